This is an optimization exercise on Yosys and OpenROAD, whose aim is small area, not a production implementation.
Only simulation tests tie the RTL to the original design; equivalence was not proved.
The runs stand in the order in which they began. Some may have run side by side, so a run need not build on the results above it, and the first need not be the original design.
The series may have gaps, and a smaller design here may also do less where the tests do not look.
Power and IR drop assume default switching activity. The clock port is modelled as an ideal driver; clocking choices that lean on that would not hold on a real chip.

<file path="design/flow/run.sh">
#!/bin/bash
# synth_recipe.tcl (not shown) runs the flow's synth.tcl, then flattens the netlist and writes it again
# the make line also repeats each setting of config.mk as NAME=value (left out here)
make -C /OpenROAD-flow-scripts/flow DESIGN_CONFIG=/design/flow/config.mk WORK_HOME=/design/flow/orfs CLKGATE_MAP_FILE= SYNTH_SCRIPT=/design/flow/synth_recipe.tcl finish
</file>
<file path="design/flow/config.mk">
export PLATFORM = sky130hd
export DESIGN_NAME = output_collector
export DESIGN_NICKNAME = output_collector
export VERILOG_FILES = /design/flow/design.v
export SDC_FILE = /design/flow/constraint.sdc
export NUM_CORES = 4
export LEC_CHECK = 0
export CAP_MARGIN = 20
export CORE_MARGIN = 2
export CORE_UTILIZATION = 40
export SLEW_MARGIN = 20
</file>
<file path="design/flow/constraint.sdc">
create_clock -name core_clock -period 7.0 [get_ports {clk}]
set_input_delay 1.4000 -clock core_clock [delete_from_list [all_inputs] [get_ports {clk}]]
set_output_delay 1.4000 -clock core_clock [all_outputs]
set_load 0.01 [all_outputs]
</file>
<file path="design/flow/design.v">
package output_collector_pkg;
    localparam int LANES       = 3;
    localparam int ACC_WIDTH   = 32;
    localparam int COORD_WIDTH = 32;
    typedef struct packed {
        logic [COORD_WIDTH-1:0]                x;
        logic [COORD_WIDTH-1:0]                y;
        logic [COORD_WIDTH-1:0]                ch;
        logic [LANES-1:0]                      lane_mask;
        logic [LANES-1:0][ACC_WIDTH-1:0]       data;
    } beat_t;
    typedef enum logic [1:0] {
        ST_IDLE = 2'd0,
        ST_EMIT = 2'd1,
        ST_DONE = 2'd2
    } state_t;
endpackage
module sync_fifo #(
    parameter int WIDTH = 8,
    parameter int DEPTH = 8,
    localparam int AW   = $clog2(DEPTH),
    localparam int CW   = AW + 1
) (
    input  logic             clk,
    input  logic             arst_n_in,
    input  logic             push_i,
    input  logic [WIDTH-1:0] wr_data_i,
    input  logic             pop_i,
    output logic [WIDTH-1:0] head_o,
    output logic [WIDTH-1:0] next_o,
    output logic             full_o,
    output logic             empty_o,
    output logic [CW-1:0]    count_o,
    output logic             almost_full_o
);
    logic [WIDTH-1:0] mem [DEPTH];
    logic [AW-1:0]    wr_ptr_q;
    logic [AW-1:0]    rd_ptr_q;
    logic [CW-1:0]    count_q;
    logic             do_push;
    logic             do_pop;
    assign full_o        = (count_q == CW'(DEPTH));
    assign empty_o       = (count_q == '0);
    assign count_o       = count_q;
    assign almost_full_o = (count_q >= CW'(DEPTH - 2));
    assign do_pop  = pop_i && !empty_o;
    assign do_push = push_i && (!full_o || do_pop);
    always_ff @(posedge clk) begin
        if (!arst_n_in) begin
            wr_ptr_q <= '0;
            rd_ptr_q <= '0;
            count_q  <= '0;
        end else begin
            if (do_push) begin
                wr_ptr_q <= wr_ptr_q + AW'(1);
            end
            if (do_pop) begin
                rd_ptr_q <= rd_ptr_q + AW'(1);
            end
            count_q <= count_q + CW'(do_push) - CW'(do_pop);
        end
    end
    always_ff @(posedge clk) begin
        if (do_push) begin
            mem[wr_ptr_q] <= wr_data_i;
        end
    end
    assign head_o = mem[rd_ptr_q];
    assign next_o = mem[rd_ptr_q + AW'(1)];
endmodule
import output_collector_pkg::*;
module output_collector #(
    parameter int FEATURE_MAP_WIDTH  = 4,
    parameter int FEATURE_MAP_HEIGHT = 4,
    parameter int OUTPUT_NB_CHANNELS = 6,
    parameter int OUT_WIDTH          = 16,
    parameter int FIFO_DEPTH         = 8
) (
    input  logic                       clk,
    input  logic                       arst_n_in,
    input  logic                       output_valid,
    input  logic [31:0]                output_x,
    input  logic [31:0]                output_y,
    input  logic [31:0]                output_ch,
    input  logic [LANES*ACC_WIDTH-1:0] ods_data,
    output logic                       almost_full,
    output logic                       overflow,
    output logic                       host_valid,
    input  logic                       host_ready,
    output logic [OUT_WIDTH-1:0]       host_data,
    output logic [31:0]                host_x,
    output logic [31:0]                host_y,
    output logic [31:0]                host_ch,
    output logic                       frame_done
);
    localparam int          CW          = $clog2(FIFO_DEPTH) + 1;
    localparam logic [31:0] FRAME_WORDS =
        32'(FEATURE_MAP_WIDTH * FEATURE_MAP_HEIGHT * OUTPUT_NB_CHANNELS);
    output_collector_pkg::beat_t         in_beat;
    output_collector_pkg::beat_t         head_beat;
    output_collector_pkg::beat_t         next_beat;
    output_collector_pkg::beat_t         pop_src;
    output_collector_pkg::beat_t         load_beat;
    logic          push_req;
    logic          fifo_pop;
    logic          fifo_full;
    logic          fifo_empty;
    logic          fifo_almost_full;
    logic [CW-1:0] fifo_count;
    output_collector_pkg::state_t state_q, state_d;
    logic [1:0]            lane_q, lane_d;
    logic [31:0]           word_cnt_q, word_cnt_d;
    logic                  mid_frame_q, mid_frame_d;
    logic                  host_valid_q, host_valid_d;
    logic [OUT_WIDTH-1:0]  host_data_q, host_data_d;
    logic [31:0]           host_x_q, host_x_d;
    logic [31:0]           host_y_q, host_y_d;
    logic [31:0]           host_ch_q, host_ch_d;
    logic                  frame_done_q, frame_done_d;
    logic                  overflow_q, overflow_d;
    logic                  load_en;
    logic [1:0]            load_lane;
    logic [1:0]            nxt_lane;
    logic                  frame_end;
    function automatic logic [ACC_WIDTH-1:0] sat_to_out(input logic [ACC_WIDTH-1:0] value,
                                                        input int out_width);
        logic signed [ACC_WIDTH-1:0] v;
        logic signed [ACC_WIDTH-1:0] max_v;
        logic signed [ACC_WIDTH-1:0] min_v;
        v     = $signed(value);
        max_v = $signed((ACC_WIDTH'(1) << (out_width - 1)) - ACC_WIDTH'(1));
        min_v = ~max_v;   
        if (v > max_v) begin
            sat_to_out = max_v;
        end else if (v < min_v) begin
            sat_to_out = min_v;
        end else begin
            sat_to_out = v;
        end
    endfunction
    function automatic logic [1:0] first_lane(input logic [LANES-1:0] mask);
        logic [1:0] lane;
        lane = '0;
        for (int k = LANES - 1; k >= 0; k--) begin
            if (mask[k]) begin
                lane = 2'(k);
            end
        end
        first_lane = lane;
    endfunction
    function automatic logic [1:0] next_lane(input logic [LANES-1:0] mask,
                                             input logic [1:0]       cur);
        logic [1:0] lane;
        lane = cur;
        for (int k = LANES - 1; k >= 0; k--) begin
            if (mask[k] && (k > $unsigned(cur))) begin
                lane = 2'(k);
            end
        end
        next_lane = lane;
    endfunction
    function automatic logic is_last_lane(input logic [LANES-1:0] mask,
                                          input logic [1:0]       cur);
        is_last_lane = (next_lane(mask, cur) == cur);
    endfunction
    function automatic logic [OUT_WIDTH-1:0] lane_word(input output_collector_pkg::beat_t b, input logic [1:0] lane);
        logic [ACC_WIDTH-1:0] sat;
        sat = sat_to_out(b.data[lane], OUT_WIDTH);
        lane_word = sat[OUT_WIDTH-1:0];
    endfunction
    always_comb begin
        in_beat.x         = output_x;
        in_beat.y         = output_y;
        in_beat.ch        = output_ch;
        in_beat.data      = ods_data;
        in_beat.lane_mask = '0;
        for (int k = 0; k < LANES; k++) begin
            in_beat.lane_mask[k] = (({1'b0, output_ch} + 33'(k)) < 33'(OUTPUT_NB_CHANNELS));
        end
    end
    assign push_req   = output_valid && (in_beat.lane_mask != '0);
    assign overflow_d = overflow_q | (push_req && fifo_full && !fifo_pop);
    sync_fifo #(
        .WIDTH ($bits(in_beat)),
        .DEPTH (FIFO_DEPTH)
    ) u_fifo (
        .clk           (clk),
        .arst_n_in     (arst_n_in),
        .push_i        (push_req),
        .wr_data_i     (in_beat),
        .pop_i         (fifo_pop),
        .head_o        (head_beat),
        .next_o        (next_beat),
        .full_o        (fifo_full),
        .empty_o       (fifo_empty),
        .count_o       (fifo_count),
        .almost_full_o (fifo_almost_full)
    );
    always_comb begin
        state_d      = state_q;
        lane_d       = lane_q;
        word_cnt_d   = word_cnt_q;
        mid_frame_d  = mid_frame_q;
        host_valid_d = host_valid_q;
        host_data_d  = host_data_q;
        host_x_d     = host_x_q;
        host_y_d     = host_y_q;
        host_ch_d    = host_ch_q;
        frame_done_d = 1'b0;
        fifo_pop     = 1'b0;
        load_en      = 1'b0;
        load_beat    = head_beat;
        load_lane    = lane_q;
        nxt_lane     = next_lane(head_beat.lane_mask, lane_q);
        frame_end    = (word_cnt_q == FRAME_WORDS - 32'd1);
        pop_src      = (fifo_count > CW'(1)) ? next_beat : in_beat;
        case (state_q)
            ST_IDLE: begin
                if (!fifo_empty) begin
                    load_en   = 1'b1;
                    load_lane = first_lane(head_beat.lane_mask);
                    state_d   = ST_EMIT;
                end
            end
            ST_EMIT: begin
                if (host_ready) begin
                    word_cnt_d = word_cnt_q + 32'd1;
                    if (is_last_lane(head_beat.lane_mask, lane_q)) begin
                        fifo_pop = 1'b1;
                        if (frame_end) begin
                            state_d      = ST_DONE;
                            mid_frame_d  = 1'b0;
                            host_valid_d = 1'b0;
                            frame_done_d = 1'b1;
                        end else if ((fifo_count > CW'(1)) || push_req) begin
                            load_en   = 1'b1;
                            load_beat = pop_src;
                            load_lane = first_lane(pop_src.lane_mask);
                        end else begin
                            state_d      = ST_IDLE;
                            host_valid_d = 1'b0;
                        end
                    end else if (frame_end) begin
                        state_d      = ST_DONE;
                        mid_frame_d  = 1'b1;
                        lane_d       = nxt_lane;
                        host_valid_d = 1'b0;
                        frame_done_d = 1'b1;
                    end else begin
                        load_en   = 1'b1;
                        load_lane = nxt_lane;
                    end
                end
            end
            ST_DONE: begin
                word_cnt_d  = '0;
                mid_frame_d = 1'b0;
                if (mid_frame_q) begin
                    load_en = 1'b1;
                    state_d = ST_EMIT;
                end else if (!fifo_empty) begin
                    load_en   = 1'b1;
                    load_lane = first_lane(head_beat.lane_mask);
                    state_d   = ST_EMIT;
                end else begin
                    state_d = ST_IDLE;
                end
            end
            default: begin
                state_d = ST_IDLE;
            end
        endcase
        if (load_en) begin
            lane_d       = load_lane;
            host_valid_d = 1'b1;
            host_data_d  = lane_word(load_beat, load_lane);
            host_x_d     = load_beat.x;
            host_y_d     = load_beat.y;
            host_ch_d    = load_beat.ch + 32'(load_lane);
        end
    end
    always_ff @(posedge clk) begin
        if (!arst_n_in) begin
            state_q      <= ST_IDLE;
            lane_q       <= '0;
            word_cnt_q   <= '0;
            mid_frame_q  <= 1'b0;
            host_valid_q <= 1'b0;
            host_data_q  <= '0;
            host_x_q     <= '0;
            host_y_q     <= '0;
            host_ch_q    <= '0;
            frame_done_q <= 1'b0;
            overflow_q   <= 1'b0;
        end else begin
            state_q      <= state_d;
            lane_q       <= lane_d;
            word_cnt_q   <= word_cnt_d;
            mid_frame_q  <= mid_frame_d;
            host_valid_q <= host_valid_d;
            host_data_q  <= host_data_d;
            host_x_q     <= host_x_d;
            host_y_q     <= host_y_d;
            host_ch_q    <= host_ch_d;
            frame_done_q <= frame_done_d;
            overflow_q   <= overflow_d;
        end
    end
    assign almost_full = fifo_almost_full;
    assign overflow    = overflow_q;
    assign host_valid  = host_valid_q;
    assign host_data   = host_data_q;
    assign host_x      = host_x_q;
    assign host_y      = host_y_q;
    assign host_ch     = host_ch_q;
    assign frame_done  = frame_done_q;
endmodule
</file>
==> results.toml, run 1 <==
[run_status]
status = "no timing/DRC/antenna violations"

[sta]
hold_viol = 0
finalSetupTns_ns = 0
tightest_slew_ns = 1.04
min_period_ns = 6.07
setup_violations = 0
slew_headroom_pct = 30.4
fin_skew_ns = 0.0280
setup_ws_ns = 0.933
slew_violations = 0
hold-worst-slack_ns = 0.453
period_share_pct = 86.7
max_freq_mhz = 165
rsz0062_at_grt = "no"

[route]
via_per_inst = 6.11
wl_per_cell_microns = 28.5
drtAntennaViolNets = 0
drc_errors = 0
finalWirelength_microns = 232000
vias = 49800
drt-initial-drc-count = 4515
first_pass_iters = 6

[synthesis]
synth_cell_types = 84
async_flop_share_pct = 0
synth_area_leaders = "edfxtp_1 (56%), mux4_2 (21%), mux2i_1 (4.5%)"
synth-seq-cells = 1725
syn_area_sq_um = 83000
syn_area_per_cell_sq_um = 16.9
synth_top_area_share_pct = 56.5
synth_edf_count = 1560
yosys_most_used_dff = "edfxtp_1"
synth-seq-area-share_pct = 60.4
synth-warning-count = 2
netlist_instances = 4900
post-synth-top-area-cell = "edfxtp_1"

[global_routing]
antenna_found_initial = 36
grt_pass1_wl_microns = 341000
grt_pass1_vias = 50600
grtUsageTotal_pct = 21.8
grt-ovfl-total = 0
grt_max_degree = 150

[placed_design]
gp_congestion = 0.883
dpl_cell_area_sq_um = 90600
place_hpwl_microns = 138000
port_buffers = 311
pre_cts_ws_ns = 0.0844

[floorplanning]
io_pins = 312
core_area_sq_um = 207000
rows = 167
die_x_microns = 459
start_util_pct = 40.1
dieHeight_microns = 459
die_area_sq_um = 211000

[min_path]
hold_class = "register to register"

[power]
power_density_nw_per_um2 = 220
leakage_nw = 28.1
irDropWorstVdd_mv = 0.253

[worst_setup_path]
crit_arrival_ns = 6.82
criticalPathCategory = "input port to register"
worstSetupStartpointType = "input port"
crit_fanout = 12
cp.required_ns = 7.75
end_kind = "register"

[cells_and_area]
nets = 5466
drive_above_1_share_pct = 26.7
final_cell_area_sq_um = 96700
syn2layout_area_growth_pct = 16.6

[clocking]
cts.hold.buffers_added = 0
cts.path.max_buffers = 3
cts.clk_slew.worst_paths_ns = 0.06
cts-resized-gates = 0
clock_latency_ns = 0.85
cts_buffers = 188
cts_post_setup_buffers_inserted = 0
root_buffer = "clkbuf_16"
tritoncts = "done"
cts_sinks = 1725
ctsHtreeMaxLevel = 4

[flow_run]
maxCapViolations = 0
-- worst max-delay path: stages --
cell             delay (ns)
clkdlybuf4s50_1        0.80
ha_4                   0.24
nand4_1                0.21
nor3_4                 0.39
a22oi_1                0.10
or4_1                  0.51
nor4_2                 0.32
and4_4                 0.35
a21oi_4                0.10
buf_4                  0.17
nand2_1                0.05
o21ai_0                0.11
ha_1                   0.30
a21oi_1                0.14
a211oi_2               0.21
and3_1                 0.53
nand2_1                0.21
or3_1                  0.40
a311oi_1               0.25
-- placed cells by master, fill, tap and decap left out, drive strengths merged, types with 8 or more instances in the layout --
| master | count |
|---|---|
| nor3b | 22 |
| clkdlybuf4s50 | 311 |
| or4 | 8 |
| bufinv | 12 |
| nor2b | 10 |
| nand2b | 8 |
| or2 | 11 |
| clkbuf | 241 |
| inv | 40 |
| and2 | 13 |
| a31oi | 9 |
| o31a | 10 |
| nor3 | 29 |
| a21oi | 211 |
| mux4 | 780 |
| clkinv | 77 |
| ha | 13 |
| o21ai | 96 |
| xor2 | 36 |
| mux2i | 370 |
| buf | 250 |
| and3 | 19 |
| nand2 | 118 |
| o211ai | 14 |
| or3 | 18 |
| nor4 | 31 |
| clkinvlp | 12 |
| dfxtp | 165 |
| diode | 15 |
| nand3 | 68 |
| mux2 | 51 |
| xnor2 | 18 |
| a211oi | 294 |
| o22ai | 12 |
| nand4 | 34 |
| edfxtp | 1560 |
| a2111oi | 24 |
| nor2 | 366 |
-- layout make-up --
class	instances	area, sq um
flip-flops and latches	1725	50200
diodes	15	37.5
repair buffers	561	5820
fillers	17400	110000
inverters	29	111
clock buffers	241	4990
well taps	2704	3380
clock inverters	112	1070
multi-input cells	2750	31200
-- where the power goes --
| group | total [W] | leakage (nW) | switching [W] | internal (W) |
|---|---|---|---|---|
| logic | 0.000380 | 9.85 | 0.000245 | 0.000136 |
| clock network | 0.00971 | 2.93 | 0.00419 | 0.00552 |
| registers | 0.0112 | 15.3 | 0.0000000000226 | 0.0112 |
-- layer usage --
metal	track usage [%]	share of wire, %
met1	29.4	41
met2	36.2	49
met4	5.80	2.4
met5	0	0.098
met3	4.06	6.9
-- final timing paths --
check | from | cells after the start | slack (ns) | end
worst max-delay path | output_ch[0] | 19 | 0.93 | host_ch_q[21]
worst min-delay path | host_ch_q[0] | 2 | 0.45 | host_ch_q[0]
worst max register to register | register | 14 | 1.54 | host_ch_q[21]
worst min register to register | host_ch_q[0] | 2 | 0.45 | host_ch_q[0]
-- state kept, by name (all words and copies together) (netlist names), 2 cells and up, named ones only --
signal	count
host_ch_q	32
host_data_q	16
host_x_q	32
host_y_q	32
lane_q	2
state_q	2
u_fifo.count_q	4
u_fifo.mem	1560
u_fifo.rd_ptr_q	3
u_fifo.wr_ptr_q	3
word_cnt_q	32
-- cell families after synthesis --
logic type	after synthesis	synth area share, %
AO/OA/AOI/OAI	716	5.82
buffers and inverters	425	2.28
multiplexers	1201	26.3
adder cells (fa/ha/maj)	15	0.244
AND/OR/NAND/NOR	764	4.31
XOR/XNOR	54	0.570
flip-flops	1725	60.4
-- metrics by stage --
stage          total power (W)  instances  util [%]
2_1_floorplan           0.0115       4900         -
3_3_place_gp            0.0118       7769      43.9
3_5_place_dp            0.0118       7769      43.9
4_1_cts                 0.0215       8122      46.8
5_1_grt                 0.0220       8126      46.8
6_report                0.0213       8137      46.8
-- cells in the mapped netlist (all sizes together) (2+ instances only) --
library cell  number
a2111oi           24
a211oi           294
a21boi             2
a21o               5
a21oi            211
a221oi             2
a22oi              6
a311oi             5
a31o               2
a31oi              9
and2              13
and3              19
and4               5
buf              198
clkbuf           198
dfxtp            165
edfxtp          1560
fa                 2
ha                13
inv               29
mux2              51
mux2i            370
mux4             780
nand2            118
nand2b             8
nand3             68
nand4             34
nand4b             2
nor2             366
nor2b             10
nor3              29
nor3b             22
nor4              31
o2111ai            2
o211ai            14
o21a               5
o21ai             96
o22ai             12
o31a              10
o31ai              7
or2               11
or3               18
or4                8
xnor2             18
xor2              36
==> inputs of run 2 (changes only) <==
==> design/flow/design.v (replaced) <==
package output_collector_pkg;
    localparam int LANES       = 3;
    localparam int ACC_WIDTH   = 32;
    localparam int COORD_WIDTH = 32;
    typedef struct packed {
        logic [COORD_WIDTH-1:0]                x;
        logic [COORD_WIDTH-1:0]                y;
        logic [COORD_WIDTH-1:0]                ch;
        logic [LANES-1:0]                      lane_mask;
        logic [LANES-1:0][ACC_WIDTH-1:0]       data;
    } beat_t;
    typedef enum logic [1:0] {
        ST_IDLE = 2'd0,
        ST_EMIT = 2'd1,
        ST_DONE = 2'd2
    } state_t;
endpackage
module output_collector #(
    parameter int FEATURE_MAP_WIDTH  = 4,
    parameter int FEATURE_MAP_HEIGHT = 4,
    parameter int OUTPUT_NB_CHANNELS = 6,
    parameter int OUT_WIDTH          = 16,
    parameter int FIFO_DEPTH         = 8
) (
    input  logic                       clk,
    input  logic                       arst_n_in,
    input  logic                       output_valid,
    input  logic [31:0]                output_x,
    input  logic [31:0]                output_y,
    input  logic [31:0]                output_ch,
    input  logic [95:0]                ods_data,
    output logic                       almost_full,
    output logic                       overflow,
    output logic                       host_valid,
    input  logic                       host_ready,
    output logic [OUT_WIDTH-1:0]       host_data,
    output logic [31:0]                host_x,
    output logic [31:0]                host_y,
    output logic [31:0]                host_ch,
    output logic                       frame_done
);
    localparam int FRAME_WORDS = FEATURE_MAP_WIDTH * FEATURE_MAP_HEIGHT * OUTPUT_NB_CHANNELS;
    function automatic logic [15:0] sat16(input logic [31:0] v);
        if (v[31] == 1'b0 && v[30:15] != 16'h0000) begin
            sat16 = 16'h7FFF;
        end else if (v[31] == 1'b1 && v[30:15] != 16'hFFFF) begin
            sat16 = 16'h8000;
        end else begin
            sat16 = v[15:0];
        end
    endfunction
    logic [31:0] mem_x  [8];
    logic [31:0] mem_y  [8];
    logic [2:0]  mem_ch [8];
    logic [15:0] mem_d0 [8];
    logic [15:0] mem_d1 [8];
    logic [15:0] mem_d2 [8];
    logic [2:0] wr_ptr_q, rd_ptr_q;
    logic [3:0] count_q;
    logic       hv_q;         
    logic       fd_q;         
    logic       mid_q;        
    logic [1:0] lane_q;
    logic [6:0] wcnt_q;
    logic       ovf_q;
    logic       push_req, full, empty, do_push, pop;
    logic       last_lane, frame_end, take;
    logic [2:0] head_ch;
    assign push_req = output_valid && (output_ch < 32'd6);
    assign full     = count_q[3];
    assign empty    = (count_q == 4'd0);
    assign head_ch  = mem_ch[rd_ptr_q];
    assign last_lane = (lane_q == 2'd2) || ({1'b0, head_ch} + {2'b0, lane_q} == 4'd5);
    assign frame_end = (wcnt_q == 7'(FRAME_WORDS - 1));
    assign take      = hv_q && host_ready;
    assign pop       = take && last_lane;
    assign do_push   = push_req && (!full || pop);
    always_ff @(posedge clk) begin
        if (do_push) begin
            mem_x[wr_ptr_q]  <= output_x;
            mem_y[wr_ptr_q]  <= output_y;
            mem_ch[wr_ptr_q] <= output_ch[2:0];
            mem_d0[wr_ptr_q] <= sat16(ods_data[31:0]);
            mem_d1[wr_ptr_q] <= sat16(ods_data[63:32]);
            mem_d2[wr_ptr_q] <= sat16(ods_data[95:64]);
        end
    end
    always_ff @(posedge clk) begin
        if (!arst_n_in) begin
            wr_ptr_q <= '0;
            rd_ptr_q <= '0;
            count_q  <= '0;
            hv_q     <= 1'b0;
            fd_q     <= 1'b0;
            mid_q    <= 1'b0;
            lane_q   <= '0;
            wcnt_q   <= '0;
            ovf_q    <= 1'b0;
        end else begin
            if (do_push) wr_ptr_q <= wr_ptr_q + 3'd1;
            if (pop)     rd_ptr_q <= rd_ptr_q + 3'd1;
            count_q <= count_q + 4'(do_push) - 4'(pop);
            if (push_req && full && !pop) ovf_q <= 1'b1;
            fd_q  <= 1'b0;
            mid_q <= 1'b0;
            if (take) begin
                if (frame_end) begin
                    wcnt_q <= '0;
                    hv_q   <= 1'b0;
                    fd_q   <= 1'b1;
                    mid_q  <= !last_lane;
                    lane_q <= lane_q + 2'd1;
                end else begin
                    wcnt_q <= wcnt_q + 7'd1;
                    if (last_lane) begin
                        lane_q <= '0;
                        hv_q   <= (count_q != 4'd1) || push_req;
                    end else begin
                        lane_q <= lane_q + 2'd1;
                    end
                end
            end else if (fd_q && mid_q) begin
                hv_q <= 1'b1;
            end else if (!hv_q && !empty) begin
                hv_q   <= 1'b1;
                lane_q <= '0;
            end
        end
    end
    always_comb begin
        case (lane_q)
            2'd0:    host_data = mem_d0[rd_ptr_q];
            2'd1:    host_data = mem_d1[rd_ptr_q];
            default: host_data = mem_d2[rd_ptr_q];
        endcase
    end
    assign host_x      = mem_x[rd_ptr_q];
    assign host_y      = mem_y[rd_ptr_q];
    assign host_ch     = {29'd0, head_ch + {1'b0, lane_q}};
    assign host_valid  = hv_q;
    assign frame_done  = fd_q;
    assign overflow    = ovf_q;
    assign almost_full = (count_q >= 4'd6);
endmodule
==> results.toml, run 2 <==
[sta]
hold-worst-slack_ns = 0.471
setup_ws_ns = 1.55
hold_viol = 0
tightest_slew_ns = 1.08
max_freq_mhz = 183
min_period_ns = 5.45
setup_violations = 0
period_share_pct = 77.9
fin_skew_ns = 0.0327
slew_headroom_pct = 27.7
slew_violations = 0
rsz0062_at_grt = "no"

[cells_and_area]
mostFrequentLayoutCells = "edfxtp_1 (920), clkdlybuf4s50_1 (282), mux4_2 (228)"
final_common_cell = "edfxtp_1"
nets = 2201
largestRegisters = "mem_x: 256 flops, mem_y: 256 flops"
fin_util_pct = 48.6
syn2layout_area_growth_pct = 20.5
num-fill-cells = 7413
final_cell_area_sq_um = 44500
drive_above_1_share_pct = 25.2

[floorplanning]
io_pins = 312
die_x_microns = 308
die_area_sq_um = 94900
core_area_sq_um = 91700
start_util_pct = 40.3
rows = 111
dieHeight_microns = 308

[synthesis]
synth_top_area_share_pct = 74.7
synth-seq-area-share_pct = 76.1
yosys_most_used_dff = "edfxtp_1"
syn_area_per_cell_sq_um = 22.3
netlist_instances = 1660
synth_commonest_cells = "edfxtp_1 (920), mux4_2 (228), mux2_2 (97)"
post-synth-top-area-cell = "edfxtp_1"
synth_edf_count = 920
synth_most_common_cell = "edfxtp_1"
synth_area_leaders = "edfxtp_1 (75%), mux4_2 (14%), mux2_2 (3.0%)"
syn_area_sq_um = 37000
synth-warning-count = 1
synth-seq-cells = 946
async_flop_share_pct = 0
synth_cell_types = 53

[clocking]
clock_latency_ns = 0.67
cts_sinks = 946
root_buffer = "clkbuf_16"
cts.hold.buffers_added = 0
tritoncts = "done"
cts_buffers = 97
cts.clk_slew.worst_paths_ns = 0.06
cts_post_setup_buffers_inserted = 0
ctsHtreeMaxLevel = 3
cts.path.max_buffers = 3
cts-resized-gates = 0

[worst_setup_path]
slowest_delay_ns = 0.81
critPathTopFamily = "buffers and inverters"
cp_slowest_cell = "dfxtp_4"
crit_arrival_ns = 4.05
cp.required_ns = 5.60
end_kind = "output pin"
crit_chain = "buf_12 -> mux4_2 -> mux2i_1 -> nor3_1 -> a221o_1 -> clkdlybuf4s50_1"
worstSetupStartpointType = "register"
r2r-end = "mem_d0[2][5]"
criticalPathCategory = "register to output pin"
worst-r2r-cell-count = 12
rrSetupSlack_ns = 1.80
crit_fanout = 90
path_buf_inv = 2

[min_path]
min-delay-start = "ovf_q"
hold_class = "register to register"
hold_path_depth = 1
hold_end = "ovf_q"

[power]
power_w = 0.0118
leakage_nw = 13.5
irDropWorstVdd_mv = 0.190
power_density_nw_per_um2 = 264

[route]
drc_errors = 0
via_per_inst = 5.37
drtAntennaViolNets = 0
finalWirelength_microns = 80600
vias = 17500
first_pass_iters = 5
wl_per_cell_microns = 24.7
drt-initial-drc-count = 1425

[global_routing]
antenna_found_initial = 11
grt_max_degree = 116
grt_pass1_vias = 18600
grt-ovfl-total = 0
grtUsageTotal_pct = 17.1
grt_pass1_wl_microns = 120000

[placed_design]
place_hpwl_microns = 44600
gp_congestion = 0.762
dpl_cell_area_sq_um = 41300
pre_cts_ws_ns = 1.71
port_buffers = 282

[flow_run]
maxCapViolations = 0

[run_status]
status = "no timing/DRC/antenna violations"
run 2: cell types whose count changed after synthesis, moves of 77 or more:
cell and change:
clkbuf_1 -157, a211oi_1 -289, buf_2 -77, dfxtp_1 -139, a21oi_1 -195, mux2i_1 -345
mux4_2 -552, edfxtp_1 -640, nand2_1 -96, nor2_1 -350
run 2: worst max path at each step:
stage	startpoint	end	cells after the start
after floorplan	register	mem_ch[3][0]	15
after global placement	register	mem_x[0][25]	12
after detailed placement	register	mem_d0[2][11]	12
after CTS	register	host_data[6]	5
after global routing	register	host_data[10]	6
final	register	host_data[15]	6
run 2: metrics by stage:
stage                     setup TNS (ns)  instances
final                                  0       3260
after global routing                   0       3260
after CTS                              0       3256
after detailed placement               0       3075
after global placement                 0       3075
after floorplan                 -1038.40       1688
run 2: area by class of cell:
class                           instances  area, sq um  area share (%)
Timing Repair Buffer                  314         3250            7.29
Multi-Input combinational cell        617         8430            18.9
Clock buffer                          118         2550            5.72
Sequential cell                       946        28200            63.2
Inverter                               13         48.8           0.110
Tap cell                             1186         1480            3.33
Antenna cell                            3         7.51          0.0169
Clock inverter                         63          624            1.40
run 2: kinds of logic after synthesis:
family / Yosys count / synth area share (%)
muxes: 350 / 17.5
and+or+nand+nor: 123 / 1.82
other: 1 / 0.0101
xor gates and xnor gates: 10 / 0.237
AOI/OAI and AO/OA: 89 / 2.02
buffers and inverters: 125 / 1.67
adders and majority gates: 16 / 0.582
DFF: 946 / 76.1
run 2: worst reg2reg max path, cell delays in order (launching register included):
cell and delay [ns]:
dfxtp_4 0.81, mux4_2 0.59, mux2_2 0.29, ha_1 0.21, inv_1 0.08, fa_1 0.26, nand2b_1 0.10, a2111oi_0 0.37
nand3_1 0.26, a41oi_4 0.38, nand2b_2 0.22, nor2_4 0.77, buf_12 0.45
run 2: where the power goes:
| group | switching [W] | internal [W] | leakage [nW] |
|---|---|---|---|
| clock | 0.00215 | 0.00294 | 1.54 |
| sequential | 0.00000942 | 0.00622 | 8.40 |
| combinational | 0.000231 | 0.000223 | 3.52 |
run 2: layer usage:
| layer | track usage (%) | wire length (microns) |
|---|---|---|
| met5 | 0 | 92 |
| met4 | 5.47 | 1680 |
| met3 | 3.42 | 4670 |
| met2 | 28.0 | 39800 |
| met1 | 22.9 | 34300 |
==> inputs of run 3 (changes only) <==
--- a/design/flow/design.v
+++ b/design/flow/design.v
@@ -55,7 +55,8 @@
     logic [15:0] mem_d0 [8];
     logic [15:0] mem_d1 [8];
     logic [15:0] mem_d2 [8];
-    logic [2:0] wr_ptr_q, rd_ptr_q;
+    logic [2:0] wr_ptr_q;
+    logic [7:0] rd_oh_q;      
     logic [3:0] count_q;
     logic       hv_q;         
     logic       fd_q;         
@@ -69,7 +70,22 @@
     assign push_req = output_valid && (output_ch < 32'd6);
     assign full     = count_q[3];
     assign empty    = (count_q == 4'd0);
-    assign head_ch  = mem_ch[rd_ptr_q];
+    logic [7:0]  rd_sel;
+    logic [31:0] head_x, head_y;
+    logic [15:0] head_d0, head_d1, head_d2;
+    always_comb begin
+        head_x = '0; head_y = '0; head_ch = '0;
+        head_d0 = '0; head_d1 = '0; head_d2 = '0;
+        for (int i = 0; i < 8; i++) begin
+            rd_sel[i] = rd_oh_q[i];
+            head_x  = head_x  | ({32{rd_sel[i]}} & mem_x[i]);
+            head_y  = head_y  | ({32{rd_sel[i]}} & mem_y[i]);
+            head_ch = head_ch | ({3{rd_sel[i]}}  & mem_ch[i]);
+            head_d0 = head_d0 | ({16{rd_sel[i]}} & mem_d0[i]);
+            head_d1 = head_d1 | ({16{rd_sel[i]}} & mem_d1[i]);
+            head_d2 = head_d2 | ({16{rd_sel[i]}} & mem_d2[i]);
+        end
+    end
     assign last_lane = (lane_q == 2'd2) || ({1'b0, head_ch} + {2'b0, lane_q} == 4'd5);
     assign frame_end = (wcnt_q == 7'(FRAME_WORDS - 1));
     assign take      = hv_q && host_ready;
@@ -88,7 +104,7 @@
     always_ff @(posedge clk) begin
         if (!arst_n_in) begin
             wr_ptr_q <= '0;
-            rd_ptr_q <= '0;
+            rd_oh_q  <= 8'd1;
             count_q  <= '0;
             hv_q     <= 1'b0;
             fd_q     <= 1'b0;
@@ -98,7 +114,7 @@
             ovf_q    <= 1'b0;
         end else begin
             if (do_push) wr_ptr_q <= wr_ptr_q + 3'd1;
-            if (pop)     rd_ptr_q <= rd_ptr_q + 3'd1;
+            if (pop)     rd_oh_q  <= {rd_oh_q[6:0], rd_oh_q[7]};
             count_q <= count_q + 4'(do_push) - 4'(pop);
             if (push_req && full && !pop) ovf_q <= 1'b1;
             fd_q  <= 1'b0;
@@ -129,13 +145,13 @@
     end
     always_comb begin
         case (lane_q)
-            2'd0:    host_data = mem_d0[rd_ptr_q];
-            2'd1:    host_data = mem_d1[rd_ptr_q];
-            default: host_data = mem_d2[rd_ptr_q];
+            2'd0:    host_data = head_d0;
+            2'd1:    host_data = head_d1;
+            default: host_data = head_d2;
         endcase
     end
-    assign host_x      = mem_x[rd_ptr_q];
-    assign host_y      = mem_y[rd_ptr_q];
+    assign host_x      = head_x;
+    assign host_y      = head_y;
     assign host_ch     = {29'd0, head_ch + {1'b0, lane_q}};
     assign host_valid  = hv_q;
     assign frame_done  = fd_q;
==> design/flow/flow/run.sh (new file) <==
#!/bin/bash
set -euo pipefail
cd "$(dirname "$0")/.."
CTS="-sink_clustering_enable -repair_clock_nets -dont_use_dummy_load -sink_clustering_size 30 -sink_clustering_max_diameter 100 -buf_list sky130_fd_sc_hd__clkbuf_16 -tree_buf sky130_fd_sc_hd__clkbuf_2 -root_buf sky130_fd_sc_hd__clkbuf_4"
bash standard.sh "BUFFER_PORTS_ARGS=-buffer_cell sky130_fd_sc_hd__buf_1" "CTS_ARGS=$CTS" finish > standard.log 2>&1
==> design/flow/standard.sh (new file) <==
#!/bin/bash
# synth_recipe.tcl (not shown) runs the flow's synth.tcl, then flattens the netlist and writes it again
# the make line also repeats each setting of config.mk as NAME=value (left out here)
make -C /OpenROAD-flow-scripts/flow DESIGN_CONFIG=/design/flow/config.mk WORK_HOME=/design/flow/orfs CLKGATE_MAP_FILE= SYNTH_SCRIPT=/design/flow/synth_recipe.tcl "${@:-finish}"
removed: design/flow/run.sh
==> results.toml, run 3 <==
[floorplanning]
start_util_pct = 40.3
rows = 108
io_pins = 312
dieHeight_microns = 299
die_area_sq_um = 89600
core_area_sq_um = 86600
die_x_microns = 299

[worst_setup_path]
criticalPathCategory = "register to output pin"
startpoint = "rd_oh_q[0]"
rrSetupSlack_ns = 2.04
crit_fanout = 64
r2r_start = "rd_oh_q[2]"
crit_arrival_ns = 4.08
cp.required_ns = 5.60
end_kind = "output pin"
worstSetupStartpointType = "register"

[cells_and_area]
drive_above_1_share_pct = 5.67
num-fill-cells = 7445
largestRegisters = "mem_x: 256 flops, mem_y: 256 flops"
fin_cells = 3330
nets = 2384
fin_util_pct = 44.4
register_area_sq_um = 28200
final_common_cell = "edfxtp_1"
multi_input_area_sq_um = 6190
mostFrequentLayoutCells = "edfxtp_1 (920), a22oi_1 (456), buf_1 (282)"
syn2layout_area_growth_pct = 10.2
final_cell_area_sq_um = 38500

[clocking]
ctsHtreeMaxLevel = 2
tritoncts = "done"
cts.path.max_buffers = 3
cts_post_setup_buffers_inserted = 0
cts_sinks = 948
cts-resized-gates = 0
cts.hold.buffers_added = 0
cts.clk_slew.worst_paths_ns = 0.11
cts_buffers = 38
clock_latency_ns = 0.97
root_buffer = "clkbuf_4"

[placed_design]
gp_congestion = 0.772
pre_cts_ws_ns = 1.88
dpl_cell_area_sq_um = 37600
port_buffers = 282
post-place-cells = 3285
place_hpwl_microns = 51200

[synthesis]
netlist_instances = 1926
async_flop_share_pct = 0
synth-seq-area-share_pct = 80.8
post-synth-top-area-cell = "edfxtp_1"
synth_cell_types = 51
synth_edf_count = 920
yosys_most_used_dff = "edfxtp_1"
syn_area_sq_um = 34900
synth_commonest_cells = "edfxtp_1 (920), a22oi_1 (456), nand4_1 (113)"
synth_most_common_cell = "edfxtp_1"
synth-warning-count = 1
synth_area_leaders = "edfxtp_1 (79%), a22oi_1 (9.8%), nand4_1 (2.0%)"
synth_top_area_share_pct = 79.2
syn_area_per_cell_sq_um = 18.1
synth-seq-cells = 948

[flow_run]
maxCapViolations = 0

[global_routing]
grtUsageTotal_pct = 19.4
grt-ovfl-total = 0
grt_pass1_vias = 19800
antenna_found_initial = 10
grt_max_degree = 116
grt_pass1_wl_microns = 130000

[power]
switchingPower_w = 0.00194
irDropWorstVdd_mv = 0.214
p_sw_share_pct = 21.1
leakage_nw = 10.8
clkPwrFrac_pct = 26.5
power_w = 0.00918
power_density_nw_per_um2 = 239
power.internal_w = 0.00724
sequentialPowerShare_pct = 68.0
combPwrFrac_pct = 5.5

[sta]
min_period_ns = 5.48
fin_skew_ns = 0.152
period_share_pct = 78.2
max_freq_mhz = 183
rsz0062_at_grt = "no"
setup_ws_ns = 1.52
hold_viol = 0
slew_headroom_pct = 27.0
tightest_slew_ns = 1.10
setup_violations = 0
slew_violations = 0

[route]
finalWirelength_microns = 89000
via_per_inst = 5.85
first_pass_iters = 5
drt-initial-drc-count = 1822
drtAntennaViolNets = 0
vias = 19500
wl_per_cell_microns = 26.7
drc_errors = 0

[run_status]
status = "no timing/DRC/antenna violations"

[min_path]
min-delay-start = "wcnt_q[1]"
hold_class = "register to register"
-- run 3: changes by cell type after synthesis, sizes merged, moves of 6 or more --
| cell | previous run | this run |
|---|---|---|
| nand2 | 22 | 34 |
| nor2 | 13 | 7 |
| clkbuf | 40 | 92 |
| a22oi | 1 | 460 |
| nor3 | 20 | 7 |
| a41oi | 5 | 19 |
| a21boi | 2 | 9 |
| mux4 | 228 | 0 |
| buf | 72 | 60 |
| nand4 | 14 | 113 |
| mux2 | 98 | 0 |
| mux2i | 24 | 2 |
| xor2 | 8 | 2 |
-- run 3: per-layer routing --
| layer | vias up | global-route usage (%) | routed length (microns) | part of all wire (%) |
|---|---|---|---|---|
| met1 | 10100 | 25.5 | 36400 | 41 |
| met5 | - | 0 | 108 | 0.12 |
| met3 | 107 | 3.57 | 6130 | 6.9 |
| met4 | 16 | 4.48 | 1840 | 2.1 |
| met2 | 745 | 33.4 | 44500 | 50 |
| li1 | 8477 | - | - | - |
-- run 3: final cells by class --
| class | count | share of cell area (%) |
|---|---|---|
| tap | 1155 | 3.76 |
| inverter | 14 | 0.137 |
| multi-input combinational | 840 | 16.1 |
| clock buffer | 38 | 2.24 |
| antenna | 4 | 0.0260 |
| sequential | 948 | 73.3 |
| timing repair buffer | 331 | 4.40 |
-- run 3: final timing paths --
check,depth (start not counted),to
worst min register to register,2,wcnt_q[1]
worst max register to register,13,mem_d0[7][3]
worst max-delay path,5,host_data[5]
worst min-delay path,2,wcnt_q[1]
-- run 3: cell families after synthesis --
group	Yosys count	synth area share, %
flip-flops	948	80.8
AO/OA/AOI/OAI	576	12.7
AND/OR/NAND/NOR	211	3.53
buffers and inverters	166	2.23
adder cells (fa/ha/maj)	15	0.581
XOR/XNOR	7	0.176
multiplexers	2	0.0574
other	1	0.0107
-- run 3: power groups by stage --
stage          clock (W)  sequential [W]  combinational, W
2_1_floorplan          0         0.00637          0.000254
3_3_place_gp           0         0.00637          0.000500
3_5_place_dp           0         0.00637          0.000511
4_1_cts          0.00249         0.00624          0.000511
5_1_grt          0.00266         0.00624          0.000549
6_report         0.00243         0.00624          0.000504
-- run 3: per-stage QoR --
step | hold WS [ns] | setup TNS, ns
floorplan | 0.454 | -430.53
global placement | 0.468 | 0
detailed placement | 0.498 | 0
CTS | 0.508 | 0
global route | 0.554 | 0
finish | 0.505 | 0
-- run 3: critical path: stages, from the launching register on --
cell and delay, ns:
dfxtp_4 0.90, buf_4 0.95, a22oi_1 0.25, a41oi_1 0.61, a221o_1 0.26, buf_1 0.17
==> inputs of run 4 (changes only) <==
--- a/design/flow/config.mk
+++ b/design/flow/config.mk
@@ -7,5 +7,5 @@
 export LEC_CHECK = 0
 export CAP_MARGIN = 20
 export CORE_MARGIN = 2
-export CORE_UTILIZATION = 40
+export CORE_UTILIZATION = 60
 export SLEW_MARGIN = 20
==> results.toml, run 4 <==
[synthesis]
syn_area_per_cell_sq_um = 18.1
synth_cell_types = 51
synth-seq-area-share_pct = 80.8
netlist_instances = 1926
synth_commonest_cells = "edfxtp_1 (920), a22oi_1 (456), nand4_1 (113)"
syn_area_sq_um = 34900
synth-warning-count = 1
yosys_most_used_dff = "edfxtp_1"
synth_most_common_cell = "edfxtp_1"
async_flop_share_pct = 0
synth-seq-cells = 948
synth_top_area_share_pct = 79.2
post-synth-top-area-cell = "edfxtp_1"
synth_edf_count = 920
synth_area_leaders = "edfxtp_1 (79%), a22oi_1 (9.8%), nand4_1 (2.0%)"

[clocking]
clock_latency_ns = 0.92
cts-resized-gates = 0
cts.hold.buffers_added = 0
cts.clk_slew.worst_paths_ns = 0.11
cts.path.max_buffers = 3
cts_post_setup_buffers_inserted = 0
cts_sinks = 948
root_buffer = "clkbuf_4"
tritoncts = "done"
ctsHtreeMaxLevel = 2
cts_buffers = 37

[sta]
tightest_slew_ns = 1.14
min_period_ns = 5.29
hold_viol = 0
max_freq_mhz = 189
period_share_pct = 75.5
finalSetupTns_ns = 0
rsz0062_at_grt = "no"
setup_violations = 0
slew_violations = 0
fin_skew_ns = 0.0772
slew_headroom_pct = 24.3

[power]
irDropWorstVdd_mv = 0.188
power_density_nw_per_um2 = 241
combPwrFrac_pct = 5.3
sequentialPowerShare_pct = 68.6
p_sw_share_pct = 20.6
leakage_nw = 10.7
switchingPower_w = 0.00187
power.internal_w = 0.00721
clkPwrFrac_pct = 26.1

[min_path]
hold_class = "register to register"

[floorplanning]
die_x_microns = 245
io_pins = 312
dieHeight_microns = 245
start_util_pct = 60.6
core_area_sq_um = 57600
rows = 88
die_area_sq_um = 60100

[placed_design]
post-place-cells = 2884
place_hpwl_microns = 43500
port_buffers = 282
dpl_cell_area_sq_um = 36800
gp_congestion = 0.792

[cells_and_area]
syn2layout_area_growth_pct = 7.92
largestRegisters = "mem_x: 256 flops, mem_y: 256 flops"
mostFrequentLayoutCells = "edfxtp_1 (920), a22oi_1 (456), buf_1 (282)"
fin_cells = 2924
drive_above_1_share_pct = 4.92
num-fill-cells = 4014
final_common_cell = "edfxtp_1"
final_cell_area_sq_um = 37700
nets = 2369

[worst_setup_path]
path_buf_inv = 2
critPathTopFamily = "buffers and inverters"
end_kind = "output pin"
crit_arrival_ns = 3.89
crit_fanout = 60
crit_chain = "buf_4 -> a22oi_1 -> a41oi_1 -> a221o_1 -> buf_1"
cp.required_ns = 5.60
cp_slowest_cell = "dfxtp_4"
rrSetupSlack_ns = 2.02
slowest_delay_ns = 0.98
worstSetupStartpointType = "register"
criticalPathCategory = "register to output pin"

[global_routing]
grt-ovfl-total = 0
grt_max_degree = 96
grtUsageTotal_pct = 27.6
grt_pass1_wl_microns = 123000
antenna_found_initial = 7
grt_pass1_vias = 19200

[route]
vias = 19400
drc_errors = 0
via_per_inst = 6.64
first_pass_iters = 5
drt-initial-drc-count = 1766
wl_per_cell_microns = 28.3
finalWirelength_microns = 82700
drtAntennaViolNets = 0

[run_status]
status = "no timing/DRC/antenna violations"

[flow_run]
maxCapViolations = 0
==> run 4: cell counts after synthesis <==
Identical to the previous run, type by type.
==> run 4: final cells by class <==
cell class | instances | area, sq um | share of cell area [%]
inverter | 14 | 52.6 | 0.140
clock buffer | 37 | 838 | 2.23
timing repair buffer | 317 | 1420 | 3.77
sequential | 948 | 28200 | 74.9
tap | 765 | 957 | 2.54
multi-input combinational | 840 | 6170 | 16.4
antenna | 3 | 7.51 | 0.0199
==> run 4: power by group through the flow <==
stage               Combinational, W  Clock (W)  Sequential [W]
global placement            0.000474          0         0.00637
floorplan                   0.000254          0         0.00637
CTS                         0.000484    0.00241         0.00624
global route                0.000523    0.00259         0.00624
finish                      0.000478    0.00237         0.00624
detailed placement          0.000483          0         0.00637
==> run 4: metal layers <==
layer	up-vias	share of wire, %	track usage, %
li1	8445	-	-
met1	10100	42	39.8
met2	727	49	45.4
met3	99	6.8	4.25
met4	8	1.8	5.94
met5	-	0.056	0
==> run 4: logic make-up after synthesis <==
family / share of synthesized area (%)
AO/OA/AOI/OAI: 12.7
buffers and inverters: 2.23
XOR/XNOR: 0.176
other: 0.0107
flip-flops: 80.8
multiplexers: 0.0574
adder cells (fa/ha/maj): 0.581
AND/OR/NAND/NOR: 3.53
==> run 4: worst min-delay path: stages (launching register included) <==
cell and delay, ns:
dfxtp_1 0.35, nand2_1 0.06, a21boi_0 0.06
==> run 4: path summary, 6_finish.rpt <==
path | start | to | cells after the start
max | rd_oh_q[4] | host_data[5] | 5
min | wcnt_q[1] | wcnt_q[1] | 2
max reg2reg | rd_oh_q[4] | mem_y[7][22] | 13
min reg2reg | wcnt_q[1] | wcnt_q[1] | 2
==> run 4: stage by stage <==
stage / hold WS, ns / utilization [%] / setup slack [ns] / power (W)
global placement: 0.477 / 63.9 / 2.04 / 0.00684
global route: 0.536 / 65.4 / 1.63 / 0.00936
detailed placement: 0.488 / 63.9 / 1.97 / 0.00685
floorplan: 0.454 / - / -1.04 / 0.00662
finish: 0.500 / 65.4 / 1.71 / 0.00908
CTS: 0.504 / 65.4 / 1.65 / 0.00913
==> inputs of run 5 (changes only) <==
--- a/design/flow/design.v
+++ b/design/flow/design.v
@@ -55,42 +55,29 @@
     logic [15:0] mem_d0 [8];
     logic [15:0] mem_d1 [8];
     logic [15:0] mem_d2 [8];
+    logic [7:0] rd_oh_q;      
     logic [2:0] wr_ptr_q;
-    logic [7:0] rd_oh_q;      
     logic [3:0] count_q;
     logic       hv_q;         
     logic       fd_q;         
-    logic       mid_q;        
-    logic [1:0] lane_q;
+    logic [1:0] lane_q;       
     logic [6:0] wcnt_q;
     logic       ovf_q;
-    logic       push_req, full, empty, do_push, pop;
-    logic       last_lane, frame_end, take;
-    logic [2:0] head_ch;
-    assign push_req = output_valid && (output_ch < 32'd6);
-    assign full     = count_q[3];
-    assign empty    = (count_q == 4'd0);
-    logic [7:0]  rd_sel;
+    logic       push_req, full, empty, do_push, pop, take, last_lane, frame_end;
+    logic [3:0] count_d;
+    logic [7:0] rd_sel;
     logic [31:0] head_x, head_y;
+    logic [2:0]  head_ch;
     logic [15:0] head_d0, head_d1, head_d2;
-    always_comb begin
-        head_x = '0; head_y = '0; head_ch = '0;
-        head_d0 = '0; head_d1 = '0; head_d2 = '0;
-        for (int i = 0; i < 8; i++) begin
-            rd_sel[i] = rd_oh_q[i];
-            head_x  = head_x  | ({32{rd_sel[i]}} & mem_x[i]);
-            head_y  = head_y  | ({32{rd_sel[i]}} & mem_y[i]);
-            head_ch = head_ch | ({3{rd_sel[i]}}  & mem_ch[i]);
-            head_d0 = head_d0 | ({16{rd_sel[i]}} & mem_d0[i]);
-            head_d1 = head_d1 | ({16{rd_sel[i]}} & mem_d1[i]);
-            head_d2 = head_d2 | ({16{rd_sel[i]}} & mem_d2[i]);
-        end
-    end
+    assign push_req  = output_valid && (output_ch < 32'd6);
+    assign full      = count_q[3];
+    assign empty     = (count_q == 4'd0);
     assign last_lane = (lane_q == 2'd2) || ({1'b0, head_ch} + {2'b0, lane_q} == 4'd5);
     assign frame_end = (wcnt_q == 7'(FRAME_WORDS - 1));
     assign take      = hv_q && host_ready;
     assign pop       = take && last_lane;
     assign do_push   = push_req && (!full || pop);
+    assign count_d   = count_q + 4'(do_push) - 4'(pop);
     always_ff @(posedge clk) begin
         if (do_push) begin
             mem_x[wr_ptr_q]  <= output_x;
@@ -103,44 +90,45 @@
     end
     always_ff @(posedge clk) begin
         if (!arst_n_in) begin
+            rd_oh_q  <= 8'd1;
             wr_ptr_q <= '0;
-            rd_oh_q  <= 8'd1;
-            count_q  <= '0;
-            hv_q     <= 1'b0;
-            fd_q     <= 1'b0;
-            mid_q    <= 1'b0;
-            lane_q   <= '0;
-            wcnt_q   <= '0;
-            ovf_q    <= 1'b0;
         end else begin
+            if (pop)     rd_oh_q  <= {rd_oh_q[6:0], rd_oh_q[7]};
             if (do_push) wr_ptr_q <= wr_ptr_q + 3'd1;
-            if (pop)     rd_oh_q  <= {rd_oh_q[6:0], rd_oh_q[7]};
-            count_q <= count_q + 4'(do_push) - 4'(pop);
+        end
+    end
+    always_ff @(posedge clk) begin
+        if (!arst_n_in) begin
+            count_q <= '0;
+            hv_q    <= 1'b0;
+            fd_q    <= 1'b0;
+            lane_q  <= '0;
+            wcnt_q  <= '0;
+            ovf_q   <= 1'b0;
+        end else begin
+            count_q <= count_d;
             if (push_req && full && !pop) ovf_q <= 1'b1;
-            fd_q  <= 1'b0;
-            mid_q <= 1'b0;
+            fd_q <= take && frame_end;
             if (take) begin
-                if (frame_end) begin
-                    wcnt_q <= '0;
-                    hv_q   <= 1'b0;
-                    fd_q   <= 1'b1;
-                    mid_q  <= !last_lane;
-                    lane_q <= lane_q + 2'd1;
-                end else begin
-                    wcnt_q <= wcnt_q + 7'd1;
-                    if (last_lane) begin
-                        lane_q <= '0;
-                        hv_q   <= (count_q != 4'd1) || push_req;
-                    end else begin
-                        lane_q <= lane_q + 2'd1;
-                    end
-                end
-            end else if (fd_q && mid_q) begin
-                hv_q <= 1'b1;
-            end else if (!hv_q && !empty) begin
-                hv_q   <= 1'b1;
-                lane_q <= '0;
+                lane_q <= last_lane ? 2'd0 : lane_q + 2'd1;
+                wcnt_q <= frame_end ? 7'd0 : wcnt_q + 7'd1;
+                hv_q   <= !frame_end && (!last_lane || count_d != 4'd0);
+            end else if (!hv_q) begin
+                hv_q <= !empty;
             end
+        end
+    end
+    always_comb begin
+        head_x = '0; head_y = '0; head_ch = '0;
+        head_d0 = '0; head_d1 = '0; head_d2 = '0;
+        for (int i = 0; i < 8; i++) begin
+            rd_sel[i] = rd_oh_q[i];
+            head_x  = head_x  | ({32{rd_sel[i]}} & mem_x[i]);
+            head_y  = head_y  | ({32{rd_sel[i]}} & mem_y[i]);
+            head_ch = head_ch | ({3{rd_sel[i]}}  & mem_ch[i]);
+            head_d0 = head_d0 | ({16{rd_sel[i]}} & mem_d0[i]);
+            head_d1 = head_d1 | ({16{rd_sel[i]}} & mem_d1[i]);
+            head_d2 = head_d2 | ({16{rd_sel[i]}} & mem_d2[i]);
         end
     end
     always_comb begin
==> design/flow/flow/run.sh (replaced) <==
#!/bin/bash
set -euo pipefail
cd "$(dirname "$0")/.."
CTS="-sink_clustering_enable -repair_clock_nets -dont_use_dummy_load -sink_clustering_size 30 -sink_clustering_max_diameter 100 -buf_list sky130_fd_sc_hd__buf_12 -tree_buf sky130_fd_sc_hd__clkbuf_2 -root_buf sky130_fd_sc_hd__clkbuf_4"
bash standard.sh "BUFFER_PORTS_ARGS=-buffer_cell sky130_fd_sc_hd__buf_1" "CTS_ARGS=$CTS" finish > standard.log 2>&1
==> results.toml, run 5 <==
[synthesis]
synth_commonest_cells = "edfxtp_1 (920), a22oi_1 (460), nand4_1 (115)"
netlist_instances = 1916
synth-seq-cells = 947
async_flop_share_pct = 0
synth_top_area_share_pct = 79.4
yosys_most_used_dff = "edfxtp_1"
syn_area_per_cell_sq_um = 18.2
syn_area_sq_um = 34800
synth-seq-area-share_pct = 80.9
synth-warning-count = 1
synth_cell_types = 46
synth_area_leaders = "edfxtp_1 (79%), a22oi_1 (9.9%), nand4_1 (2.1%)"
post-synth-top-area-cell = "edfxtp_1"
synth_edf_count = 920
synth_most_common_cell = "edfxtp_1"

[placed_design]
dpl_cell_area_sq_um = 36800
place_hpwl_microns = 45400
post-place-cells = 2877
port_buffers = 282
pre_cts_ws_ns = 1.76
gp_congestion = 0.800

[power]
irDropWorstVdd_mv = 0.194
leakage_nw = 10.8
power_w = 0.00895
power_density_nw_per_um2 = 238

[clocking]
ctsHtreeMaxLevel = 2
cts_post_setup_buffers_inserted = 0
cts-resized-gates = 0
clock_latency_ns = 0.92
root_buffer = "clkbuf_4"
cts.path.max_buffers = 3
cts.hold.buffers_added = 0
cts_sinks = 947
tritoncts = "done"
cts.clk_slew.worst_paths_ns = 0.09
cts_buffers = 38

[global_routing]
antenna_found_initial = 8
grt_pass1_vias = 19200
grtUsageTotal_pct = 27.9
grt-ovfl-total = 0
grt_pass1_wl_microns = 124000
grt_max_degree = 99

[floorplanning]
rows = 88
die_x_microns = 245
die_area_sq_um = 60000
io_pins = 312
start_util_pct = 60.6
dieHeight_microns = 245
core_area_sq_um = 57500

[sta]
slew_violations = 0
max_freq_mhz = 188
period_share_pct = 75.9
slew_headroom_pct = 21.5
min_period_ns = 5.31
hold_viol = 0
setup_violations = 0
hold-worst-slack_ns = 0.482
tightest_slew_ns = 1.18
fin_skew_ns = 0.0737
setup_ws_ns = 1.69
rsz0062_at_grt = "no"

[cells_and_area]
num-fill-cells = 4062
mostFrequentLayoutCells = "edfxtp_1 (920), a22oi_1 (460), buf_1 (282)"
syn2layout_area_growth_pct = 7.82
final_cell_area_sq_um = 37500
nets = 2363
drive_above_1_share_pct = 4.93
fin_cells = 2919
largestRegisters = "mem_x: 256 flops, mem_y: 256 flops"
final_common_cell = "edfxtp_1"

[worst_setup_path]
r2r-end = "mem_y[7][24]"
r2r_start = "rd_oh_q[3]"
worstSetupStartpointType = "register"
setup.worst_path.end = "host_data[9]"
worst-r2r-cell-count = 11
crit_arrival_ns = 3.91
crit_fanout = 17
cp.required_ns = 5.60
startpoint = "lane_q[1]"
rrSetupSlack_ns = 1.77
end_kind = "output pin"
criticalPathCategory = "register to output pin"

[route]
drtAntennaViolNets = 0
drc_errors = 0
vias = 19600
via_per_inst = 6.70
finalWirelength_microns = 84300
wl_per_cell_microns = 28.9
drt-initial-drc-count = 1853
first_pass_iters = 6

[flow_run]
maxCapViolations = 0

[min_path]
hold_class = "register to register"

[run_status]
status = "no timing/DRC/antenna violations"
run 5: per-layer routing:
metal,up-vias,GRT usage [%],part of all wire (%)
li1,8426,-,-
met1,10200,40.2,41
met2,863,46.7,50
met3,83,3.86,7.8
met4,8,4.77,1.4
met5,-,0,0.065
run 5: how the worst min path moves through the flow:
stage | from | endpoint | slack [ns] | cells past startpoint
after global placement | wcnt_q[6] | wcnt_q[6] | 0.45 | 2
after global routing | wcnt_q[6] | wcnt_q[6] | 0.51 | 2
after floorplan | wcnt_q[6] | wcnt_q[6] | 0.44 | 2
after CTS | ovf_q | ovf_q | 0.48 | 1
final | ovf_q | ovf_q | 0.48 | 1
after detailed placement | ovf_q | ovf_q | 0.46 | 1
run 5: critical path, stage by stage (launching register included):
cell and delay (ns):
dfxtp_1 0.35, inv_1 0.13, ha_1 0.91, or2_1 0.86, a41oi_1 0.27, a221o_1 0.37, buf_1 0.15
run 5: layout make-up:
type	count	area (sq um)	area share (%)
Timing Repair Buffer	324	1490	3.96
Multi-Input combinational cell	826	6120	16.3
Antenna cell	4	10.0	0.0267
Clock buffer	38	698	1.86
Sequential cell	947	28200	75.1
Inverter	15	56.3	0.150
Tap cell	765	957	2.55
run 5: cells by family after synthesis:
kind of cell             share of synthesized area, %
multiplexers                                    0.176
buffers and inverters                            2.19
XOR/XNOR                                        0.226
other                                          0.0108
AO/OA/AOI/OAI                                    12.4
adder cells (fa/ha/maj)                         0.582
AND/OR/NAND/NOR                                  3.48
flip-flops                                       80.9
run 5: report_power, final:
| group | switching [W] | total, W | internal (W) |
|---|---|---|---|
| Clock | 0.00158 | 0.00234 | 0.000758 |
| Combinational | 0.000264 | 0.000378 | 0.000114 |
| Sequential | 0.0000161 | 0.00623 | 0.00622 |
| Total | 0.00186 | 0.00895 | 0.00709 |
run 5: through the flow:
step | util, % | setup TNS [ns]
6_report | 65.3 | 0
5_1_grt | 65.3 | 0
4_1_cts | 65.3 | 0
3_5_place_dp | 64.1 | 0
3_3_place_gp | 64.0 | 0
2_1_floorplan | - | -182.27
==> inputs of run 6 (changes only) <==
--- a/design/flow/config.mk
+++ b/design/flow/config.mk
@@ -7,5 +7,5 @@
 export LEC_CHECK = 0
 export CAP_MARGIN = 20
 export CORE_MARGIN = 2
-export CORE_UTILIZATION = 60
+export CORE_UTILIZATION = 75
 export SLEW_MARGIN = 20
==> results.toml, run 6 <==
[clocking]
cts.path.max_buffers = 3
cts-resized-gates = 0
root_buffer = "clkbuf_4"
cts_sinks = 947
ctsHtreeMaxLevel = 2
cts.hold.buffers_added = 0
cts_buffers = 37
tritoncts = "done"
cts_post_setup_buffers_inserted = 0
cts.clk_slew.worst_paths_ns = 0.12
clock_latency_ns = 0.90

[floorplanning]
die_x_microns = 219
io_pins = 312
core_area_sq_um = 45600
dieHeight_microns = 219
rows = 78
die_area_sq_um = 48100
start_util_pct = 76.4

[synthesis]
synth_edf_count = 920
synth-seq-cells = 947
synth-seq-area-share_pct = 80.9
post-synth-top-area-cell = "edfxtp_1"
synth-warning-count = 1
async_flop_share_pct = 0
synth_commonest_cells = "edfxtp_1 (920), a22oi_1 (460), nand4_1 (115)"
synth_cell_types = 46
synth_top_area_share_pct = 79.4
syn_area_per_cell_sq_um = 18.2
synth_most_common_cell = "edfxtp_1"
yosys_most_used_dff = "edfxtp_1"
synth_area_leaders = "edfxtp_1 (79%), a22oi_1 (9.9%), nand4_1 (2.1%)"
netlist_instances = 1916
syn_area_sq_um = 34800

[power]
power_density_nw_per_um2 = 238
power_w = 0.00887
leakage_nw = 10.7
irDropWorstVdd_mv = 0.240

[placed_design]
post-place-cells = 2703
pre_cts_ws_ns = 1.95
dpl_cell_area_sq_um = 36500
gp_congestion = 0.803
port_buffers = 282
place_hpwl_microns = 43500

[route]
finalWirelength_microns = 81200
drt-initial-drc-count = 2689
drtAntennaViolNets = 0
first_pass_iters = 5
via_per_inst = 7.29
wl_per_cell_microns = 29.5
vias = 20000
drc_errors = 0

[worst_setup_path]
startpoint = "lane_q[1]"
end_kind = "output pin"
crit_fanout = 17
r2r_start = "rd_oh_q[6]"
cp.required_ns = 5.60
crit_arrival_ns = 3.75
criticalPathCategory = "register to output pin"
worst-r2r-cell-count = 17
worstSetupStartpointType = "register"

[sta]
slew_violations = 0
slew_headroom_pct = 25.2
max_freq_mhz = 194
fin_skew_ns = 0.0761
hold_viol = 0
min_period_ns = 5.15
tightest_slew_ns = 1.12
rsz0062_at_grt = "no"
setup_ws_ns = 1.85
setup_violations = 0
period_share_pct = 73.6

[global_routing]
grt_pass1_wl_microns = 120000
antenna_found_initial = 9
grt_max_degree = 116
grtUsageTotal_pct = 34.3
grt-ovfl-total = 0
grt_pass1_vias = 20000

[cells_and_area]
largestRegisters = "mem_x: 256 flops, mem_y: 256 flops"
final_common_cell = "edfxtp_1"
mostFrequentLayoutCells = "edfxtp_1 (920), a22oi_1 (460), buf_1 (282)"
num-fill-cells = 2251
drive_above_1_share_pct = 4.44
syn2layout_area_growth_pct = 6.87
fin_util_pct = 81.6
nets = 2353
final_cell_area_sq_um = 37200
fin_cells = 2748

[min_path]
min-delay-start = "ovf_q"
hold_path_depth = 1
hold_class = "register to register"

[flow_run]
maxCapViolations = 0

[run_status]
status = "no timing/DRC/antenna violations"
-- run 6: logic make-up after synthesis --
group | synth area share [%]
adders and majority gates | 0.582
other | 0.0108
buffers and inverters | 2.19
xor gates and xnor gates | 0.226
and+or+nand+nor | 3.48
muxes | 0.176
AOI/OAI and AO/OA | 12.4
DFF | 80.9
-- run 6: final cells by class --
cell class / count / area, sq um / share of cell area [%]
antenna: 8 / 20.0 / 0.0538
clock buffer: 37 / 678 / 1.82
inverter: 15 / 56.3 / 0.151
multi-input combinational: 826 / 6110 / 16.4
sequential: 947 / 28200 / 75.8
tap: 600 / 751 / 2.02
timing repair buffer: 315 / 1380 / 3.71
-- run 6: routing by layer --
layer / routed length, microns / track usage [%]
met3: 8350 / 6.47
met4: 2470 / 11.8
met5: 57 / 0
met2: 40600 / 56.1
met1: 29700 / 47.4
-- run 6: worst max-delay path: stages (launching register included) --
cell     delay, ns
dfxtp_1       0.36
inv_1         0.14
ha_1          0.85
or2_1         0.83
a41oi_1       0.25
a221o_1       0.34
buf_1         0.13
-- run 6: report_power, final --
group | switching, W | internal [W] | total, W
Combinational | 0.000260 | 0.000114 | 0.000374
Sequential | 0.0000116 | 0.00622 | 0.00623
Clock | 0.00153 | 0.000736 | 0.00227
Total | 0.00180 | 0.00707 | 0.00887
-- run 6: path summary, 6_finish.rpt --
check                                     to  slack, ns
worst max-delay path            host_data[9]       1.85
worst min-delay path                   ovf_q       0.49
worst max register to register          hv_q       1.92
worst min register to register         ovf_q       0.49
-- run 6: metrics by stage --
stage / hold slack, ns / TNS, ns
after floorplan: 0.445 / -182.27
after global placement: 0.455 / 0
after detailed placement: 0.457 / 0
after CTS: 0.487 / 0
after global routing: 0.507 / 0
final: 0.486 / 0
==> inputs of run 7 (changes only) <==
==> design/flow/flow/run.sh (replaced) <==
#!/bin/bash
set -euo pipefail
cd "$(dirname "$0")/.."
export FLOW_FLOW_DIR="$PWD/flow"
CTS="-sink_clustering_enable -repair_clock_nets -dont_use_dummy_load -sink_clustering_size 28 -sink_clustering_max_diameter 100 -buf_list sky130_fd_sc_hd__buf_12 -tree_buf sky130_fd_sc_hd__clkbuf_2 -root_buf sky130_fd_sc_hd__clkbuf_4"
bash standard.sh "SYNTH_SCRIPT=$FLOW_FLOW_DIR/synth.tcl" \
  "BUFFER_PORTS_ARGS=-buffer_cell sky130_fd_sc_hd__buf_1" "CTS_ARGS=$CTS" finish > standard.log 2>&1
==> design/flow/flow/abc_area.script (new file) <==
strash
dc2
dch
amap -A 8 -F 4
==> design/flow/flow/synth.tcl (new file) <==
# The standard synthesis script (synth_recipe.tcl), with one change: ABC
# maps the combinational logic with the area-oriented script abc_area.script
# in this folder instead of ORFS's speed script. Flip-flops are mapped before
# ABC runs, so the registers, their names and cell types are the standard ones.
proc synth {args} { yosys synth -nofsm -noshare {*}$args }
proc abc {args} {
  set i [lsearch -exact $args -script]
  if {$i >= 0} { lset args [expr {$i + 1}] $::env(FLOW_FLOW_DIR)/abc_area.script }
  yosys abc {*}$args
}
source $::env(SCRIPTS_DIR)/synth.tcl
# left out here: clear keep_hierarchy, flatten, clean up, hide names made inside functions, write 1_2_yosys.v
--- a/design/flow/config.mk
+++ b/design/flow/config.mk
@@ -7,5 +7,5 @@
 export LEC_CHECK = 0
 export CAP_MARGIN = 20
 export CORE_MARGIN = 2
-export CORE_UTILIZATION = 75
+export CORE_UTILIZATION = 70
 export SLEW_MARGIN = 20
==> results.toml, run 7 <==
[run_status]
status = "no timing/DRC/antenna violations"

[cells_and_area]
multi_input_area_sq_um = 5560
fin_util_pct = 77.2
num-fill-cells = 2692
final_cell_area_sq_um = 36800
largestRegisters = "mem_x: 256 flops, mem_y: 256 flops"
nets = 2295
register_area_sq_um = 28200
drive_above_1_share_pct = 4.80
mostFrequentLayoutCells = "edfxtp_1 (920), buf_1 (282), a222oi_1 (192)"
final_common_cell = "edfxtp_1"
syn2layout_area_growth_pct = 8.89

[floorplanning]
die_area_sq_um = 50100
dieHeight_microns = 224
start_util_pct = 70.9
rows = 80
core_area_sq_um = 47700
io_pins = 312
die_x_microns = 224

[power]
combPwrFrac_pct = 5.4
irDropWorstVdd_mv = 0.260
switchingPower_w = 0.00192
clkPwrFrac_pct = 25.6
power.internal_w = 0.00714
p_sw_share_pct = 21.2
sequentialPowerShare_pct = 69.0
power_w = 0.00907
power_density_nw_per_um2 = 246
leakage_nw = 10.8

[route]
drtAntennaViolNets = 0
finalWirelength_microns = 79900
via_per_inst = 7.20
drt-initial-drc-count = 3162
vias = 19500
wl_per_cell_microns = 29.5
drc_errors = 0
first_pass_iters = 11

[global_routing]
antenna_found_initial = 6
grtUsageTotal_pct = 32.1
grt-ovfl-total = 0
grt_pass1_vias = 19100
grt_max_degree = 116
grt_pass1_wl_microns = 118000

[synthesis]
post-synth-top-area-cell = "edfxtp_1"
async_flop_share_pct = 0
synth_most_common_cell = "edfxtp_1"
synth_area_leaders = "edfxtp_1 (82%), a222oi_1 (5.7%), a22oi_1 (3.1%)"
synth_cell_types = 43
syn_area_per_cell_sq_um = 19.6
synth-seq-area-share_pct = 83.3
synth_commonest_cells = "edfxtp_1 (920), a222oi_1 (192), a22oi_1 (140)"
synth-seq-cells = 947
synth-warning-count = 1
netlist_instances = 1726
syn_area_sq_um = 33800
yosys_most_used_dff = "edfxtp_1"
synth_top_area_share_pct = 81.7
synth_edf_count = 920

[placed_design]
dpl_cell_area_sq_um = 36100
place_hpwl_microns = 42700
port_buffers = 282
gp_congestion = 0.785

[sta]
hold-worst-slack_ns = 0.487
period_share_pct = 81.2
slew_violations = 0
max_freq_mhz = 176
rsz0062_at_grt = "no"
fin_skew_ns = 0.0447
tightest_slew_ns = 1.15
finalSetupTns_ns = 0
slew_headroom_pct = 23.6
setup_violations = 0
hold_viol = 0
min_period_ns = 5.68

[clocking]
cts_post_setup_buffers_inserted = 0
cts.clk_slew.worst_paths_ns = 0.10
cts_sinks = 947
tritoncts = "done"
clock_latency_ns = 0.92
ctsHtreeMaxLevel = 2
cts.hold.buffers_added = 0
cts.path.max_buffers = 3
cts_buffers = 39
cts-resized-gates = 0
root_buffer = "clkbuf_4"

[worst_setup_path]
crit_fanout = 13
startpoint = "lane_q[1]"
worstSetupStartpointType = "register"
criticalPathCategory = "register to output pin"
r2r-end = "mem_y[6][11]"
rrSetupSlack_ns = 1.70
worst-r2r-cell-count = 14
r2r_start = "rd_oh_q[2]"
end_kind = "output pin"
cp.required_ns = 5.60
crit_arrival_ns = 4.28
setup.worst_path.end = "host_data[10]"

[flow_run]
maxCapViolations = 0

[min_path]
hold_class = "register to register"
[run 7: changes by cell type after synthesis, sizes merged, moves of 15 or more]
cell | previous run | this run
inv | 15 | 0
clkinv | 0 | 33
nand2 | 15 | 56
nand4 | 115 | 40
clkbuf | 106 | 0
a22oi | 460 | 140
nand3 | 11 | 68
buf | 50 | 32
a21oi | 11 | 29
a221o | 16 | 0
a222oi | 0 | 192
[run 7: how the worst min path moves through the flow]
stage,from,depth (start not counted),endpoint,slack (ns)
6_report,ovf_q,2,ovf_q,0.49
4_1_cts,ovf_q,2,ovf_q,0.49
3_5_place_dp,ovf_q,2,ovf_q,0.47
3_3_place_gp,ovf_q,2,ovf_q,0.46
5_1_grt,wr_ptr_q[0],2,wr_ptr_q[0],0.51
2_1_floorplan,wr_ptr_q[0],2,wr_ptr_q[0],0.45
[run 7: power groups by stage]
stage	registers (W)	logic [W]	clock network [W]
after CTS	0.00625	0.000487	0.00235
after global routing	0.00626	0.000529	0.00251
final	0.00626	0.000490	0.00232
after detailed placement	0.00638	0.000484	0
after global placement	0.00638	0.000470	0
after floorplan	0.00638	0.000232	0
[run 7: cell type report]
class / instances / share of cell area (%)
clock buffer: 39 / 1.95
tap: 615 / 2.09
inverter: 33 / 0.336
timing repair buffer: 321 / 3.94
multi-input combinational: 742 / 15.1
sequential: 947 / 76.5
antenna: 8 / 0.0543
[run 7: logic make-up (layout without fill, tap and decap cells)]
group                    after synthesis  in the layout  synth area share, %
flip-flops                           947            947                 83.3
AO/OA/AOI/OAI                        475            475                 11.8
AND/OR/NAND/NOR                      223            223                 3.34
buffers and inverters                 65            393                 1.04
adder cells (fa/ha/maj)               15             15                0.599
other                                  1             37               0.0111
[run 7: layer usage]
layer  vias to the layer above  global-route usage (%)  share of wire (%)
met4                         2                    10.0                2.7
met2                      1271                    52.0                 49
met3                       123                    5.21                 11
met5                         -                       0              0.016
li1                       8269                       -                  -
met1                      9806                    46.1                 38
[run 7: per-stage QoR]
step | setup slack (ns) | instances
floorplan | 0.103 | 1754
global placement | 2.06 | 2658
detailed placement | 1.86 | 2658
CTS | 1.40 | 2697
global route | 1.26 | 2701
finish | 1.32 | 2705
[run 7: worst max-delay path: stages, from the launching register on]
cell      delay (ns)
dfxtp_1         0.42
clkinv_1        0.17
ha_1            0.58
nor2_1          0.59
clkinv_1        0.71
a31oi_1         0.39
a21oi_1         0.09
o21ai_0         0.24
buf_1           0.20
==> inputs of run 8 (changes only) <==
--- a/design/flow/config.mk
+++ b/design/flow/config.mk
@@ -7,5 +7,5 @@
 export LEC_CHECK = 0
 export CAP_MARGIN = 20
 export CORE_MARGIN = 2
-export CORE_UTILIZATION = 70
+export CORE_UTILIZATION = 55
 export SLEW_MARGIN = 20
==> results.toml, run 8 <==
[run_status]
status = "no timing/DRC/antenna violations"

[worst_setup_path]
rrSetupSlack_ns = 2.13
crit_chain = "clkinv_1 -> ha_1 -> nor2_1 -> clkinv_1 -> a31oi_1 -> a21oi_1 -> o21ai_0 -> buf_1"
slowest_delay_ns = 0.71
crit_fanout = 13
crit_arrival_ns = 4.01
r2r_start = "rd_oh_q[4]"
criticalPathCategory = "register to output pin"
cp_slowest_cell = "clkinv_1"
worst-r2r-cell-count = 13
end_kind = "output pin"
cpMostUsedCell = "clkinv_1"
worstSetupStartpointType = "register"
cp.required_ns = 5.60
startpoint = "lane_q[1]"

[global_routing]
antenna_found_initial = 4
grt_pass1_vias = 18800
grtUsageTotal_pct = 26.1
grt-ovfl-total = 0
grt_max_degree = 89
grt_pass1_wl_microns = 123000

[route]
wl_per_cell_microns = 28.8
drt-initial-drc-count = 2515
first_pass_iters = 9
vias = 19100
drc_errors = 0
finalWirelength_microns = 82500
drtAntennaViolNets = 0
via_per_inst = 6.66

[sta]
finalSetupTns_ns = 0
tightest_slew_ns = 1.05
rsz0062_at_grt = "no"
period_share_pct = 77.3
slew_violations = 0
hold_viol = 0
max_freq_mhz = 185
setup_violations = 0
setup_ws_ns = 1.59
min_period_ns = 5.41
hold-worst-slack_ns = 0.502
slew_headroom_pct = 30.2
fin_skew_ns = 0.0848

[min_path]
hold_class = "register to register"
min-delay-start = "ovf_q"
hold_path_depth = 2

[synthesis]
synth_area_leaders = "edfxtp_1 (82%), a222oi_1 (5.7%), a22oi_1 (3.1%)"
synth_top_area_share_pct = 81.7
synth_commonest_cells = "edfxtp_1 (920), a222oi_1 (192), a22oi_1 (140)"
synth_cell_types = 43
synth-seq-cells = 947
syn_area_sq_um = 33800
syn_area_per_cell_sq_um = 19.6
post-synth-top-area-cell = "edfxtp_1"
synth_most_common_cell = "edfxtp_1"
synth-warning-count = 1
synth_edf_count = 920
yosys_most_used_dff = "edfxtp_1"
netlist_instances = 1726
synth-seq-area-share_pct = 83.3
async_flop_share_pct = 0

[cells_and_area]
largestRegisters = "mem_x: 256 flops, mem_y: 256 flops"
mostFrequentLayoutCells = "edfxtp_1 (920), buf_1 (282), a222oi_1 (192)"
register_area_sq_um = 28200
nets = 2294
drive_above_1_share_pct = 4.76
num-fill-cells = 4472
final_cell_area_sq_um = 37000
multi_input_area_sq_um = 5560
final_common_cell = "edfxtp_1"
syn2layout_area_growth_pct = 9.46

[placed_design]
gp_congestion = 0.752
place_hpwl_microns = 42500
dpl_cell_area_sq_um = 36300
pre_cts_ws_ns = 2.09
port_buffers = 282

[clocking]
cts_post_setup_buffers_inserted = 0
cts-resized-gates = 0
cts.clk_slew.worst_paths_ns = 0.12
clock_latency_ns = 0.90
cts_buffers = 39
tritoncts = "done"
cts.path.max_buffers = 3
cts.hold.buffers_added = 0
cts_sinks = 947
ctsHtreeMaxLevel = 2
root_buffer = "clkbuf_4"

[floorplanning]
io_pins = 312
die_area_sq_um = 63500
rows = 90
die_x_microns = 252
start_util_pct = 55.8
dieHeight_microns = 252
core_area_sq_um = 60600

[flow_run]
maxCapViolations = 0

[power]
irDropWorstVdd_mv = 0.180
power_density_nw_per_um2 = 246
leakage_nw = 10.8
-- run 8: changes by cell type in the layout (fill, tap and decap cells not counted) --
cell,previous run,this run
diode_2,8,4
buf_4,31,29
buf_6,0,1
-- run 8: kinds of logic after synthesis --
kind of cell / Yosys count / synth area share (%)
compound gates: 475 / 11.8
fa+ha+maj: 15 / 0.599
buf+inv: 65 / 1.04
flops: 947 / 83.3
other cells: 1 / 0.0111
simple gates: 223 / 3.34
-- run 8: final timing paths --
kind,endpoint
min reg2reg,ovf_q
min,ovf_q
max reg2reg,mem_x[1][10]
max,host_data[13]
-- run 8: where the power goes --
group,internal (W),switching [W]
clock network,0.000779,0.00157
registers,0.00622,0.0000270
logic,0.000150,0.000349
total,0.00715,0.00195
-- run 8: metal layers --
layer  up-vias  GRT usage (%)  routed length (microns)
li1       8265              -                        -
met5         -              0                        0
met4         0           4.87                     1010
met2       931           42.5                    40300
met1      9826           38.5                    33900
met3        66           3.65                     7260
-- run 8: worst max-delay path: cells and delay by family, from the launching register on --
family	cells	cell delay (ns)
adder cells (fa/ha/maj)	1	0.56
AO/OA/AOI/OAI	3	0.72
AND/OR/NAND/NOR	1	0.42
flip-flops	1	0.40
buffers and inverters	3	1.08
-- run 8: metrics by stage --
step / std cells / util, % / power (W)
after global routing: 2866 / 61.1 / 0.00937
after global placement: 2823 / 59.9 / 0.00686
after detailed placement: 2823 / 59.9 / 0.00687
after CTS: 2862 / 61.1 / 0.00915
final: 2867 / 61.1 / 0.00909
after floorplan: 1754 / - / 0.00662
-- run 8: layout make-up --
class	instances	share of cell area [%]
Antenna cell	4	0.0270
Clock buffer	39	1.94
Inverter	33	0.334
Multi-Input combinational cell	742	15.0
Sequential cell	947	76.1
Tap cell	782	2.64
Timing Repair Buffer	320	3.91
==> inputs of run 9 (changes only) <==
==> design/flow/config.mk (replaced) <==
export PLATFORM = sky130hd
export DESIGN_NAME = output_collector
export DESIGN_NICKNAME = output_collector
export VERILOG_FILES = /design/flow/design.v
export SDC_FILE = /design/flow/constraint.sdc
export NUM_CORES = 4
export LEC_CHECK = 0
export CAP_MARGIN = 5
export CORE_MARGIN = 2
export CORE_UTILIZATION = 70
export SLEW_MARGIN = 5
==> results.toml, run 9 <==
[worst_setup_path]
setup.worst_path.end = "host_data[10]"
r2r_start = "rd_oh_q[2]"
r2r-end = "mem_y[6][11]"
cpMostUsedCell = "clkinv_1"
crit_arrival_ns = 4.28
criticalPathCategory = "register to output pin"
startpoint = "lane_q[1]"
slowest_delay_ns = 0.71
cp.required_ns = 5.60
worstSetupStartpointType = "register"
end_kind = "output pin"
rrSetupSlack_ns = 1.70
crit_fanout = 13
worst-r2r-cell-count = 14
crit_chain = "clkinv_1 -> ha_1 -> nor2_1 -> clkinv_1 -> a31oi_1 -> a21oi_1 -> o21ai_0 -> buf_1"
cp_slowest_cell = "clkinv_1"

[floorplanning]
io_pins = 312
start_util_pct = 70.9
rows = 80
die_x_microns = 224
core_area_sq_um = 47700
dieHeight_microns = 224
die_area_sq_um = 50100

[synthesis]
post-synth-top-area-cell = "edfxtp_1"
synth_most_common_cell = "edfxtp_1"
synth-warning-count = 1
yosys_most_used_dff = "edfxtp_1"
synth-seq-area-share_pct = 83.3
netlist_instances = 1726
synth_top_area_share_pct = 81.7
syn_area_per_cell_sq_um = 19.6
async_flop_share_pct = 0
synth_area_leaders = "edfxtp_1 (82%), a222oi_1 (5.7%), a22oi_1 (3.1%)"
synth_cell_types = 43
synth-seq-cells = 947
synth_commonest_cells = "edfxtp_1 (920), a222oi_1 (192), a22oi_1 (140)"
synth_edf_count = 920
syn_area_sq_um = 33800

[min_path]
hold_class = "register to register"
min-delay-start = "ovf_q"
hold_path_depth = 2

[global_routing]
grtUsageTotal_pct = 32.1
grt_max_degree = 116
grt_pass1_wl_microns = 118000
grt_pass1_vias = 19100
grt-ovfl-total = 0
antenna_found_initial = 6

[clocking]
ctsHtreeMaxLevel = 2
cts.clk_slew.worst_paths_ns = 0.10
root_buffer = "clkbuf_4"
cts-resized-gates = 0
cts_post_setup_buffers_inserted = 0
cts_buffers = 39
tritoncts = "done"
cts.hold.buffers_added = 0
cts.path.max_buffers = 3
clock_latency_ns = 0.92
cts_sinks = 947

[route]
via_per_inst = 7.20
drtAntennaViolNets = 0
drc_errors = 0
wl_per_cell_microns = 29.5
drt-initial-drc-count = 3162
finalWirelength_microns = 79900
vias = 19500
first_pass_iters = 11

[sta]
max_freq_mhz = 176
slew_violations = 0
min_period_ns = 5.68
fin_skew_ns = 0.0447
period_share_pct = 81.2
finalSetupTns_ns = 0
rsz0062_at_grt = "no"
setup_violations = 0
hold_viol = 0
slew_headroom_pct = 23.6
tightest_slew_ns = 1.15

[power]
power_density_nw_per_um2 = 246
irDropWorstVdd_mv = 0.260
leakage_nw = 10.8
power_w = 0.00907

[cells_and_area]
syn2layout_area_growth_pct = 8.89
fin_util_pct = 77.2
num-fill-cells = 2692
largestRegisters = "mem_x: 256 flops, mem_y: 256 flops"
register_area_sq_um = 28200
multi_input_area_sq_um = 5560
nets = 2295
mostFrequentLayoutCells = "edfxtp_1 (920), buf_1 (282), a222oi_1 (192)"
final_common_cell = "edfxtp_1"
drive_above_1_share_pct = 4.80

[placed_design]
place_hpwl_microns = 42700
gp_congestion = 0.785
port_buffers = 282

[flow_run]
maxCapViolations = 0

[run_status]
status = "no timing/DRC/antenna violations"
run 9: stage by stage:
step | std cells | hold WS [ns] | instance area [sq um] | setup slack (ns)
after floorplan | 1754 | 0.447 | 34100 | 0.103
after detailed placement | 2658 | 0.467 | 36100 | 1.86
after CTS | 2697 | 0.491 | 36800 | 1.40
final | 2705 | 0.487 | 36800 | 1.32
after global placement | 2658 | 0.456 | 36100 | 2.06
after global routing | 2701 | 0.507 | 36800 | 1.26
run 9: worst min-delay path by stage:
stage / endpoint / slack [ns]
global route: wr_ptr_q[0] / 0.51
global placement: ovf_q / 0.46
detailed placement: ovf_q / 0.47
CTS: ovf_q / 0.49
floorplan: wr_ptr_q[0] / 0.45
finish: ovf_q / 0.49
run 9: cells by family after synthesis:
kind of cell    count (synthesis)  share of synthesized area [%]
simple gates                  223                           3.34
other cells                     1                         0.0111
buf+inv                        65                           1.04
compound gates                475                           11.8
flops                         947                           83.3
fa+ha+maj                      15                          0.599
run 9: per-layer routing:
metal / global-route usage [%] / vias to the layer above / routed length [microns]
li1: - / 8269 / -
met1: 46.1 / 9806 / 30400
met2: 52.0 / 1271 / 38900
met3: 5.21 / 123 / 8420
met4: 10.0 / 2 / 2170
met5: 0 / - / 13
run 9: cell type report:
cell class                 count  area share (%)
antenna                        8          0.0543
sequential                   947            76.5
multi-input combinational    742            15.1
tap                          615            2.09
clock buffer                  39            1.95
timing repair buffer         321            3.94
inverter                      33           0.336
run 9: worst max-delay path, delay by kind of cell, from the launching register on:
kind / cells / cell delay (ns)
buffers and inverters: 3 / 1.08
AO/OA/AOI/OAI: 3 / 0.72
AND/OR/NAND/NOR: 1 / 0.59
adder cells (fa/ha/maj): 1 / 0.58
flip-flops: 1 / 0.42
run 9: power by group:
group / switching [W] / internal, W / leakage, nW
Sequential: 0.0000386 / 0.00622 / 8.39
Clock: 0.00154 / 0.000779 / 0.343
Combinational: 0.000340 / 0.000150 / 2.11
Total: 0.00192 / 0.00714 / 10.8
==> inputs of run 10 (changes only) <==
--- a/design/flow/design.v
+++ b/design/flow/design.v
@@ -55,8 +55,7 @@
     logic [15:0] mem_d0 [8];
     logic [15:0] mem_d1 [8];
     logic [15:0] mem_d2 [8];
-    logic [7:0] rd_oh_q;      
-    logic [2:0] wr_ptr_q;
+    logic [2:0] rd_ptr_q;
     logic [3:0] count_q;
     logic       hv_q;         
     logic       fd_q;         
@@ -64,6 +63,7 @@
     logic [6:0] wcnt_q;
     logic       ovf_q;
     logic       push_req, full, empty, do_push, pop, take, last_lane, frame_end;
+    logic [2:0] wr_ptr;
     logic [3:0] count_d;
     logic [7:0] rd_sel;
     logic [31:0] head_x, head_y;
@@ -72,6 +72,7 @@
     assign push_req  = output_valid && (output_ch < 32'd6);
     assign full      = count_q[3];
     assign empty     = (count_q == 4'd0);
+    assign wr_ptr    = rd_ptr_q + count_q[2:0];
     assign last_lane = (lane_q == 2'd2) || ({1'b0, head_ch} + {2'b0, lane_q} == 4'd5);
     assign frame_end = (wcnt_q == 7'(FRAME_WORDS - 1));
     assign take      = hv_q && host_ready;
@@ -80,21 +81,19 @@
     assign count_d   = count_q + 4'(do_push) - 4'(pop);
     always_ff @(posedge clk) begin
         if (do_push) begin
-            mem_x[wr_ptr_q]  <= output_x;
-            mem_y[wr_ptr_q]  <= output_y;
-            mem_ch[wr_ptr_q] <= output_ch[2:0];
-            mem_d0[wr_ptr_q] <= sat16(ods_data[31:0]);
-            mem_d1[wr_ptr_q] <= sat16(ods_data[63:32]);
-            mem_d2[wr_ptr_q] <= sat16(ods_data[95:64]);
+            mem_x[wr_ptr]  <= output_x;
+            mem_y[wr_ptr]  <= output_y;
+            mem_ch[wr_ptr] <= output_ch[2:0];
+            mem_d0[wr_ptr] <= sat16(ods_data[31:0]);
+            mem_d1[wr_ptr] <= sat16(ods_data[63:32]);
+            mem_d2[wr_ptr] <= sat16(ods_data[95:64]);
         end
     end
     always_ff @(posedge clk) begin
         if (!arst_n_in) begin
-            rd_oh_q  <= 8'd1;
-            wr_ptr_q <= '0;
-        end else begin
-            if (pop)     rd_oh_q  <= {rd_oh_q[6:0], rd_oh_q[7]};
-            if (do_push) wr_ptr_q <= wr_ptr_q + 3'd1;
+            rd_ptr_q <= '0;
+        end else if (pop) begin
+            rd_ptr_q <= rd_ptr_q + 3'd1;
         end
     end
     always_ff @(posedge clk) begin
@@ -122,7 +121,7 @@
         head_x = '0; head_y = '0; head_ch = '0;
         head_d0 = '0; head_d1 = '0; head_d2 = '0;
         for (int i = 0; i < 8; i++) begin
-            rd_sel[i] = rd_oh_q[i];
+            rd_sel[i] = (rd_ptr_q == 3'(i));
             head_x  = head_x  | ({32{rd_sel[i]}} & mem_x[i]);
             head_y  = head_y  | ({32{rd_sel[i]}} & mem_y[i]);
             head_ch = head_ch | ({3{rd_sel[i]}}  & mem_ch[i]);
==> design/flow/config.mk (replaced) <==
export PLATFORM = sky130hd
export DESIGN_NAME = output_collector
export DESIGN_NICKNAME = output_collector
export VERILOG_FILES = /design/flow/design.v
export SDC_FILE = /design/flow/constraint.sdc
export NUM_CORES = 4
export LEC_CHECK = 0
export CAP_MARGIN = 20
export CORE_MARGIN = 2
export CORE_UTILIZATION = 60
export SLEW_MARGIN = 20
==> results.toml, run 10 <==
[run_status]
status = "no timing/DRC/antenna violations"

[cells_and_area]
register_area_sq_um = 28000
multi_input_area_sq_um = 5560
final_common_cell = "edfxtp_1"
syn2layout_area_growth_pct = 9.65
nets = 2252
drive_above_1_share_pct = 4.92
final_cell_area_sq_um = 36800
mostFrequentLayoutCells = "edfxtp_1 (920), buf_1 (282), a222oi_1 (229)"
fin_cells = 2785
largestRegisters = "mem_x: 256 flops, mem_y: 256 flops"
num-fill-cells = 3793

[global_routing]
grtUsageMet2_pct = 47.0
grt_pass1_vias = 18800
antenna_found_initial = 3
use_met3_pct = 3.55
grt_pass1_wl_microns = 118000
grt-ovfl-total = 0
grt-busiest-layer = "met2"
grt_max_degree = 116
use_met1_pct = 39.1
grtUsageTotal_pct = 27.9

[floorplanning]
die_area_sq_um = 57900
die_x_microns = 241
start_util_pct = 60.9
io_pins = 312
rows = 86
dieHeight_microns = 241
core_area_sq_um = 55200

[route]
finalWirelength_microns = 80900
drtAntennaViolNets = 0
wl_per_cell_microns = 29.0
via_per_inst = 6.79
first_pass_iters = 8
vias = 18900
drt-initial-drc-count = 2430
drc_errors = 0

[synthesis]
netlist_instances = 1676
synth-seq-area-share_pct = 83.4
async_flop_share_pct = 0
synth_cell_types = 40
synth-seq-cells = 939
synth_most_common_cell = "edfxtp_1"
post-synth-top-area-cell = "edfxtp_1"
synth_commonest_cells = "edfxtp_1 (920), a222oi_1 (229), a22oi_1 (109)"
syn_area_per_cell_sq_um = 20.0
synth_edf_count = 920
synth-warning-count = 1
synth_area_leaders = "edfxtp_1 (82%), a222oi_1 (6.8%), a22oi_1 (2.4%)"
syn_area_sq_um = 33600
synth_top_area_share_pct = 82.2
yosys_most_used_dff = "edfxtp_1"

[sta]
setup_ws_ns = 1.05
slew_headroom_pct = 26.9
fin_skew_ns = 0.130
rsz0062_at_grt = "no"
max_freq_mhz = 168
min_period_ns = 5.95
setup_violations = 0
slew_violations = 0
period_share_pct = 85.0
finalSetupTns_ns = 0
tightest_slew_ns = 1.10
hold_viol = 0

[clocking]
cts_sinks = 939
cts-resized-gates = 0
cts.hold.buffers_added = 0
clock_latency_ns = 0.95
tritoncts = "done"
cts_buffers = 39
cts_post_setup_buffers_inserted = 0
cts.clk_slew.worst_paths_ns = 0.11
ctsHtreeMaxLevel = 2
root_buffer = "clkbuf_4"
cts.path.max_buffers = 3

[placed_design]
gp_congestion = 0.786
place_hpwl_microns = 41900
post-place-cells = 2740
pre_cts_ws_ns = 1.40
port_buffers = 282
dpl_cell_area_sq_um = 36100

[worst_setup_path]
crit_fanout = 70
cp.required_ns = 5.60
criticalPathCategory = "register to output pin"
crit_arrival_ns = 4.55
end_kind = "output pin"
worstSetupStartpointType = "register"

[power]
clkPwrFrac_pct = 26.0
switchingPower_w = 0.00189
power.internal_w = 0.00708
sequentialPowerShare_pct = 68.9
combPwrFrac_pct = 5.2
leakage_nw = 11.0
power_w = 0.00897
irDropWorstVdd_mv = 0.206
power_density_nw_per_um2 = 244
p_sw_share_pct = 21.0

[flow_run]
maxCapViolations = 0

[min_path]
hold_class = "register to register"
-- run 10: cell count changes after synthesis, sizes merged, moves of 10 or more --
cell	change
a22oi	-31
nand2	-36
nor2	+10
nand3	+14
nand4	-29
a31oi	+15
a222oi	+37
-- run 10: per-stage QoR --
| stage | util (%) | hold WS (ns) |
|---|---|---|
| final | 66.7 | 0.496 |
| after global routing | 66.7 | 0.529 |
| after CTS | 66.7 | 0.503 |
| after detailed placement | 65.4 | 0.462 |
| after global placement | 65.4 | 0.467 |
| after floorplan | - | 0.451 |
-- run 10: cells by family (layout without fill, tap and decap cells) --
family	count (synthesis)	in the layout	share of synthesized area, %
flip-flops	939	939	83.4
AO/OA/AOI/OAI	470	470	11.9
AND/OR/NAND/NOR	187	187	2.86
buffers and inverters	57	385	0.961
adder cells (fa/ha/maj)	22	22	0.886
other	1	34	0.0112
-- run 10: metal layers --
metal / share of wire, % / vias to the layer above
li1: - / 8139
met1: 39 / 9748
met2: 50 / 925
met3: 8.6 / 100
met4: 2.2 / 2
met5: 0.016 / -
-- run 10: layout make-up --
cell class,count,area share [%]
Antenna cell,5,0.0340
Multi-Input combinational cell,708,15.1
Clock buffer,39,1.95
Tap cell,748,2.54
Sequential cell,939,76.0
Inverter,25,0.255
Timing Repair Buffer,321,4.12
-- run 10: worst paths after layout --
kind	start	end	slack (ns)	cells after the start
hold / removal	ovf_q	ovf_q	0.50	2
hold reg to reg	ovf_q	ovf_q	0.50	2
setup / recovery	rd_ptr_q[2]	host_data[13]	1.05	8
setup reg to reg	rd_ptr_q[2]	mem_y[3][0]	1.39	14
-- run 10: worst max-delay path, stage by stage (launching register included) --
cell,delay (ns)
dfxtp_1,0.62
clkinv_1,0.43
nor2_4,0.61
buf_4,0.94
a222oi_1,0.24
a31oi_1,0.25
a21oi_1,0.10
o21ai_0,0.28
buf_1,0.21
-- run 10: power by group through the flow --
stage	clock, W	combinational [W]	sequential [W]
5_1_grt	0.00254	0.000506	0.00618
3_5_place_dp	0	0.000463	0.00631
4_1_cts	0.00237	0.000464	0.00618
3_3_place_gp	0	0.000452	0.00631
6_report	0.00233	0.000465	0.00618
2_1_floorplan	0	0.000231	0.00631

-- re-timing with driven ports --
Ports are ideal in the flow. The routed layouts listed here were re-timed in OpenROAD.
Step 1, drivers: a clkbuf_16 drives clk and a buf_2 each remaining input, both assumed.
Step 2 also shifts input and output timing later by t, the mid clock arrival at the registers, as if the neighbouring blocks saw the same clock.
Three values: ideal, step 1, step 2; two values: the first two.
run	shift t [ns]	setup WS [ns]	slew at the worst register clock pin (ns)	worst slew at a driven data input, ns
run 1	0.920	0.933 / 0.999 / 0.078	0.06 / 0.06	0.17
run 2	0.716	1.548 / 1.486 / 1.801	0.07 / 0.07	0.13
run 3	0.954	1.523 / 1.462 / 2.040	0.12 / 0.12	0.13
run 4	0.941	1.714 / 1.655 / 2.023	0.11 / 0.11	0.11
run 5	0.939	1.688 / 1.625 / 1.769	0.12 / 0.12	0.10
run 6	0.918	1.851 / 1.793 / 1.916	0.12 / 0.12	0.10
run 7	0.947	1.317 / 1.260 / 1.703	0.11 / 0.11	0.15
run 8	0.913	1.591 / 1.532 / 2.134	0.12 / 0.12	0.11
run 9	0.947	1.317 / 1.260 / 1.703	0.11 / 0.11	0.15
run 10	0.948	1.052 / 0.993 / 1.387	0.11 / 0.11	0.09
After both steps setup and hold are still met in every run listed. The setup slack of run 1, which loses most, moves by +0.066 ns with the drivers and by -0.855 ns with both steps.
